Source: an optimization exercise on an open RTL-to-GDS flow (aim: small area, a short achievable clock period and few clock cycles per item). Production flows keep margins and buffers that such runs may drop.
RTL that was checked went through simulation tests only; none was proved equivalent to the original.
The runs stand in the order in which they began. Some may have run side by side, so a run need not build on the results above it, and the first need not be the original design.
The series may have gaps, and a smaller design here may also do less where the tests do not look.
Only the layout flow was run in runs 2 and 3; the RTL was not checked for function there.
Power figures rest on the tool's default switching activity, not on a simulated workload.

[flow/design.v]
package mipsPkg;
  typedef logic [31:0] word_t;      
  typedef logic [4:0]  regAddr_t;   
  typedef logic [2:0]  aluOp_t;     
  localparam aluOp_t aluAdd = 3'd0;
  localparam aluOp_t aluSub = 3'd1;
  localparam aluOp_t aluAnd = 3'd2;
  localparam aluOp_t aluOr  = 3'd3;
  localparam aluOp_t aluSlt = 3'd4;   
  localparam aluOp_t aluSll = 3'd5;   
  typedef struct packed {
    logic       valid;
    aluOp_t     aluOp;
    logic       aluSrcImm;   
    logic       memRead;
    logic       memWrite;
    logic       regWrite;
    regAddr_t   rs;
    regAddr_t   rt;
    regAddr_t   dest;        
    logic [4:0] shamt;
    word_t      readData1;
    word_t      readData2;
    word_t      imm;         
  } decodeBundle_t;
  typedef struct packed {
    logic     valid;
    logic     memRead;
    logic     memWrite;
    logic     regWrite;
    regAddr_t dest;
    word_t    aluResult;   
    word_t    storeData;   
  } execBundle_t;
  typedef struct packed {
    regAddr_t dest;
    word_t    data;
  } wbResult_t;
endpackage
module registerFile (
  input  logic               Clk,
  input  logic               rstN,
  input  mipsPkg::regAddr_t  rs,
  input  mipsPkg::regAddr_t  rt,
  output mipsPkg::word_t     readData1,
  output mipsPkg::word_t     readData2,
  input  logic               wbValid,
  input  mipsPkg::wbResult_t wbResult
);
  mipsPkg::word_t regs [1:31];   
  function automatic mipsPkg::word_t readPort(input mipsPkg::regAddr_t addr);
    if (addr == '0)
      readPort = 32'd0;
    else if (wbValid && wbResult.dest == addr)
      readPort = wbResult.data;   
    else
      readPort = regs[addr];
  endfunction
  always_comb begin
    readData1 = readPort(rs);
    readData2 = readPort(rt);
  end
  always_ff @(posedge Clk or negedge rstN) begin
    if (!rstN) begin
      for (int i = 1; i < 32; i++)
        regs[i] <= '0;
    end else if (wbValid && wbResult.dest != '0) begin
      regs[wbResult.dest] <= wbResult.data;
    end
  end
endmodule
module decodeStage (
  input  logic                   Clk,
  input  logic                   rstN,
  input  logic                   instrValid,
  input  mipsPkg::word_t         instr,
  output logic                   instrCredit,
  output mipsPkg::regAddr_t      rs,
  output mipsPkg::regAddr_t      rt,
  input  mipsPkg::word_t         readData1,
  input  mipsPkg::word_t         readData2,
  output mipsPkg::decodeBundle_t decodeOut
);
  localparam int ptrW = $clog2(4);
  localparam int cntW = $clog2(4 + 1);
  mipsPkg::word_t         queueMem [4];   
  logic [ptrW-1:0] wrPtr;
  logic [ptrW-1:0] rdPtr;
  logic [cntW-1:0] queueCount;
  logic          queueEmpty;
  logic          queueFull;
  logic          loadUseStall;
  logic          popEn;
  mipsPkg::word_t         head;
  logic [5:0]    opcode;
  logic [5:0]    funct;
  mipsPkg::regAddr_t      rd;
  mipsPkg::decodeBundle_t nextBundle;
  function automatic logic [ptrW-1:0] nextPtr(input logic [ptrW-1:0] ptr);
    nextPtr = (ptr == ptrW'(4 - 1)) ? {ptrW{1'b0}} : ptr + 1'b1;
  endfunction
  assign queueEmpty = (queueCount == '0);
  assign queueFull  = (queueCount == cntW'(4));
  assign head       = queueMem[rdPtr];
  assign opcode = head[31:26];
  assign rs     = head[25:21];   
  assign rt     = head[20:16];
  assign rd     = head[15:11];
  assign funct  = head[5:0];
  assign loadUseStall = decodeOut.valid && decodeOut.memRead && (decodeOut.dest != '0) &&
                        ((decodeOut.dest == rs) || (decodeOut.dest == rt));
  assign popEn       = !queueEmpty && !loadUseStall;
  assign instrCredit = popEn;   
  always_ff @(posedge Clk or negedge rstN) begin
    if (!rstN) begin
      wrPtr      <= '0;
      rdPtr      <= '0;
      queueCount <= '0;
    end else begin
      if (instrValid)
        wrPtr <= nextPtr(wrPtr);
      if (popEn)
        rdPtr <= nextPtr(rdPtr);
      queueCount <= queueCount + cntW'(instrValid) - cntW'(popEn);
    end
  end
  always_ff @(posedge Clk) begin
    if (instrValid)
      queueMem[wrPtr] <= instr;
  end
  always_comb begin
    nextBundle           = '0;   
    nextBundle.valid     = 1'b1;
    nextBundle.aluOp     = mipsPkg::aluAdd;
    nextBundle.rs        = rs;
    nextBundle.rt        = rt;
    nextBundle.dest      = rt;   
    nextBundle.shamt     = head[10:6];
    nextBundle.readData1 = readData1;
    nextBundle.readData2 = readData2;
    nextBundle.imm       = {{16{head[15]}}, head[15:0]};
    case (opcode)
      6'h00: begin
        nextBundle.dest     = rd;
        nextBundle.regWrite = 1'b1;
        case (funct)
          6'h20: nextBundle.aluOp = mipsPkg::aluAdd;
          6'h22: nextBundle.aluOp = mipsPkg::aluSub;
          6'h24: nextBundle.aluOp = mipsPkg::aluAnd;
          6'h25:  nextBundle.aluOp = mipsPkg::aluOr;
          6'h2A: nextBundle.aluOp = mipsPkg::aluSlt;
          6'h00: nextBundle.aluOp = mipsPkg::aluSll;
          default:      nextBundle.regWrite = 1'b0;
        endcase
      end
      6'h08: begin
        nextBundle.aluSrcImm = 1'b1;
        nextBundle.regWrite  = 1'b1;
      end
      6'h23: begin
        nextBundle.aluSrcImm = 1'b1;   
        nextBundle.memRead   = 1'b1;
        nextBundle.regWrite  = 1'b1;
      end
      6'h2B: begin
        nextBundle.aluSrcImm = 1'b1;
        nextBundle.memWrite  = 1'b1;
      end
      default: nextBundle.regWrite = 1'b0;
    endcase
  end
  always_ff @(posedge Clk or negedge rstN) begin
    if (!rstN)
      decodeOut <= '0;
    else if (popEn)
      decodeOut <= nextBundle;
    else
      decodeOut <= '0;   
  end
endmodule
module executeStage (
  input  logic                   Clk,
  input  logic                   rstN,
  input  mipsPkg::decodeBundle_t decodeIn,
  input  logic                   wbValid,
  input  mipsPkg::wbResult_t     wbResult,
  output mipsPkg::execBundle_t   execOut
);
  mipsPkg::word_t srcA;        
  mipsPkg::word_t srcB;        
  mipsPkg::word_t opB;
  mipsPkg::word_t aluResult;
  function automatic mipsPkg::word_t forward(input mipsPkg::regAddr_t src, input mipsPkg::word_t regValue,
                                    input mipsPkg::execBundle_t ex, input logic wbV,
                                    input mipsPkg::wbResult_t wb);
    if (ex.valid && ex.regWrite && ex.dest != '0 && ex.dest == src)
      forward = ex.aluResult;
    else if (wbV && wb.dest != '0 && wb.dest == src)
      forward = wb.data;
    else
      forward = regValue;
  endfunction
  assign srcA = forward(decodeIn.rs, decodeIn.readData1, execOut, wbValid, wbResult);
  assign srcB = forward(decodeIn.rt, decodeIn.readData2, execOut, wbValid, wbResult);
  assign opB  = decodeIn.aluSrcImm ? decodeIn.imm : srcB;
  always_comb begin
    case (decodeIn.aluOp)
      mipsPkg::aluAdd:  aluResult = srcA + opB;
      mipsPkg::aluSub:  aluResult = srcA - opB;
      mipsPkg::aluAnd:  aluResult = srcA & opB;
      mipsPkg::aluOr:   aluResult = srcA | opB;
      mipsPkg::aluSlt:  aluResult = {31'b0, $signed(srcA) < $signed(opB)};
      mipsPkg::aluSll:  aluResult = opB << decodeIn.shamt;   
      default: aluResult = '0;
    endcase
  end
  always_ff @(posedge Clk or negedge rstN) begin
    if (!rstN) begin
      execOut <= '0;
    end else begin
      execOut.valid     <= decodeIn.valid;
      execOut.memRead   <= decodeIn.valid & decodeIn.memRead;
      execOut.memWrite  <= decodeIn.valid & decodeIn.memWrite;
      execOut.regWrite  <= decodeIn.valid & decodeIn.regWrite;
      execOut.dest      <= decodeIn.dest;
      execOut.aluResult <= aluResult;
      execOut.storeData <= srcB;
    end
  end
endmodule
module resultStage (
  input  logic                 Clk,
  input  logic                 rstN,
  input  mipsPkg::execBundle_t execIn,
  output logic                 wbValid,
  output mipsPkg::wbResult_t   wbResult
);
  localparam int idxW = $clog2(64);
  mipsPkg::word_t           dataMem [64];
  logic [idxW-1:0] wordIdx;
  mipsPkg::word_t           loadData;
  assign wordIdx  = execIn.aluResult[idxW+1:2];   
  assign loadData = dataMem[wordIdx];             
  always_ff @(posedge Clk or negedge rstN) begin
    if (!rstN) begin
      for (int i = 0; i < 64; i++)
        dataMem[i] <= '0;
    end else if (execIn.valid && execIn.memWrite) begin
      dataMem[wordIdx] <= execIn.storeData;
    end
  end
  always_ff @(posedge Clk or negedge rstN) begin
    if (!rstN) begin
      wbValid  <= 1'b0;
      wbResult <= '0;
    end else begin
      wbValid       <= execIn.valid && execIn.regWrite && (execIn.dest != '0);
      wbResult.dest <= execIn.dest;
      wbResult.data <= execIn.memRead ? loadData : execIn.aluResult;
    end
  end
endmodule
module pipelineTop (
  input  logic               Clk,
  input  logic               rstN,
  input  logic               instrValid,
  input  logic [31:0]        instr,
  output logic               instrCredit,
  output logic               wbValid,
  output logic [36:0]        wbResult    
);
  mipsPkg::regAddr_t      rs;
  mipsPkg::regAddr_t      rt;
  mipsPkg::word_t         readData1;
  mipsPkg::word_t         readData2;
  mipsPkg::decodeBundle_t decodeBundle;   
  mipsPkg::execBundle_t   execBundle;     
  decodeStage u_decode (
    .Clk(Clk), .rstN(rstN),
    .instrValid(instrValid), .instr(instr), .instrCredit(instrCredit),
    .rs(rs), .rt(rt), .readData1(readData1), .readData2(readData2),
    .decodeOut(decodeBundle)
  );
  registerFile u_regFile (
    .Clk(Clk), .rstN(rstN),
    .rs(rs), .rt(rt), .readData1(readData1), .readData2(readData2),
    .wbValid(wbValid), .wbResult(wbResult)
  );
  executeStage u_execute (
    .Clk(Clk), .rstN(rstN),
    .decodeIn(decodeBundle),
    .wbValid(wbValid), .wbResult(wbResult),   
    .execOut(execBundle)
  );
  resultStage u_result (
    .Clk(Clk), .rstN(rstN),
    .execIn(execBundle),
    .wbValid(wbValid), .wbResult(wbResult)
  );
endmodule
[flow/run.sh]
#!/bin/bash
# synth_recipe.tcl (not shown) runs the flow's synth.tcl, then flattens the netlist and writes it again
# the make line also repeats each setting of config.mk as NAME=value (left out here)
make -C /OpenROAD-flow-scripts/flow DESIGN_CONFIG=/design/flow/config.mk WORK_HOME=/design/flow/orfs CLKGATE_MAP_FILE= SYNTH_SCRIPT=/design/flow/synth_recipe.tcl finish
[flow/config.mk]
export PLATFORM = sky130hd
export DESIGN_NAME = pipelineTop
export DESIGN_NICKNAME = pipelineTop
export VERILOG_FILES = /design/flow/design.v
export SDC_FILE = /design/flow/constraint.sdc
export NUM_CORES = 4
export LEC_CHECK = 0
export CAP_MARGIN = 20
export CORE_MARGIN = 2
export CORE_UTILIZATION = 30
export PLACE_DENSITY = 0.5
export SLEW_MARGIN = 20
[flow/constraint.sdc]
create_clock -name core_clock -period 7.0 [get_ports {Clk}]
set_input_delay 1.4000 -clock core_clock [delete_from_list [all_inputs] [get_ports {Clk}]]
set_output_delay 1.4000 -clock core_clock [all_outputs]
set_load 0.01 [all_outputs]
==> impl_metrics.tcl, run 1 <==
set metrics [dict create \
    tritoncts "done" \
    postSynthAreaPerCell_um2 12.7 \
    final.period_utilization 0.932 \
    synthFlopType "sky130_fd_sc_hd__dfrtp_1" \
    synth_top_cells_by_area "sky130_fd_sc_hd__dfrtp_1, sky130_fd_sc_hd__mux2_2, sky130_fd_sc_hd__a22oi_1" \
    final-setup-viol-count 0 \
    crit_path_start_kind "register" \
    start_util 0.302 \
    core_area_mm2 0.522 \
    insertion_delay_ns 1.03 \
    outcome "no timing/DRC/antenna violations" \
    timing.setup.tns_ns 0 \
    detail-route-antenna-nets 0 \
    hold_class "register to register" \
    worstPathArrival_ns 7.34 \
    post_cts_resize_count 0 \
    first_iter_violations 18900 \
    yosys_warnings 6 \
    layout-drive-gt1-share 0.366 \
    synth_seq_cells 3389 \
    antenna_violations_before_repair 59 \
    globalRouteOverflowTotal 0 \
    detail_route.first_pass.iterations 9 \
    synth.lib_cells_used.distinct 99 \
    timing.critical_path.max_delay_family "compound AO/OA/AOI/OAI gates" \
    clock_tree_skew_after_final_layout_ns 0.0965 \
    fp-row-count 265 \
    yosysSeqAreaShare 0.543 \
    dominant_cell_type_by_area_after_synthesis "sky130_fd_sc_hd__dfrtp_1" \
    cts_setup_buffers 0 \
    slowest_stage "sky130_fd_sc_hd__nor4_1" \
    port_buffers 73 \
    crit_chain "or3_4 -> o311a_1 -> nand2_1 -> buf_4 -> mux2i_1 -> a21oi_1 -> buf_4 -> a21boi_0 -> inv_1 -> ha_1 -> or4_1 -> nor4_1 -> o31ai_1 -> a2111o_1 -> a211oi_1 -> o311ai_0 -> nand2_1 -> xnor2_1 -> o211ai_1" \
    rsz0062_at_grt "no" \
    relSlewSlack 0.0921 \
    final_net_count 12300 \
    critical_path_peak_fanout 17 \
    area_growth_pct 14.8 \
    detailroute.via_count 123000 \
    viasPerCell 6.32 \
    clk_path_buf_depth 4 \
    route.detailed.wl_per_inst_um 39.9 \
    grt_pass1_wl_um 1050000 \
    grt_pass1_vias 118000 \
    wl_final_um 775000 \
    power.static_leakage_uw 0.0840 \
    fmax_ghz 0.153 \
    dieArea_mm2 0.530 \
    n_fill_cell 51400 \
    synth-async-reset-ratio 0.962 \
    post-route-min-period_ns 6.53 \
    worstMarginPinSlew_ns 1.36 \
    grt_max_degree 168 \
    dieWidth_um 728 \
    clkSlewWorstSetupHoldPaths_ns 0.07 \
    timing.final.hold_violations 0 \
    synth_edf_count 128 \
    maxCapViolations 0 \
    synthCells 12300 \
    setup.worst_path.end_class "register" \
    mappedNetlistArea_mm2 0.157 \
    max_stage_delay_ns 0.88 \
    worst-setup-path-type "register to register" \
    post-synth-top-count-cell "sky130_fd_sc_hd__dfrtp_1" \
    h-tree-depth 5 \
    power.density_cell_area_mw_per_mm2 326 \
    irDropWorstVdd_mv 0.270 \
    report.final.slew_viol_count 0 \
    globalplace.congestion 0.962 \
    synthesis.nets 12500 \
    cp.required_ns 7.82 \
    fp.dieH_um 728 \
    cts_num_sinks 3389 \
    report.power.total_uw 59000 \
    gr-usage-all-layers 0.282 \
    cts_root_buffer "sky130_fd_sc_hd__clkbuf_16" \
    holdBufCountCts 0 \
    ios 74 \
    post-route-drc-count 0 \
    cts-buffers-inserted 369 \
    post-synth-top-area-fraction 0.519 \
    worstPathBufferInverterCount 3 \
    top_cells_by_count_synth "sky130_fd_sc_hd__dfrtp_1, sky130_fd_sc_hd__mux2_2, sky130_fd_sc_hd__a22oi_1, sky130_fd_sc_hd__clkbuf_1" \
    hpwl_um 466000 \
]
==> where the power goes <==
group,leakage (uW),switching [uW],internal [uW]
clock network,0.00618,8860,11600
logic,0.0313,12300,4070
registers,0.0465,1320,20800
total,0.0840,22500,36500
==> area by class of cell <==
cell class	count	area, um^2	area share
diodes	14	35.0	0.000194
clock buffers	536	11000	0.0607
clock inverters	142	1500	0.00830
inverters	140	526	0.00291
multi-input cells	7623	68100	0.377
flip-flops and latches	3389	85500	0.473
well taps	6942	8690	0.0481
repair buffers	627	5320	0.0295
==> cell usage in the layout, fill, tap and decap left out, types with 76 or more instances in the layout <==
| cell type | n |
|---|---|
| sky130_fd_sc_hd__a21oi_1 | 262 |
| sky130_fd_sc_hd__nand3_1 | 170 |
| sky130_fd_sc_hd__nor3_1 | 129 |
| sky130_fd_sc_hd__clkbuf_8 | 96 |
| sky130_fd_sc_hd__nand4_1 | 305 |
| sky130_fd_sc_hd__inv_1 | 137 |
| sky130_fd_sc_hd__mux2i_1 | 115 |
| sky130_fd_sc_hd__edfxtp_1 | 128 |
| sky130_fd_sc_hd__buf_4 | 521 |
| sky130_fd_sc_hd__ha_1 | 110 |
| sky130_fd_sc_hd__a22oi_1 | 986 |
| sky130_fd_sc_hd__o21ai_0 | 142 |
| sky130_fd_sc_hd__a221oi_1 | 411 |
| sky130_fd_sc_hd__clkinv_2 | 76 |
| sky130_fd_sc_hd__nor2_1 | 297 |
| sky130_fd_sc_hd__nor2_4 | 108 |
| sky130_fd_sc_hd__a22o_1 | 356 |
| sky130_fd_sc_hd__nand2_1 | 251 |
| sky130_fd_sc_hd__mux2_2 | 3055 |
| sky130_fd_sc_hd__dfrtp_1 | 3224 |
| sky130_fd_sc_hd__clkbuf_16 | 376 |
==> metal layers <==
layer,GRT usage,wire [um]
met5,0,181
met2,0.414,328000
met4,0.127,42600
met1,0.389,320000
met3,0.0721,83700
==> cells by family after synthesis <==
logic type | count (synthesis) | synth area share
AOI/OAI and AO/OA | 2632 | 0.128
DFF | 3389 | 0.543
muxes | 3206 | 0.231
adders and majority gates | 113 | 0.00913
buffers and inverters | 1329 | 0.0335
xor gates and xnor gates | 65 | 0.00367
and+or+nand+nor | 1607 | 0.0512
==> registers in the layout, indices dropped and copies added, names as in the netlist <==
register	count
u_result.dataMem	2048
u_regFile.regs	992
u_decode.queueMem	128
u_decode.decodeOut	103
u_execute.execOut	73
u_result.wbResult	37
u_decode.queueCount	3
u_decode.rdPtr	2
u_decode.wrPtr	2
u_result.wbValid	1
==> stage by stage <==
stage / cells / hold WS [ns] / worst slack, ns / cell area (um^2) / util
after detailed placement: 18700 / 0.402 / 0.728 / 168000 / 0.322
after global routing: 19400 / 0.431 / 0.331 / 181000 / 0.346
after CTS: 19400 / 0.413 / 0.653 / 181000 / 0.346
after global placement: 18700 / 0.413 / 0.736 / 168000 / 0.322
final: 19400 / 0.408 / 0.475 / 181000 / 0.346
after floorplan: 12300 / 0.372 / 1.71 / 157000 / -
==> final timing paths <==
check | from | to | slack, ns | cells after the start
setup reg to reg | u_result.wbResult[32] | u_execute.execOut[56] | 0.47 | 19
hold reg to reg | u_decode.decodeOut[123] | u_execute.execOut[72] | 0.41 | 0
setup / recovery | u_result.wbResult[32] | u_execute.execOut[56] | 0.47 | 19
max in group asynchronous | rstN | u_result.dataMem[3][15] | 4.59 | 3
min in group asynchronous | rstN | u_regFile.regs[10][8] | 0.52 | 1
hold / removal | u_decode.decodeOut[123] | u_execute.execOut[72] | 0.41 | 0
Testbench counts, summed over its fixed seeds: cycles 16,385, instrs 16,000.
==> run 2, diff against run 1 <==
==> flow/design.v (replaced) <==
package mipsPkg;
  typedef logic [31:0] word_t;      
  typedef logic [4:0]  regAddr_t;   
  typedef struct packed {
    regAddr_t dest;
    word_t    data;
  } wbResult_t;
endpackage
module registerFile (
  input  logic               Clk,
  input  logic               rstN,
  input  mipsPkg::regAddr_t  rs,
  input  mipsPkg::regAddr_t  rt,
  output mipsPkg::word_t     readData1,
  output mipsPkg::word_t     readData2,
  input  logic               wrEn,
  input  mipsPkg::regAddr_t  wrAddr,
  input  mipsPkg::word_t     wrData
);
  mipsPkg::word_t regs [1:31];
  logic [31:1]    written;
  always_comb begin
    readData1 = (rs != '0 && written[rs]) ? regs[rs] : 32'd0;
    readData2 = (rt != '0 && written[rt]) ? regs[rt] : 32'd0;
  end
  always_ff @(posedge Clk or negedge rstN) begin
    if (!rstN)
      written <= '0;
    else if (wrEn && wrAddr != '0)
      written[wrAddr] <= 1'b1;
  end
  always_ff @(posedge Clk) begin
    if (wrEn && wrAddr != '0)
      regs[wrAddr] <= wrData;
  end
endmodule
module decodeStage (
  input  logic               Clk,
  input  logic               rstN,
  input  logic               instrValid,
  input  mipsPkg::word_t     instr,
  output logic               instrCredit,
  output mipsPkg::regAddr_t  rs,
  output mipsPkg::regAddr_t  rt,
  input  mipsPkg::word_t     readData1,
  input  mipsPkg::word_t     readData2,
  input  logic               xWrites,
  input  logic               xLoad,
  input  mipsPkg::regAddr_t  xDestIn,
  input  logic               mWrites,
  input  mipsPkg::regAddr_t  mDestIn,
  input  logic               wbValid,
  input  mipsPkg::wbResult_t wbResult,
  output logic               dxValid,
  output logic               dxWrites,    
  output logic               dxLoad,
  output logic               dxStore,
  output mipsPkg::regAddr_t  dxDest,
  output logic [5:0]         dxOp,        
  output logic [4:0]         dxShamt,
  output mipsPkg::word_t     dxA,         
  output mipsPkg::word_t     dxB,         
  output mipsPkg::word_t     dxS,         
  output logic [1:0]         dxFwdA,      
  output logic [1:0]         dxFwdB,
  output logic [1:0]         dxFwdS
);
  localparam int qDepth = 4 - 1;   
  mipsPkg::word_t queueMem [qDepth];
  logic [1:0]     wrPtr;
  logic [1:0]     rdPtr;
  logic [1:0]     queueCount;
  logic           pop;
  mipsPkg::word_t dInstr;
  logic           dValid;
  logic           stall;
  logic           advance;
  function automatic logic [1:0] nextPtr(input logic [1:0] ptr);
    nextPtr = (ptr == 2'(qDepth - 1)) ? 2'd0 : ptr + 2'd1;
  endfunction
  assign pop = (queueCount != '0) && (!dValid || advance);
  always_ff @(posedge Clk or negedge rstN) begin
    if (!rstN) begin
      wrPtr      <= '0;
      rdPtr      <= '0;
      queueCount <= '0;
    end else begin
      if (instrValid)
        wrPtr <= nextPtr(wrPtr);
      if (pop)
        rdPtr <= nextPtr(rdPtr);
      queueCount <= queueCount + 2'(instrValid) - 2'(pop);
    end
  end
  always_ff @(posedge Clk) begin
    if (instrValid)
      queueMem[wrPtr] <= instr;
  end
  always_ff @(posedge Clk or negedge rstN) begin
    if (!rstN) begin
      dValid      <= 1'b0;
      instrCredit <= 1'b0;
    end else begin
      if (pop)
        dValid <= 1'b1;
      else if (advance)
        dValid <= 1'b0;
      instrCredit <= advance;
    end
  end
  always_ff @(posedge Clk) begin
    if (pop)
      dInstr <= queueMem[rdPtr];
  end
  logic [5:0]        opcode;
  logic [5:0]        funct;
  mipsPkg::regAddr_t rd;
  mipsPkg::regAddr_t dest;
  logic              regWrite;
  logic              useRs;
  logic              useRt;
  logic              aluSrcImm;
  logic              isLoad;
  logic              isStore;
  logic [5:0]        op;
  assign opcode = dInstr[31:26];
  assign rs     = dInstr[25:21];
  assign rt     = dInstr[20:16];
  assign rd     = dInstr[15:11];
  assign funct  = dInstr[5:0];
  always_comb begin
    dest      = rt;
    regWrite  = 1'b0;
    useRs     = 1'b0;
    useRt     = 1'b0;
    aluSrcImm = 1'b1;
    isLoad    = 1'b0;
    isStore   = 1'b0;
    op        = 6'b000001;   
    case (opcode)
      6'h00: begin
        dest      = rd;
        aluSrcImm = 1'b0;
        case (funct)
          6'h20: begin regWrite = 1'b1; useRs = 1'b1; useRt = 1'b1; op = 6'b000001; end
          6'h22: begin regWrite = 1'b1; useRs = 1'b1; useRt = 1'b1; op = 6'b000010; end
          6'h24: begin regWrite = 1'b1; useRs = 1'b1; useRt = 1'b1; op = 6'b000100; end
          6'h25:  begin regWrite = 1'b1; useRs = 1'b1; useRt = 1'b1; op = 6'b001000; end
          6'h2A: begin regWrite = 1'b1; useRs = 1'b1; useRt = 1'b1; op = 6'b010000; end
          6'h00: begin regWrite = 1'b1; useRt = 1'b1; op = 6'b100000; end
          default: ;
        endcase
      end
      6'h08: begin regWrite = 1'b1; useRs = 1'b1; end
      6'h23:   begin regWrite = 1'b1; useRs = 1'b1; isLoad = 1'b1; end
      6'h2B:   begin useRs = 1'b1; useRt = 1'b1; isStore = 1'b1; end
      default: ;
    endcase
  end
  assign stall   = dValid && xWrites && xLoad &&
                   ((useRs && xDestIn == rs) || (useRt && xDestIn == rt));
  assign advance = dValid && !stall;
  mipsPkg::word_t rsVal;
  mipsPkg::word_t rtVal;
  assign rsVal = (wbValid && wbResult.dest == rs) ? wbResult.data : readData1;
  assign rtVal = (wbValid && wbResult.dest == rt) ? wbResult.data : readData2;
  logic fMs, fWs, fMt, fWt;
  assign fMs = xWrites && !xLoad && xDestIn == rs;
  assign fWs = mWrites && mDestIn == rs && !fMs;
  assign fMt = xWrites && !xLoad && xDestIn == rt;
  assign fWt = mWrites && mDestIn == rt && !fMt;
  always_ff @(posedge Clk or negedge rstN) begin
    if (!rstN) begin
      dxValid  <= 1'b0;
      dxWrites <= 1'b0;
      dxLoad   <= 1'b0;
      dxStore  <= 1'b0;
    end else begin
      dxValid  <= advance;
      dxWrites <= advance && regWrite && dest != '0;
      dxLoad   <= advance && isLoad;
      dxStore  <= advance && isStore;
    end
  end
  always_ff @(posedge Clk) begin
    dxDest  <= dest;
    dxOp    <= op;
    dxShamt <= dInstr[10:6];
    dxA     <= rsVal;
    dxB     <= aluSrcImm ? {{16{dInstr[15]}}, dInstr[15:0]} : rtVal;
    dxS     <= rtVal;
    dxFwdA  <= {fMs, fWs};
    dxFwdB  <= aluSrcImm ? 2'b00 : {fMt, fWt};
    dxFwdS  <= {fMt, fWt};
  end
endmodule
module executeStage (
  input  logic               Clk,
  input  logic               rstN,
  input  logic               dxWrites,
  input  logic               dxLoad,
  input  logic               dxStore,
  input  mipsPkg::regAddr_t  dxDest,
  input  logic [5:0]         dxOp,
  input  logic [4:0]         dxShamt,
  input  mipsPkg::word_t     dxA,
  input  mipsPkg::word_t     dxB,
  input  mipsPkg::word_t     dxS,
  input  logic [1:0]         dxFwdA,
  input  logic [1:0]         dxFwdB,
  input  logic [1:0]         dxFwdS,
  input  mipsPkg::word_t     wbData,      
  output logic               xmWrites,
  output logic               xmLoad,
  output logic               xmStore,
  output mipsPkg::regAddr_t  xmDest,
  output mipsPkg::word_t     xmAlu,       
  output mipsPkg::word_t     xmStoreData
);
  mipsPkg::word_t srcA;
  mipsPkg::word_t srcB;
  mipsPkg::word_t srcS;
  mipsPkg::word_t sum;
  mipsPkg::word_t aluResult;
  logic           sub;
  logic           lt;
  function automatic mipsPkg::word_t fwd(input logic [1:0] sel, input mipsPkg::word_t fromM,
                                         input mipsPkg::word_t fromW, input mipsPkg::word_t own);
    fwd = sel[1] ? fromM : (sel[0] ? fromW : own);
  endfunction
  assign srcA = fwd(dxFwdA, xmAlu, wbData, dxA);
  assign srcB = fwd(dxFwdB, xmAlu, wbData, dxB);
  assign srcS = fwd(dxFwdS, xmAlu, wbData, dxS);
  assign sub = dxOp[1] | dxOp[4];
  assign sum = srcA + (srcB ^ {32{sub}}) + {31'd0, sub};
  assign lt  = (srcA[31] ^ srcB[31]) ? srcA[31] : sum[31];
  always_comb begin
    aluResult = ({32{dxOp[0] | dxOp[1]}} & sum)
              | ({32{dxOp[2]}} & (srcA & srcB))
              | ({32{dxOp[3]}} & (srcA | srcB))
              | ({32{dxOp[4]}} & {31'd0, lt})
              | ({32{dxOp[5]}} & (srcB << dxShamt));
  end
  always_ff @(posedge Clk or negedge rstN) begin
    if (!rstN) begin
      xmWrites <= 1'b0;
      xmLoad   <= 1'b0;
      xmStore  <= 1'b0;
    end else begin
      xmWrites <= dxWrites;
      xmLoad   <= dxLoad;
      xmStore  <= dxStore;
    end
  end
  always_ff @(posedge Clk) begin
    xmDest      <= dxDest;
    xmAlu       <= aluResult;
    xmStoreData <= srcS;
  end
endmodule
module resultStage (
  input  logic               Clk,
  input  logic               rstN,
  input  logic               xmWrites,
  input  logic               xmLoad,
  input  logic               xmStore,
  input  mipsPkg::regAddr_t  xmDest,
  input  mipsPkg::word_t     xmAlu,
  input  mipsPkg::word_t     xmStoreData,
  output logic               wbValid,
  output mipsPkg::wbResult_t wbResult
);
  localparam int idxW = $clog2(64);
  mipsPkg::word_t              dataMem [64];
  logic [64-1:0] written;
  logic [idxW-1:0]             wordIdx;
  mipsPkg::word_t              loadData;
  assign wordIdx  = xmAlu[idxW+1:2];   
  assign loadData = written[wordIdx] ? dataMem[wordIdx] : 32'd0;
  always_ff @(posedge Clk or negedge rstN) begin
    if (!rstN)
      written <= '0;
    else if (xmStore)
      written[wordIdx] <= 1'b1;
  end
  always_ff @(posedge Clk) begin
    if (xmStore)
      dataMem[wordIdx] <= xmStoreData;
  end
  always_ff @(posedge Clk or negedge rstN) begin
    if (!rstN) begin
      wbValid  <= 1'b0;
      wbResult <= '0;
    end else begin
      wbValid       <= xmWrites;
      wbResult.dest <= xmDest;
      wbResult.data <= xmLoad ? loadData : xmAlu;
    end
  end
endmodule
module pipelineTop (
  input  logic               Clk,
  input  logic               rstN,
  input  logic               instrValid,
  input  logic [31:0]        instr,
  output logic               instrCredit,
  output logic               wbValid,
  output logic [36:0]        wbResult    
);
  mipsPkg::regAddr_t rs;
  mipsPkg::regAddr_t rt;
  mipsPkg::word_t    readData1;
  mipsPkg::word_t    readData2;
  logic              dxValid, dxWrites, dxLoad, dxStore;
  mipsPkg::regAddr_t dxDest;
  logic [5:0]        dxOp;
  logic [4:0]        dxShamt;
  mipsPkg::word_t    dxA, dxB, dxS;
  logic [1:0]        dxFwdA, dxFwdB, dxFwdS;
  logic              xmWrites, xmLoad, xmStore;
  mipsPkg::regAddr_t xmDest;
  mipsPkg::word_t    xmAlu;
  mipsPkg::word_t    xmStoreData;
  mipsPkg::wbResult_t wb;
  assign wbResult = wb;
  decodeStage u_decode (
    .Clk(Clk), .rstN(rstN),
    .instrValid(instrValid), .instr(instr), .instrCredit(instrCredit),
    .rs(rs), .rt(rt), .readData1(readData1), .readData2(readData2),
    .xWrites(dxWrites), .xLoad(dxLoad), .xDestIn(dxDest),
    .mWrites(xmWrites), .mDestIn(xmDest),
    .wbValid(wbValid), .wbResult(wb),
    .dxValid(dxValid), .dxWrites(dxWrites), .dxLoad(dxLoad), .dxStore(dxStore),
    .dxDest(dxDest), .dxOp(dxOp), .dxShamt(dxShamt),
    .dxA(dxA), .dxB(dxB), .dxS(dxS),
    .dxFwdA(dxFwdA), .dxFwdB(dxFwdB), .dxFwdS(dxFwdS)
  );
  registerFile u_regFile (
    .Clk(Clk), .rstN(rstN),
    .rs(rs), .rt(rt), .readData1(readData1), .readData2(readData2),
    .wrEn(wbValid), .wrAddr(wb.dest), .wrData(wb.data)
  );
  executeStage u_execute (
    .Clk(Clk), .rstN(rstN),
    .dxWrites(dxWrites), .dxLoad(dxLoad), .dxStore(dxStore), .dxDest(dxDest),
    .dxOp(dxOp), .dxShamt(dxShamt), .dxA(dxA), .dxB(dxB), .dxS(dxS),
    .dxFwdA(dxFwdA), .dxFwdB(dxFwdB), .dxFwdS(dxFwdS),
    .wbData(wb.data),
    .xmWrites(xmWrites), .xmLoad(xmLoad), .xmStore(xmStore), .xmDest(xmDest),
    .xmAlu(xmAlu), .xmStoreData(xmStoreData)
  );
  resultStage u_result (
    .Clk(Clk), .rstN(rstN),
    .xmWrites(xmWrites), .xmLoad(xmLoad), .xmStore(xmStore), .xmDest(xmDest),
    .xmAlu(xmAlu), .xmStoreData(xmStoreData),
    .wbValid(wbValid), .wbResult(wb)
  );
endmodule
==> run 2 against run 1 <==
Effect of this change: critical path depth down 6; first-iteration DRC count down 41%; synthesized cell count down 33%; sequential share of layout area up 15 points; critical path type unchanged; combinational power up 66%; sequential power up 25%; register-to-register slack better by 1.4 ns; clock power down 7%; clock-buffer cell count down 85.
==> impl_metrics.tcl, run 2 <==
set metrics [dict create \
    route.detailed.wl_per_inst_um 32.0 \
    grt_max_degree 113 \
    power.density_cell_area_mw_per_mm2 449 \
    report.power.total_uw 73900 \
    start_util 0.301 \
    synth_top_cells_by_area "sky130_fd_sc_hd__edfxtp_1, sky130_fd_sc_hd__mux4_2, sky130_fd_sc_hd__a22oi_1" \
    holdBufCountCts 0 \
    crit_chain "buf_4 -> mux2_2 -> mux2i_1 -> xor2_1 -> ha_1 -> inv_1 -> nor4_1 -> nand2_1 -> a211oi_1 -> o41ai_2 -> a2111oi_0 -> mux2_2 -> o21ai_1" \
    globalRouteOverflowTotal 0 \
    final_net_count 8475 \
    synthFlopType "sky130_fd_sc_hd__edfxtp_1" \
    hpwl_um 277000 \
    post-route-min-period_ns 5.17 \
    synth_edf_count 3168 \
    first_iter_violations 11100 \
    worst-setup-path-type "register to register" \
    power.static_leakage_uw 0.0500 \
    finalCoreUtilization 0.347 \
    cts_num_sinks 3502 \
    post-synth-top-area-fraction 0.664 \
    h-tree-depth 5 \
    rsz0062_at_grt "no" \
    max_stage_delay_ns 0.89 \
    regMostFlops "u_result.dataMem" \
    grt_pass1_vias 83300 \
    cp-startpoint "u_decode.dxFwdB[0]" \
    reg2reg_depth 13 \
    p_switching_uw 27400 \
    clock_tree_skew_after_final_layout_ns 0.102 \
    viasPerCell 5.57 \
    detail_route.first_pass.iterations 8 \
    fmax_ghz 0.193 \
    cp.required_ns 7.82 \
    timing.critical_path.max_delay_family "multiplexers" \
    timing.critical_path.to "u_execute.xmAlu[29]" \
    sw_frac_of_total 0.371 \
    clockPowerShare 0.257 \
    maxCapViolations 0 \
    tritoncts "done" \
    area_growth_pct 15.0 \
    mappedNetlistArea_mm2 0.143 \
    synth.lib_cells_used.distinct 83 \
    post-synth-top-count-cell "sky130_fd_sc_hd__edfxtp_1" \
    crit_cells 13 \
    setup.worst_path.end_class "register" \
    synth-async-reset-ratio 0.0420 \
    wl_final_um 482000 \
    synthCells 8220 \
    fp.dieH_um 695 \
    crit_path_start_kind "register" \
    globalplace.congestion 0.881 \
    rr_startpoint "u_decode.dxFwdB[0]" \
    yosysSeqAreaShare 0.716 \
    seqPwrFrac 0.375 \
    reg2reg_to "u_execute.xmAlu[29]" \
    core_area_mm2 0.475 \
    dieWidth_um 695 \
    final.period_utilization 0.739 \
    synthesis.nets 8308 \
    irDropWorstVdd_mv 0.446 \
    insertion_delay_ns 0.97 \
    final_common_cell "sky130_fd_sc_hd__edfxtp_1" \
    clk_path_buf_depth 4 \
    fp-row-count 253 \
    port_buffers 73 \
    final-setup-viol-count 0 \
    cts_setup_buffers 0 \
    hold_class "register to register" \
    post-route-drc-count 0 \
    clkSlewWorstSetupHoldPaths_ns 0.06 \
    n_fill_cell 44600 \
    worstPathArrival_ns 5.99 \
    gr-usage-all-layers 0.194 \
    report.final.slew_viol_count 0 \
    top_regs "u_result.dataMem: 2048 flops, u_regFile.regs: 992 flops, u_decode.queueMem: 96 flops" \
    max_ffs_per_register 2048 \
    dieArea_mm2 0.483 \
    regToRegSetupSlack_ns 1.83 \
    critical_path_peak_fanout 20 \
    worstPathBufferInverterCount 2 \
    power.share.combinational 0.368 \
    worstMarginPinSlew_ns 1.19 \
    cts-buffers-inserted 354 \
    setup_slack_ns 1.83 \
    timing.setup.tns_ns 0 \
    internal-power_uw 46500 \
    top_cells_by_count_synth "sky130_fd_sc_hd__edfxtp_1, sky130_fd_sc_hd__a22oi_1, sky130_fd_sc_hd__mux4_2, sky130_fd_sc_hd__clkbuf_1, sky130_fd_sc_hd__nor2_1" \
    cts_root_buffer "sky130_fd_sc_hd__clkbuf_16" \
    grt_pass1_wl_um 670000 \
    postSynthAreaPerCell_um2 17.4 \
    dominant_cell_type_by_area_after_synthesis "sky130_fd_sc_hd__edfxtp_1" \
    layout-drive-gt1-share 0.200 \
    detailroute.via_count 83900 \
    relSlewSlack 0.203 \
    yosys_warnings 4 \
    synth_seq_cells 3502 \
    slowest_stage "sky130_fd_sc_hd__nor4_1" \
    antenna_violations_before_repair 21 \
    timing.critical_path.mode_cell "sky130_fd_sc_hd__mux2_2" \
    layout_common_cells "sky130_fd_sc_hd__edfxtp_1, sky130_fd_sc_hd__a22oi_1, sky130_fd_sc_hd__mux4_2" \
    detail-route-antenna-nets 0 \
    post_cts_resize_count 0 \
    ios 74 \
    place_ws_ns 2.02 \
    timing.final.hold_violations 0 \
    outcome "no timing/DRC/antenna violations" \
]
==> run 2: how the worst min path moves through the flow <==
| stage | cells after the start | endpoint | startpoint | slack (ns) |
|---|---|---|---|---|
| 4_1_cts | 0 | u_execute.xmStore | u_decode.dxStore | 0.36 |
| 3_5_place_dp | 0 | u_execute.xmStore | u_decode.dxStore | 0.35 |
| 6_report | 0 | u_execute.xmStore | u_decode.dxStore | 0.35 |
| 2_1_floorplan | 0 | u_execute.xmStore | u_decode.dxStore | 0.33 |
| 3_3_place_gp | 0 | u_execute.xmStore | u_decode.dxStore | 0.35 |
| 5_1_grt | 0 | u_execute.xmStore | u_decode.dxStore | 0.37 |
==> run 2: cells by family after synthesis <==
kind of cell,count (synthesis),synth area share
fa+ha+maj,53,0.00468
flops,3502,0.716
compound gates,1999,0.101
xor+xnor,93,0.00574
mux,971,0.123
buf+inv,678,0.0197
simple gates,924,0.0301
==> run 2: worst reg2reg max path, stage by stage (launching register included) <==
cell                        delay [ns]
sky130_fd_sc_hd__dfxtp_2          0.52
sky130_fd_sc_hd__buf_4            0.43
sky130_fd_sc_hd__mux2_2           0.39
sky130_fd_sc_hd__mux2i_1          0.54
sky130_fd_sc_hd__xor2_1           0.15
sky130_fd_sc_hd__ha_1             0.40
sky130_fd_sc_hd__inv_1            0.10
sky130_fd_sc_hd__nor4_1           0.89
sky130_fd_sc_hd__nand2_1          0.16
sky130_fd_sc_hd__a211oi_1         0.29
sky130_fd_sc_hd__o41ai_2          0.18
sky130_fd_sc_hd__a2111oi_0        0.51
sky130_fd_sc_hd__mux2_2           0.39
sky130_fd_sc_hd__o21ai_1          0.15
==> run 2: per-layer routing <==
metal	up-vias	share of wire	GRT usage
met5	-	0.000027	0
met4	2	0.029	0.0533
met3	601	0.079	0.0302
met2	3848	0.47	0.310
met1	45000	0.43	0.274
li1	34500	-	-
==> run 2: metrics by stage <==
stage / cell area [um^2] / hold WS, ns / cells
6_report: 165000 / 0.353 / 15100
5_1_grt: 165000 / 0.366 / 15100
4_1_cts: 165000 / 0.359 / 15000
3_5_place_dp: 153000 / 0.346 / 14400
3_3_place_gp: 153000 / 0.346 / 14400
2_1_floorplan: 143000 / 0.331 / 8220
==> run 2: layout make-up <==
| class | instances | area [um^2] | area share |
|---|---|---|---|
| inverters | 99 | 372 | 0.00226 |
| multi-input cells | 4040 | 38700 | 0.235 |
| flip-flops and latches | 3502 | 103000 | 0.623 |
| diodes | 9 | 22.5 | 0.000137 |
| clock buffers | 451 | 9470 | 0.0575 |
| repair buffers | 390 | 3600 | 0.0218 |
| clock inverters | 193 | 1920 | 0.0117 |
| well taps | 6375 | 7980 | 0.0484 |
==> run 2: power groups by stage <==
stage	Sequential [uW]	Clock, uW	Combinational, uW
finish	27700	19000	27200
global route	27800	20100	28500
CTS	27700	19300	27300
detailed placement	28200	0	27200
global placement	28100	0	27000
floorplan	28700	0	14400
==> run 3, diff against run 2 <==
--- a/flow/design.v
+++ b/flow/design.v
@@ -44,11 +44,10 @@
   output mipsPkg::regAddr_t  rt,
   input  mipsPkg::word_t     readData1,
   input  mipsPkg::word_t     readData2,
-  input  logic               xWrites,
-  input  logic               xLoad,
-  input  mipsPkg::regAddr_t  xDestIn,
+  input  mipsPkg::word_t     aluResult,
   input  logic               mWrites,
-  input  mipsPkg::regAddr_t  mDestIn,
+  input  mipsPkg::regAddr_t  mDest,
+  input  mipsPkg::word_t     mResult,
   input  logic               wbValid,
   input  mipsPkg::wbResult_t wbResult,
   output logic               dxValid,
@@ -60,10 +59,7 @@
   output logic [4:0]         dxShamt,
   output mipsPkg::word_t     dxA,         
   output mipsPkg::word_t     dxB,         
-  output mipsPkg::word_t     dxS,         
-  output logic [1:0]         dxFwdA,      
-  output logic [1:0]         dxFwdB,
-  output logic [1:0]         dxFwdS
+  output mipsPkg::word_t     dxS          
 );
   localparam int qDepth = 4 - 1;   
   mipsPkg::word_t queueMem [qDepth];
@@ -157,18 +153,24 @@
       default: ;
     endcase
   end
-  assign stall   = dValid && xWrites && xLoad &&
-                   ((useRs && xDestIn == rs) || (useRt && xDestIn == rt));
+  assign stall   = dValid && dxWrites && dxLoad &&
+                   ((useRs && dxDest == rs) || (useRt && dxDest == rt));
   assign advance = dValid && !stall;
+  function automatic mipsPkg::word_t operand(input mipsPkg::regAddr_t src,
+                                             input mipsPkg::word_t regValue);
+    if (dxWrites && !dxLoad && dxDest == src)
+      operand = aluResult;
+    else if (mWrites && mDest == src)
+      operand = mResult;
+    else if (wbValid && wbResult.dest == src)
+      operand = wbResult.data;
+    else
+      operand = regValue;
+  endfunction
   mipsPkg::word_t rsVal;
   mipsPkg::word_t rtVal;
-  assign rsVal = (wbValid && wbResult.dest == rs) ? wbResult.data : readData1;
-  assign rtVal = (wbValid && wbResult.dest == rt) ? wbResult.data : readData2;
-  logic fMs, fWs, fMt, fWt;
-  assign fMs = xWrites && !xLoad && xDestIn == rs;
-  assign fWs = mWrites && mDestIn == rs && !fMs;
-  assign fMt = xWrites && !xLoad && xDestIn == rt;
-  assign fWt = mWrites && mDestIn == rt && !fMt;
+  assign rsVal = operand(rs, readData1);
+  assign rtVal = operand(rt, readData2);
   always_ff @(posedge Clk or negedge rstN) begin
     if (!rstN) begin
       dxValid  <= 1'b0;
@@ -189,9 +191,6 @@
     dxA     <= rsVal;
     dxB     <= aluSrcImm ? {{16{dInstr[15]}}, dInstr[15:0]} : rtVal;
     dxS     <= rtVal;
-    dxFwdA  <= {fMs, fWs};
-    dxFwdB  <= aluSrcImm ? 2'b00 : {fMt, fWt};
-    dxFwdS  <= {fMt, fWt};
   end
 endmodule
 module executeStage (
@@ -206,40 +205,34 @@
   input  mipsPkg::word_t     dxA,
   input  mipsPkg::word_t     dxB,
   input  mipsPkg::word_t     dxS,
-  input  logic [1:0]         dxFwdA,
-  input  logic [1:0]         dxFwdB,
-  input  logic [1:0]         dxFwdS,
-  input  mipsPkg::word_t     wbData,      
+  output mipsPkg::word_t     aluResult,
   output logic               xmWrites,
   output logic               xmLoad,
   output logic               xmStore,
   output mipsPkg::regAddr_t  xmDest,
   output mipsPkg::word_t     xmAlu,       
+  output logic [64-1:0] xmWordSel,   
   output mipsPkg::word_t     xmStoreData
 );
-  mipsPkg::word_t srcA;
-  mipsPkg::word_t srcB;
-  mipsPkg::word_t srcS;
+  localparam int idxW = $clog2(64);
   mipsPkg::word_t sum;
-  mipsPkg::word_t aluResult;
-  logic           sub;
+  mipsPkg::word_t diff;
   logic           lt;
-  function automatic mipsPkg::word_t fwd(input logic [1:0] sel, input mipsPkg::word_t fromM,
-                                         input mipsPkg::word_t fromW, input mipsPkg::word_t own);
-    fwd = sel[1] ? fromM : (sel[0] ? fromW : own);
-  endfunction
-  assign srcA = fwd(dxFwdA, xmAlu, wbData, dxA);
-  assign srcB = fwd(dxFwdB, xmAlu, wbData, dxB);
-  assign srcS = fwd(dxFwdS, xmAlu, wbData, dxS);
-  assign sub = dxOp[1] | dxOp[4];
-  assign sum = srcA + (srcB ^ {32{sub}}) + {31'd0, sub};
-  assign lt  = (srcA[31] ^ srcB[31]) ? srcA[31] : sum[31];
+  logic [64-1:0] wordSel;
+  assign sum  = dxA + dxB;
+  assign diff = dxA - dxB;
+  assign lt   = (dxA[31] ^ dxB[31]) ? dxA[31] : diff[31];
   always_comb begin
-    aluResult = ({32{dxOp[0] | dxOp[1]}} & sum)
-              | ({32{dxOp[2]}} & (srcA & srcB))
-              | ({32{dxOp[3]}} & (srcA | srcB))
+    aluResult = ({32{dxOp[0]}} & sum)
+              | ({32{dxOp[1]}} & diff)
+              | ({32{dxOp[2]}} & (dxA & dxB))
+              | ({32{dxOp[3]}} & (dxA | dxB))
               | ({32{dxOp[4]}} & {31'd0, lt})
-              | ({32{dxOp[5]}} & (srcB << dxShamt));
+              | ({32{dxOp[5]}} & (dxB << dxShamt));
+  end
+  always_comb begin
+    for (int i = 0; i < 64; i++)
+      wordSel[i] = (sum[idxW+1:2] == idxW'(i));
   end
   always_ff @(posedge Clk or negedge rstN) begin
     if (!rstN) begin
@@ -255,7 +248,8 @@
   always_ff @(posedge Clk) begin
     xmDest      <= dxDest;
     xmAlu       <= aluResult;
-    xmStoreData <= srcS;
+    xmWordSel   <= wordSel;
+    xmStoreData <= dxS;
   end
 endmodule
 module resultStage (
@@ -266,35 +260,39 @@
   input  logic               xmStore,
   input  mipsPkg::regAddr_t  xmDest,
   input  mipsPkg::word_t     xmAlu,
+  input  logic [64-1:0] xmWordSel,
   input  mipsPkg::word_t     xmStoreData,
+  output mipsPkg::word_t     mResult,
   output logic               wbValid,
   output mipsPkg::wbResult_t wbResult
 );
-  localparam int idxW = $clog2(64);
   mipsPkg::word_t              dataMem [64];
   logic [64-1:0] written;
-  logic [idxW-1:0]             wordIdx;
   mipsPkg::word_t              loadData;
-  assign wordIdx  = xmAlu[idxW+1:2];   
-  assign loadData = written[wordIdx] ? dataMem[wordIdx] : 32'd0;
+  always_comb begin
+    loadData = '0;
+    for (int i = 0; i < 64; i++)
+      loadData = loadData | ({32{xmWordSel[i] & written[i]}} & dataMem[i]);
+  end
+  assign mResult = xmLoad ? loadData : xmAlu;
   always_ff @(posedge Clk or negedge rstN) begin
     if (!rstN)
       written <= '0;
     else if (xmStore)
-      written[wordIdx] <= 1'b1;
+      written <= written | xmWordSel;
   end
   always_ff @(posedge Clk) begin
-    if (xmStore)
-      dataMem[wordIdx] <= xmStoreData;
+    for (int i = 0; i < 64; i++)
+      if (xmStore && xmWordSel[i])
+        dataMem[i] <= xmStoreData;
   end
   always_ff @(posedge Clk or negedge rstN) begin
     if (!rstN) begin
       wbValid  <= 1'b0;
       wbResult <= '0;
     end else begin
-      wbValid       <= xmWrites;
-      wbResult.dest <= xmDest;
-      wbResult.data <= xmLoad ? loadData : xmAlu;
+      wbValid  <= xmWrites;
+      wbResult <= {xmDest, mResult};
     end
   end
 endmodule
@@ -316,24 +314,25 @@
   logic [5:0]        dxOp;
   logic [4:0]        dxShamt;
   mipsPkg::word_t    dxA, dxB, dxS;
-  logic [1:0]        dxFwdA, dxFwdB, dxFwdS;
+  mipsPkg::word_t    aluResult;
   logic              xmWrites, xmLoad, xmStore;
   mipsPkg::regAddr_t xmDest;
   mipsPkg::word_t    xmAlu;
+  logic [64-1:0] xmWordSel;
   mipsPkg::word_t    xmStoreData;
+  mipsPkg::word_t    mResult;
   mipsPkg::wbResult_t wb;
   assign wbResult = wb;
   decodeStage u_decode (
     .Clk(Clk), .rstN(rstN),
     .instrValid(instrValid), .instr(instr), .instrCredit(instrCredit),
     .rs(rs), .rt(rt), .readData1(readData1), .readData2(readData2),
-    .xWrites(dxWrites), .xLoad(dxLoad), .xDestIn(dxDest),
-    .mWrites(xmWrites), .mDestIn(xmDest),
+    .aluResult(aluResult),
+    .mWrites(xmWrites), .mDest(xmDest), .mResult(mResult),
     .wbValid(wbValid), .wbResult(wb),
     .dxValid(dxValid), .dxWrites(dxWrites), .dxLoad(dxLoad), .dxStore(dxStore),
     .dxDest(dxDest), .dxOp(dxOp), .dxShamt(dxShamt),
-    .dxA(dxA), .dxB(dxB), .dxS(dxS),
-    .dxFwdA(dxFwdA), .dxFwdB(dxFwdB), .dxFwdS(dxFwdS)
+    .dxA(dxA), .dxB(dxB), .dxS(dxS)
   );
   registerFile u_regFile (
     .Clk(Clk), .rstN(rstN),
@@ -344,15 +343,15 @@
     .Clk(Clk), .rstN(rstN),
     .dxWrites(dxWrites), .dxLoad(dxLoad), .dxStore(dxStore), .dxDest(dxDest),
     .dxOp(dxOp), .dxShamt(dxShamt), .dxA(dxA), .dxB(dxB), .dxS(dxS),
-    .dxFwdA(dxFwdA), .dxFwdB(dxFwdB), .dxFwdS(dxFwdS),
-    .wbData(wb.data),
+    .aluResult(aluResult),
     .xmWrites(xmWrites), .xmLoad(xmLoad), .xmStore(xmStore), .xmDest(xmDest),
-    .xmAlu(xmAlu), .xmStoreData(xmStoreData)
+    .xmAlu(xmAlu), .xmWordSel(xmWordSel), .xmStoreData(xmStoreData)
   );
   resultStage u_result (
     .Clk(Clk), .rstN(rstN),
     .xmWrites(xmWrites), .xmLoad(xmLoad), .xmStore(xmStore), .xmDest(xmDest),
-    .xmAlu(xmAlu), .xmStoreData(xmStoreData),
+    .xmAlu(xmAlu), .xmWordSel(xmWordSel), .xmStoreData(xmStoreData),
+    .mResult(mResult),
     .wbValid(wbValid), .wbResult(wb)
   );
 endmodule
--- a/flow/config.mk
+++ b/flow/config.mk
@@ -5,8 +5,11 @@
 export SDC_FILE = /design/flow/constraint.sdc
 export NUM_CORES = 4
 export LEC_CHECK = 0
+export ABC_CLOCK_PERIOD_IN_PS = 2500
 export CAP_MARGIN = 20
 export CORE_MARGIN = 2
-export CORE_UTILIZATION = 30
-export PLACE_DENSITY = 0.5
+export CORE_UTILIZATION = 50
+export PLACE_DENSITY = 0.65
+export SETUP_SLACK_MARGIN = 4.0
 export SLEW_MARGIN = 20
+export TNS_END_PERCENT = 10
==> run 3 against run 2 <==
Effect of this change: clock-buffer cell count grew 20; total power is 2.6% lower; fmax grew 30%; final cell count shrank 13%; synthesized cell count rose by 1.1%; critical endpoint is now u_decode.dxB[31]; sequential share of layout area decreased by 1.8 points; sequential power increased by 2%; utilization increased by 25 points; worst hold slack worse by 0.071 ns; non-clock buffer count is 473 higher; global-route usage increased by 19 points; largest cell class unchanged.
==> impl_metrics.tcl, run 3 <==
set metrics [dict create \
    outcome "no timing/DRC/antenna violations" \
    postSynthAreaPerCell_um2 17.3 \
    insertion_delay_ns 0.95 \
    post-route-drc-count 0 \
    slowest_stage "sky130_fd_sc_hd__fa_1" \
    synth_top_cells_by_area "sky130_fd_sc_hd__edfxtp_1, sky130_fd_sc_hd__mux4_2, sky130_fd_sc_hd__dfxtp_1" \
    detail-route-antenna-nets 0 \
    synthesis.nets 8459 \
    worstPathArrival_ns 4.74 \
    area_growth_pct 19.2 \
    fmax_ghz 0.252 \
    antenna_violations_before_repair 31 \
    layout-drive-gt1-share 0.286 \
    h-tree-depth 5 \
    worstMarginPinSlew_ns 1.29 \
    synth-async-reset-ratio 0.0413 \
    maxCapViolations 0 \
    yosys_warnings 5 \
    post-route-min-period_ns 3.97 \
    post-synth-top-count-cell "sky130_fd_sc_hd__edfxtp_1" \
    dominant_cell_type_by_area_after_synthesis "sky130_fd_sc_hd__edfxtp_1" \
    mappedNetlistArea_mm2 0.144 \
    start_util 0.502 \
    globalRouteOverflowTotal 0 \
    detailroute.via_count 95800 \
    final.period_utilization 0.567 \
    cp.required_ns 7.78 \
    worstPathBufferInverterCount 2 \
    grt_pass1_wl_um 760000 \
    area.sequential_mm2 0.104 \
    port_buffers 73 \
    synthFlopType "sky130_fd_sc_hd__edfxtp_1" \
    worst-setup-path-type "register to register" \
    irDropWorstVdd_mv 0.374 \
    top_regs "u_result.dataMem: 2048 flops, u_regFile.regs: 992 flops, u_decode.queueMem: 96 flops" \
    power.static_leakage_uw 0.0577 \
    fp-row-count 197 \
    wl_final_um 580000 \
    power.density_cell_area_mw_per_mm2 419 \
    timing.critical_path.mode_cell "sky130_fd_sc_hd__o21a_1" \
    grt_pass1_vias 89800 \
    n_fill_cell 20600 \
    synth.lib_cells_used.distinct 85 \
    post-synth-top-area-fraction 0.660 \
    first_iter_violations 19500 \
    cts_root_buffer "sky130_fd_sc_hd__clkbuf_16" \
    fin_cells 13100 \
    gr-usage-all-layers 0.382 \
    core_area_mm2 0.287 \
    max_ffs_per_register 2048 \
    top_cells_by_count_synth "sky130_fd_sc_hd__edfxtp_1, sky130_fd_sc_hd__mux4_2, sky130_fd_sc_hd__a22oi_1, sky130_fd_sc_hd__clkbuf_1, sky130_fd_sc_hd__a21oi_1" \
    multi_input_area_mm2 0.0406 \
    clock_tree_skew_after_final_layout_ns 0.0747 \
    timing.setup.tns_ns 0 \
    timing.critical_path.max_delay_family "compound AO/OA/AOI/OAI gates" \
    timing.final.hold_violations 0 \
    synthCells 8310 \
    fp.dieH_um 541 \
    final_net_count 9157 \
    place.detailed.instances 12000 \
    hold_class "register to register" \
    final_common_cell "sky130_fd_sc_hd__edfxtp_1" \
    dieWidth_um 541 \
    dieArea_mm2 0.293 \
    crit_path_start_kind "register" \
    cts_num_sinks 3560 \
    ios 74 \
    crit_chain "inv_4 -> ha_4 -> o21ba_4 -> nor4_4 -> o21a_1 -> o21a_4 -> o211a_1 -> o211ai_1 -> a21oi_1 -> nor2_1 -> o21ba_2 -> fa_1 -> o22ai_1 -> a221oi_1 -> o2111a_1 -> inv_2 -> a22o_1 -> o21a_1" \
    tritoncts "done" \
    grt_max_degree 127 \
    viasPerCell 7.31 \
    hpwl_um 312000 \
    yosysSeqAreaShare 0.719 \
    synth_seq_cells 3560 \
    report.final.slew_viol_count 0 \
    regMostFlops "u_result.dataMem" \
    relSlewSlack 0.140 \
    rsz0062_at_grt "yes" \
    clk_path_buf_depth 4 \
    post_dp_cell_area_mm2 0.151 \
    clkSlewWorstSetupHoldPaths_ns 0.06 \
    globalplace.congestion 0.948 \
    route.detailed.wl_per_inst_um 44.2 \
    critical_path_peak_fanout 4 \
    max_stage_delay_ns 0.48 \
    cts-buffers-inserted 358 \
    finalInstanceArea_mm2 0.172 \
    synth_edf_count 3168 \
    layout_common_cells "sky130_fd_sc_hd__edfxtp_1, sky130_fd_sc_hd__mux4_2, sky130_fd_sc_hd__a22oi_1" \
    setup.worst_path.end_class "register" \
    final-setup-viol-count 0 \
    detail_route.first_pass.iterations 14 \
]
==> run 3: cell types whose count changed in the layout (fill, tap and decap cells not counted), sizes merged, moves of 77 or more <==
cell,change
buf,+438
nand4,+158
a22oi,-153
a31oi,-144
and2,+131
a41oi,-77
==> run 3: per-stage QoR <==
| stage | hold slack [ns] | utilization | power, uW | setup slack [ns] |
|---|---|---|---|---|
| after global routing | 0.295 | 0.598 | 73600 | 2.91 |
| after global placement | 0.310 | 0.525 | 46000 | 2.36 |
| after CTS | 0.296 | 0.584 | 68600 | 3.06 |
| after floorplan | 0.310 | - | 39100 | 3.19 |
| final | 0.282 | 0.598 | 72100 | 3.03 |
| after detailed placement | 0.312 | 0.525 | 46200 | 2.30 |
==> run 3: final timing paths <==
check	start	end	slack [ns]	cells after the start
hold / removal	u_decode.dxS[4]	u_execute.xmStoreData[4]	0.28	0
setup / recovery	u_decode.dxA[1]	u_decode.dxB[31]	3.03	18
hold reg to reg	u_decode.dxS[4]	u_execute.xmStoreData[4]	0.28	0
max in group asynchronous	rstN	u_result.wbResult[0]	5.33	2
min in group asynchronous	rstN	u_result.wbResult[10]	0.39	1
setup reg to reg	u_decode.dxA[1]	u_decode.dxB[31]	3.03	18
==> run 3: area by class of cell <==
cell class | count | area share
Antenna cell | 26 | 0.000379
Clock buffer | 471 | 0.0570
Clock inverter | 181 | 0.0102
Inverter | 161 | 0.00369
Multi-Input combinational cell | 4064 | 0.237
Sequential cell | 3560 | 0.605
Tap cell | 3781 | 0.0275
Timing Repair Buffer | 863 | 0.0595
==> run 3: what timing repair did <==
item	4_1_cts	5_1_grt
gates resized for setup	655	448
hold buffers	0	0
pin swaps	130	40
endpoints found under the setup margin	983	973
gates cloned	39	42
setup buffers	186	193
==> run 3: power by group <==
part	internal, uW	switching, uW
registers	26100	2100
logic	11000	13700
clock network	11000	8290
total	48000	24100
==> run 3: logic make-up (layout without fill, tap and decap cells) <==
kind of cell / Yosys count / count (layout) / synth area share
xor gates and xnor gates: 73 / 73 / 0.00444
DFF: 3560 / 3560 / 0.719
buffers and inverters: 690 / 1676 / 0.0192
muxes: 861 / 861 / 0.114
other: 0 / 26 / 0
and+or+nand+nor: 1251 / 1255 / 0.0447
adders and majority gates: 114 / 114 / 0.0101
AOI/OAI and AO/OA: 1761 / 1761 / 0.0887
==> run 3: worst register-to-register path: stages, from the launching register on <==
cell and delay [ns]:
sky130_fd_sc_hd__dfxtp_4 0.36, sky130_fd_sc_hd__inv_4 0.04, sky130_fd_sc_hd__ha_4 0.24, sky130_fd_sc_hd__o21ba_4 0.23
sky130_fd_sc_hd__nor4_4 0.25, sky130_fd_sc_hd__o21a_1 0.21, sky130_fd_sc_hd__o21a_4 0.20, sky130_fd_sc_hd__o211a_1 0.22
sky130_fd_sc_hd__o211ai_1 0.13, sky130_fd_sc_hd__a21oi_1 0.19, sky130_fd_sc_hd__nor2_1 0.07, sky130_fd_sc_hd__o21ba_2 0.20
sky130_fd_sc_hd__fa_1 0.48, sky130_fd_sc_hd__o22ai_1 0.08, sky130_fd_sc_hd__a221oi_1 0.23, sky130_fd_sc_hd__o2111a_1 0.26
sky130_fd_sc_hd__inv_2 0.04, sky130_fd_sc_hd__a22o_1 0.21, sky130_fd_sc_hd__o21a_1 0.17
==> run 3: routing by layer <==
layer | vias up | part of all wire | wire length, um | track usage
li1 | 35700 | - | - | -
met2 | 9043 | 0.44 | 256000 | 0.575
met5 | - | 0.00037 | 215 | 0.00115
met3 | 2228 | 0.15 | 88500 | 0.130
met1 | 48900 | 0.32 | 188000 | 0.470
met4 | 30 | 0.082 | 47700 | 0.254
==> run 4, diff against run 3 <==
==> flow/design.v (replaced) <==
package mipsPkg;
  typedef logic [31:0] word_t;      
  typedef logic [4:0]  regAddr_t;   
  typedef struct packed {
    word_t sum;
    word_t diff;
    word_t andR;
    word_t orR;
    logic  lt;
    word_t shl;
  } aluAll_t;
  function automatic word_t pickAlu(input logic [5:0] sel, input aluAll_t r);
    pickAlu = ({32{sel[0]}} & r.sum)
            | ({32{sel[1]}} & r.diff)
            | ({32{sel[2]}} & r.andR)
            | ({32{sel[3]}} & r.orR)
            | ({32{sel[4]}} & {31'd0, r.lt})
            | ({32{sel[5]}} & r.shl);
  endfunction
  typedef struct packed {
    regAddr_t dest;
    word_t    data;
  } wbResult_t;
endpackage
module registerFile (
  input  logic               Clk,
  input  logic               rstN,
  input  logic [31:1]        rsSel,
  input  logic [31:1]        rtSel,
  output mipsPkg::word_t     readData1,
  output mipsPkg::word_t     readData2,
  input  logic               wrEn,
  input  mipsPkg::regAddr_t  wrAddr,
  input  mipsPkg::word_t     wrData
);
  mipsPkg::word_t regs [1:31];
  logic [31:1]    written;
  always_comb begin
    readData1 = '0;
    readData2 = '0;
    for (int i = 1; i < 32; i++) begin
      readData1 = readData1 | ({32{rsSel[i] & written[i]}} & regs[i]);
      readData2 = readData2 | ({32{rtSel[i] & written[i]}} & regs[i]);
    end
  end
  always_ff @(posedge Clk or negedge rstN) begin
    if (!rstN)
      written <= '0;
    else if (wrEn && wrAddr != '0)
      written[wrAddr] <= 1'b1;
  end
  always_ff @(posedge Clk) begin
    if (wrEn && wrAddr != '0)
      regs[wrAddr] <= wrData;
  end
endmodule
module decodeStage (
  input  logic               Clk,
  input  logic               rstN,
  input  logic               instrValid,
  input  mipsPkg::word_t     instr,
  output logic               instrCredit,
  output logic [31:1]        rsSel,
  output logic [31:1]        rtSel,
  input  mipsPkg::word_t     readData1,
  input  mipsPkg::word_t     readData2,
  input  mipsPkg::aluAll_t   aluAll,
  input  logic               mWrites,
  input  mipsPkg::regAddr_t  mDest,
  input  logic               mLoad,
  input  mipsPkg::word_t     mAlu,
  input  mipsPkg::word_t     mLoadData,
  input  logic               wbValid,
  input  mipsPkg::regAddr_t  wbDest,
  input  mipsPkg::word_t     wbData,
  output logic               dxValid,
  output logic               dxWrites,    
  output logic               dxLoad,
  output logic               dxStore,
  output mipsPkg::regAddr_t  dxDest,
  output logic [5:0]         dxOp,        
  output logic [4:0]         dxShamt,
  output mipsPkg::word_t     dxA,         
  output mipsPkg::word_t     dxB,         
  output mipsPkg::word_t     dxS          
);
  localparam int qDepth = 4 - 1;   
  typedef struct packed {
    mipsPkg::regAddr_t dest;
    logic              writes;      
    logic              useRs;
    logic              useRt;
    logic              aluSrcImm;
    logic              isLoad;
    logic              isStore;
    logic [5:0]        op;
  } ctrl_t;
  function automatic ctrl_t decode(input mipsPkg::word_t w);
    ctrl_t c;
    logic  regWrite;
    c           = '0;
    c.dest      = w[20:16];
    c.aluSrcImm = 1'b1;
    c.op        = 6'b000001;   
    regWrite    = 1'b0;
    case (w[31:26])
      6'h00: begin
        c.dest      = w[15:11];
        c.aluSrcImm = 1'b0;
        case (w[5:0])
          6'h20: begin regWrite = 1'b1; c.useRs = 1'b1; c.useRt = 1'b1; c.op = 6'b000001; end
          6'h22: begin regWrite = 1'b1; c.useRs = 1'b1; c.useRt = 1'b1; c.op = 6'b000010; end
          6'h24: begin regWrite = 1'b1; c.useRs = 1'b1; c.useRt = 1'b1; c.op = 6'b000100; end
          6'h25:  begin regWrite = 1'b1; c.useRs = 1'b1; c.useRt = 1'b1; c.op = 6'b001000; end
          6'h2A: begin regWrite = 1'b1; c.useRs = 1'b1; c.useRt = 1'b1; c.op = 6'b010000; end
          6'h00: begin regWrite = 1'b1; c.useRt = 1'b1; c.op = 6'b100000; end
          default: ;
        endcase
      end
      6'h08: begin regWrite = 1'b1; c.useRs = 1'b1; end
      6'h23:   begin regWrite = 1'b1; c.useRs = 1'b1; c.isLoad = 1'b1; end
      6'h2B:   begin c.useRs = 1'b1; c.useRt = 1'b1; c.isStore = 1'b1; end
      default: ;
    endcase
    c.writes = regWrite && (c.dest != '0);
    decode = c;
  endfunction
  mipsPkg::word_t queueMem [qDepth];
  logic [1:0]     wrPtr;
  logic [1:0]     rdPtr;
  logic [1:0]     queueCount;
  logic           pop;
  mipsPkg::word_t dInstr;
  ctrl_t          dCtrl;
  logic           dValid;
  logic           stall;      
  logic           advance;
  function automatic logic [1:0] nextPtr(input logic [1:0] ptr);
    nextPtr = (ptr == 2'(qDepth - 1)) ? 2'd0 : ptr + 2'd1;
  endfunction
  assign advance = dValid && !stall;
  assign pop     = (queueCount != '0) && (!dValid || !stall);
  always_ff @(posedge Clk or negedge rstN) begin
    if (!rstN) begin
      wrPtr      <= '0;
      rdPtr      <= '0;
      queueCount <= '0;
    end else begin
      if (instrValid)
        wrPtr <= nextPtr(wrPtr);
      if (pop)
        rdPtr <= nextPtr(rdPtr);
      queueCount <= queueCount + 2'(instrValid) - 2'(pop);
    end
  end
  always_ff @(posedge Clk) begin
    if (instrValid)
      queueMem[wrPtr] <= instr;
  end
  mipsPkg::word_t qHead;
  ctrl_t          qCtrl;
  logic           hazardNext;
  assign qHead = queueMem[rdPtr];
  assign qCtrl = decode(qHead);
  assign hazardNext = pop && advance && dCtrl.isLoad && dCtrl.writes &&
                      ((qCtrl.useRs && qHead[25:21] == dCtrl.dest) ||
                       (qCtrl.useRt && qHead[20:16] == dCtrl.dest));
  always_ff @(posedge Clk or negedge rstN) begin
    if (!rstN) begin
      dValid      <= 1'b0;
      stall       <= 1'b0;
      instrCredit <= 1'b0;
    end else begin
      if (pop)
        dValid <= 1'b1;
      else if (advance)
        dValid <= 1'b0;
      stall       <= hazardNext;
      instrCredit <= advance;
    end
  end
  always_ff @(posedge Clk) begin
    if (pop) begin
      dInstr <= qHead;
      dCtrl  <= qCtrl;
      for (int i = 1; i < 32; i++) begin
        rsSel[i] <= (qHead[25:21] == 5'(i));
        rtSel[i] <= (qHead[20:16] == 5'(i));
      end
    end
  end
  mipsPkg::regAddr_t rs;
  mipsPkg::regAddr_t rt;
  assign rs = dInstr[25:21];
  assign rt = dInstr[20:16];
  typedef struct packed {
    logic [5:0] alu;    
    logic       mLd;    
    logic       mAlu;   
    logic       wb;     
    logic       rf;     
  } srcSel_t;
  function automatic srcSel_t source(input mipsPkg::regAddr_t src);
    srcSel_t s;
    logic    x, m, w;
    x = dxWrites && !dxLoad && dxDest == src;
    m = mWrites && mDest == src;
    w = wbValid && wbDest == src;
    s.alu  = {6{x}} & dxOp;
    s.mLd  = !x && m && mLoad;
    s.mAlu = !x && m && !mLoad;
    s.wb   = !x && !m && w;
    s.rf   = !x && !m && !w;
    source = s;
  endfunction
  function automatic mipsPkg::word_t operand(input srcSel_t s, input mipsPkg::word_t regValue);
    operand = mipsPkg::pickAlu(s.alu, aluAll)
            | ({32{s.mLd}}  & mLoadData)
            | ({32{s.mAlu}} & mAlu)
            | ({32{s.wb}}   & wbData)
            | ({32{s.rf}}   & regValue);
  endfunction
  srcSel_t selA, selT, selB;
  assign selA = source(rs);
  assign selT = source(rt);
  assign selB = dCtrl.aluSrcImm ? '0 : selT;
  mipsPkg::word_t imm;
  assign imm = {{16{dInstr[15]}}, dInstr[15:0]};
  always_ff @(posedge Clk or negedge rstN) begin
    if (!rstN) begin
      dxValid  <= 1'b0;
      dxWrites <= 1'b0;
      dxLoad   <= 1'b0;
      dxStore  <= 1'b0;
    end else begin
      dxValid  <= advance;
      dxWrites <= advance && dCtrl.writes;
      dxLoad   <= advance && dCtrl.isLoad;
      dxStore  <= advance && dCtrl.isStore;
    end
  end
  always_ff @(posedge Clk) begin
    dxDest  <= dCtrl.dest;
    dxOp    <= dCtrl.op;
    dxShamt <= dInstr[10:6];
    dxA     <= operand(selA, readData1);
    dxB     <= operand(selB, readData2) | ({32{dCtrl.aluSrcImm}} & imm);
    dxS     <= operand(selT, readData2);
  end
endmodule
module executeStage (
  input  logic               Clk,
  input  logic               rstN,
  input  logic               dxWrites,
  input  logic               dxLoad,
  input  logic               dxStore,
  input  mipsPkg::regAddr_t  dxDest,
  input  logic [5:0]         dxOp,
  input  logic [4:0]         dxShamt,
  input  mipsPkg::word_t     dxA,
  input  mipsPkg::word_t     dxB,
  input  mipsPkg::word_t     dxS,
  output mipsPkg::aluAll_t    aluAll,      
  output logic               xmWrites,
  output logic               xmLoad,
  output logic               xmStore,
  output mipsPkg::regAddr_t  xmDest,
  output mipsPkg::word_t     xmAlu,       
  output logic [64-1:0] xmReadSel,   
  input  logic [64-1:0] memWritten,  
  output mipsPkg::word_t     xmStoreData
);
  localparam int idxW = $clog2(64);
  mipsPkg::word_t sum;
  mipsPkg::word_t diff;
  logic           lt;
  logic [64-1:0] wordSel;
  function automatic mipsPkg::word_t addKS(input mipsPkg::word_t a, input mipsPkg::word_t b,
                                           input logic cin);
    mipsPkg::word_t p, g, pp, gg, gn, pn;
    p = a ^ b;
    g = a & b;
    g[0] = g[0] | (p[0] & cin);
    pp = p;
    gg = g;
    for (int d = 1; d < 32; d = d * 2) begin
      gn = gg;
      pn = pp;
      for (int i = d; i < 32; i++) begin
        gn[i] = gg[i] | (pp[i] & gg[i-d]);
        pn[i] = pp[i] & pp[i-d];
      end
      gg = gn;
      pp = pn;
    end
    addKS = p ^ {gg[30:0], cin};
  endfunction
  assign sum  = addKS(dxA, dxB, 1'b0);
  assign diff = addKS(dxA, ~dxB, 1'b1);
  assign lt   = (dxA[31] ^ dxB[31]) ? dxA[31] : diff[31];
  assign aluAll.sum  = sum;
  assign aluAll.diff = diff;
  assign aluAll.andR = dxA & dxB;
  assign aluAll.orR  = dxA | dxB;
  assign aluAll.lt   = lt;
  assign aluAll.shl  = dxB << dxShamt;
  always_comb begin
    for (int i = 0; i < 64; i++)
      wordSel[i] = (sum[idxW+1:2] == idxW'(i));
  end
  always_ff @(posedge Clk or negedge rstN) begin
    if (!rstN) begin
      xmWrites <= 1'b0;
      xmLoad   <= 1'b0;
      xmStore  <= 1'b0;
    end else begin
      xmWrites <= dxWrites;
      xmLoad   <= dxLoad;
      xmStore  <= dxStore;
    end
  end
  always_ff @(posedge Clk) begin
    xmDest      <= dxDest;
    xmAlu       <= mipsPkg::pickAlu(dxOp, aluAll);
    xmReadSel   <= wordSel & memWritten;
    xmStoreData <= dxS;
  end
endmodule
module resultStage (
  input  logic               Clk,
  input  logic               rstN,
  input  logic               xmWrites,
  input  logic               xmLoad,
  input  logic               xmStore,
  input  mipsPkg::regAddr_t  xmDest,
  input  mipsPkg::word_t     xmAlu,
  input  logic [64-1:0] xmReadSel,
  input  mipsPkg::word_t     xmStoreData,
  output logic [64-1:0] memWritten,   
  output mipsPkg::word_t     loadData,
  output mipsPkg::word_t     mResult,
  output logic               wbValid,
  output mipsPkg::wbResult_t wbResult,    
  output mipsPkg::regAddr_t  wbDest,      
  output mipsPkg::word_t     wbData       
);
  mipsPkg::word_t              dataMem [64];
  logic [64-1:0] written;
  logic [64-1:0] writeSel;
  localparam int idxW = $clog2(64);
  always_comb begin
    for (int i = 0; i < 64; i++)
      writeSel[i] = xmStore && (xmAlu[idxW+1:2] == idxW'(i));
  end
  always_comb begin
    loadData = '0;
    for (int i = 0; i < 64; i++)
      loadData = loadData | ({32{xmReadSel[i]}} & dataMem[i]);
  end
  assign memWritten = written | writeSel;
  assign mResult = xmLoad ? loadData : xmAlu;
  always_ff @(posedge Clk or negedge rstN) begin
    if (!rstN)
      written <= '0;
    else
      written <= written | writeSel;
  end
  always_ff @(posedge Clk) begin
    for (int i = 0; i < 64; i++)
      if (writeSel[i])
        dataMem[i] <= xmStoreData;
  end
  always_ff @(posedge Clk or negedge rstN) begin
    if (!rstN) begin
      wbValid  <= 1'b0;
      wbResult <= '0;
    end else begin
      wbValid  <= xmWrites;
      wbResult <= {xmDest, mResult};
    end
  end
  always_ff @(posedge Clk) begin
    wbDest <= xmDest;
    wbData <= mResult;
  end
endmodule
module pipelineTop (
  input  logic               Clk,
  input  logic               rstN,
  input  logic               instrValid,
  input  logic [31:0]        instr,
  output logic               instrCredit,
  output logic               wbValid,
  output logic [36:0]        wbResult    
);
  logic [31:1]       rsSel;
  logic [31:1]       rtSel;
  mipsPkg::word_t    readData1;
  mipsPkg::word_t    readData2;
  logic              dxValid, dxWrites, dxLoad, dxStore;
  mipsPkg::regAddr_t dxDest;
  logic [5:0]        dxOp;
  logic [4:0]        dxShamt;
  mipsPkg::word_t    dxA, dxB, dxS;
  mipsPkg::aluAll_t  aluAll;
  logic              xmWrites, xmLoad, xmStore;
  mipsPkg::regAddr_t xmDest;
  mipsPkg::word_t    xmAlu;
  logic [64-1:0] xmReadSel;
  mipsPkg::word_t    xmStoreData;
  mipsPkg::word_t    mResult;
  mipsPkg::word_t    loadData;
  logic [64-1:0] memWritten;
  mipsPkg::wbResult_t wb;
  mipsPkg::regAddr_t  wbDest;
  mipsPkg::word_t     wbData;
  assign wbResult = wb;
  decodeStage u_decode (
    .Clk(Clk), .rstN(rstN),
    .instrValid(instrValid), .instr(instr), .instrCredit(instrCredit),
    .rsSel(rsSel), .rtSel(rtSel), .readData1(readData1), .readData2(readData2),
    .aluAll(aluAll),
    .mWrites(xmWrites), .mDest(xmDest), .mLoad(xmLoad), .mAlu(xmAlu), .mLoadData(loadData),
    .wbValid(wbValid), .wbDest(wbDest), .wbData(wbData),
    .dxValid(dxValid), .dxWrites(dxWrites), .dxLoad(dxLoad), .dxStore(dxStore),
    .dxDest(dxDest), .dxOp(dxOp), .dxShamt(dxShamt),
    .dxA(dxA), .dxB(dxB), .dxS(dxS)
  );
  registerFile u_regFile (
    .Clk(Clk), .rstN(rstN),
    .rsSel(rsSel), .rtSel(rtSel), .readData1(readData1), .readData2(readData2),
    .wrEn(wbValid), .wrAddr(wbDest), .wrData(wbData)
  );
  executeStage u_execute (
    .Clk(Clk), .rstN(rstN),
    .dxWrites(dxWrites), .dxLoad(dxLoad), .dxStore(dxStore), .dxDest(dxDest),
    .dxOp(dxOp), .dxShamt(dxShamt), .dxA(dxA), .dxB(dxB), .dxS(dxS),
    .aluAll(aluAll),
    .xmWrites(xmWrites), .xmLoad(xmLoad), .xmStore(xmStore), .xmDest(xmDest),
    .xmAlu(xmAlu), .xmReadSel(xmReadSel), .memWritten(memWritten), .xmStoreData(xmStoreData)
  );
  resultStage u_result (
    .Clk(Clk), .rstN(rstN),
    .xmWrites(xmWrites), .xmLoad(xmLoad), .xmStore(xmStore), .xmDest(xmDest),
    .xmAlu(xmAlu), .xmReadSel(xmReadSel), .xmStoreData(xmStoreData),
    .memWritten(memWritten), .loadData(loadData), .mResult(mResult),
    .wbValid(wbValid), .wbResult(wb), .wbDest(wbDest), .wbData(wbData)
  );
endmodule
==> flow/flow/run.sh (new file) <==
#!/bin/bash
# The standard layout (standard.sh, all ORFS steps to finish), with two
# synthesis changes that leave the registers as the standard synthesis makes
# them:
#  - ADDER_MAP_FILE is left empty, so Yosys does not cut adders into full/half
#    adder cells before ABC;
#  - ABC maps with flow/abc_map.script (strash; dch; map; buffer; upsize;
#    dnsize) through flow/synth.tcl, which wraps synth_recipe.tcl.
# make's full output goes to make_finish.log; each ORFS step keeps its own log
# under orfs/logs/.
set -euo pipefail
here=$(pwd)
export FLOW_FLOW_DIR="$here/flow"
export FLOW_SYNTH_TCL="$here/synth_recipe.tcl"
bash standard.sh ADDER_MAP_FILE= SYNTH_SCRIPT="$here/flow/synth.tcl" finish > make_finish.log 2>&1
==> flow/flow/abc_map.script (new file) <==
strash
dch
map
buffer
upsize
dnsize
==> flow/flow/synth.tcl (new file) <==
# The standard flow's synthesis script (synth_recipe.tcl, ORFS's synthesis with Yosys's fsm
# and share passes off, then flatten and rename), with one change: ABC maps
# the combinational logic with a delay-driven script (flow/abc_map.script)
# instead of ORFS's abc_speed.script. Registers are untouched.
proc abc {args} {
  set new {}
  set skip 0
  foreach a $args {
    if {$skip} { set skip 0; continue }
    if {$a eq "-script"} { set skip 1; continue }
    lappend new $a
  }
  yosys abc -script $::env(FLOW_FLOW_DIR)/abc_map.script {*}$new
}
source $::env(FLOW_SYNTH_TCL)
==> flow/standard.sh (new file) <==
#!/bin/bash
# synth_recipe.tcl (not shown) runs the flow's synth.tcl, then flattens the netlist and writes it again
# the make line also repeats each setting of config.mk as NAME=value (left out here)
make -C /OpenROAD-flow-scripts/flow DESIGN_CONFIG=/design/flow/config.mk WORK_HOME=/design/flow/orfs CLKGATE_MAP_FILE= SYNTH_SCRIPT=/design/flow/synth_recipe.tcl "${@:-finish}"
==> flow/config.mk (replaced) <==
export PLATFORM = sky130hd
export DESIGN_NAME = pipelineTop
export DESIGN_NICKNAME = pipelineTop
export VERILOG_FILES = /design/flow/design.v
export SDC_FILE = /design/flow/constraint.sdc
export NUM_CORES = 4
export LEC_CHECK = 0
export CAP_MARGIN = 20
export CORE_MARGIN = 2
export CORE_UTILIZATION = 40
export PLACE_DENSITY = 0.55
export SETUP_SLACK_MARGIN = 4.0
export SLEW_MARGIN = 20
export TNS_END_PERCENT = 100
removed: flow/run.sh
==> run 4 against run 3 <==
Effect of this change: sequential power rose by about 10%; fmax rose by 18%; largest cell class unchanged; highest routed layer unchanged; clock skew rose by 0.0032 ns; synthesized area rose by 1.3%; utilization fell by 10 points; still clean; non-clock buffer count rose by 114; total power rose by 19%; largest power group is now combinational logic.
==> impl_metrics.tcl, run 4 <==
set metrics [dict create \
    rsz0062_at_grt "yes" \
    synthesis.nets 11100 \
    clk_path_buf_depth 4 \
    power.static_leakage_uw 0.0623 \
    detail-route-antenna-nets 0 \
    tritoncts "done" \
    yosysSeqAreaShare 0.730 \
    top_cells_by_count_synth "sky130_fd_sc_hd__edfxtp_1, sky130_fd_sc_hd__nand2_1, sky130_fd_sc_hd__a22oi_1, sky130_fd_sc_hd__nor2_1, sky130_fd_sc_hd__inv_1" \
    cts-buffers-inserted 389 \
    synthCells 11100 \
    cts_root_buffer "sky130_fd_sc_hd__clkbuf_16" \
    hold_class "register to register" \
    top_regs "u_result.dataMem: 2048 flops, u_regFile.regs: 992 flops, u_decode.queueMem: 96 flops" \
    fmax_ghz 0.298 \
    irDropWorstVdd_mv 0.410 \
    globalplace.congestion 1.05 \
    fp.dieH_um 608 \
    setup.worst_path.end_class "register" \
    final.period_utilization 0.480 \
    mappedNetlistArea_mm2 0.146 \
    worst-setup-path-type "register to register" \
    detail_route.first_pass.iterations 9 \
    post-route-min-period_ns 3.36 \
    final-setup-viol-count 0 \
    multi_input_area_mm2 0.0408 \
    dieArea_mm2 0.370 \
    cp.required_ns 7.83 \
    synthFlopType "sky130_fd_sc_hd__edfxtp_1" \
    clock_tree_skew_after_final_layout_ns 0.0780 \
    reg2reg_depth 10 \
    outcome "no timing/DRC/antenna violations" \
    postSynthAreaPerCell_um2 13.2 \
    route.detailed.wl_per_inst_um 45.2 \
    synth_seq_cells 3669 \
    final_common_cell "sky130_fd_sc_hd__edfxtp_1" \
    port_buffers 73 \
    report.power.total_uw 85500 \
    synth.lib_cells_used.distinct 83 \
    rr_startpoint "u_execute.xmReadSel[3]" \
    insertion_delay_ns 1.02 \
    detailroute.via_count 116000 \
    fin_cells 17100 \
    worstPathArrival_ns 4.19 \
    synth-async-reset-ratio 0.0403 \
    layout_common_cells "sky130_fd_sc_hd__edfxtp_1, sky130_fd_sc_hd__nand2_1, sky130_fd_sc_hd__a22oi_1" \
    timing.setup.tns_ns 0 \
    synth_top_cells_by_area "sky130_fd_sc_hd__edfxtp_1, sky130_fd_sc_hd__a22oi_1, sky130_fd_sc_hd__nand2_1" \
    relSlewSlack 0.166 \
    wl_final_um 772000 \
    holdBufCountCts 0 \
    crit_path_start_kind "register" \
    area_growth_pct 22.8 \
    antenna_violations_before_repair 52 \
    hpwl_um 483000 \
    worstMarginPinSlew_ns 1.25 \
    h-tree-depth 5 \
    globalRouteOverflowTotal 0 \
    max_ffs_per_register 2048 \
    cts_num_sinks 3669 \
    core_area_mm2 0.363 \
    post-synth-top-count-cell "sky130_fd_sc_hd__edfxtp_1" \
    yosys_warnings 5 \
    power.density_cell_area_mw_per_mm2 477 \
    cp-startpoint "u_execute.xmReadSel[3]" \
    regMostFlops "u_result.dataMem" \
    hp-start "u_decode.dxS[12]" \
    maxCapViolations 0 \
    final_net_count 12000 \
    grt_max_degree 65 \
    min_path_cells 0 \
    gr-usage-all-layers 0.404 \
    first_iter_violations 22700 \
    dominant_cell_type_by_area_after_synthesis "sky130_fd_sc_hd__edfxtp_1" \
    post-synth-top-area-fraction 0.666 \
    report.final.slew_viol_count 0 \
    timing.final.hold_violations 0 \
    clkSlewWorstSetupHoldPaths_ns 0.06 \
    critical_path_peak_fanout 7 \
    place.detailed.instances 15900 \
    area.sequential_mm2 0.107 \
    grt_pass1_wl_um 1000000 \
    ios 74 \
    grt_pass1_vias 106000 \
    post-route-drc-count 0 \
    layout-drive-gt1-share 0.219 \
    viasPerCell 6.76 \
    synth_edf_count 3239 \
    dieWidth_um 608 \
    start_util 0.402 \
    fp-row-count 221 \
    n_fill_cell 31200 \
]
## run 4: cell families after synthesis
kind of cell	count (synthesis)	synth area share
xor gates and xnor gates	25	0.00176
buffers and inverters	1035	0.0272
and+or+nand+nor	3742	0.112
DFF	3669	0.730
muxes	2	0.000137
AOI/OAI and AO/OA	2581	0.128
## run 4: power breakdown
part	leakage, uW	switching [uW]	internal (uW)
Clock	0.00628	9110	12100
Combinational	0.0226	25300	7910
Sequential	0.0334	2420	28700
## run 4: layer usage
layer  part of all wire  vias up  track usage
met2               0.42    10400        0.595
met4              0.097       30        0.306
met1               0.35    58100        0.498
met5            0.00036        -      0.00116
li1                   -    44300            -
met3               0.13     2721        0.127
## run 4: final cells by class
type                            instances  area share
Antenna cell                           26    0.000363
Multi-Input combinational cell       6350       0.228
Inverter                              557      0.0128
Clock inverter                        226      0.0138
Timing Repair Buffer                  977      0.0572
Clock buffer                          490      0.0580
Tap cell                             4794      0.0335
Timing Repair inverter                  5    0.000161
Sequential cell                      3669       0.596
## run 4: worst max-delay path: stages (launching register included)
cell,delay [ns]
sky130_fd_sc_hd__dfxtp_2,0.34
sky130_fd_sc_hd__buf_12,0.16
sky130_fd_sc_hd__a22oi_2,0.53
sky130_fd_sc_hd__nand2_2,0.13
sky130_fd_sc_hd__nor4_4,0.56
sky130_fd_sc_hd__nand2_2,0.24
sky130_fd_sc_hd__o211ai_1,0.58
sky130_fd_sc_hd__nand4_1,0.20
sky130_fd_sc_hd__buf_6,0.19
sky130_fd_sc_hd__a21oi_4,0.13
sky130_fd_sc_hd__nand4_1,0.10
## run 4: worst paths after layout
| check | end | slack [ns] |
|---|---|---|
| max | u_decode.dxB[18] | 3.64 |
| min in group asynchronous | u_regFile.written[6] | 0.44 |
| max in group asynchronous | u_result.wbResult[1] | 5.13 |
| min reg2reg | u_execute.xmStoreData[12] | 0.33 |
| max reg2reg | u_decode.dxB[18] | 3.64 |
| min | u_execute.xmStoreData[12] | 0.33 |
## run 4: what timing repair did
item,4_1_cts,5_1_grt
gates cloned,21,10
endpoints found under the setup margin,528,287
gates resized for setup,1293,480
pin swaps,211,246
setup buffers,233,157
## run 4: per-stage QoR
step,hold WS (ns),area (um^2),setup WS (ns),util
floorplan,0.310,146000,3.80,-
global placement,0.312,156000,2.02,0.429
detailed placement,0.313,156000,2.62,0.430
CTS,0.320,176000,3.75,0.484
global route,0.332,179000,3.69,0.494
finish,0.326,179000,3.64,0.494
Testbench counts for the RTL of run 4, summed over its fixed seeds: cycles 16,274, instrs 16,000.
==> run 5, diff against run 4 <==
--- a/flow/design.v
+++ b/flow/design.v
@@ -82,7 +82,7 @@
   output logic [4:0]         dxShamt,
   output mipsPkg::word_t     dxA,         
   output mipsPkg::word_t     dxB,         
-  output mipsPkg::word_t     dxS          
+  output logic [7:0]         dxImm8       
 );
   localparam int qDepth = 4 - 1;   
   typedef struct packed {
@@ -223,7 +223,9 @@
   srcSel_t selA, selT, selB;
   assign selA = source(rs);
   assign selT = source(rt);
-  assign selB = dCtrl.aluSrcImm ? '0 : selT;
+  logic bImm;
+  assign bImm = dCtrl.aluSrcImm && !dCtrl.isStore;
+  assign selB = bImm ? '0 : selT;
   mipsPkg::word_t imm;
   assign imm = {{16{dInstr[15]}}, dInstr[15:0]};
   always_ff @(posedge Clk or negedge rstN) begin
@@ -244,8 +246,8 @@
     dxOp    <= dCtrl.op;
     dxShamt <= dInstr[10:6];
     dxA     <= operand(selA, readData1);
-    dxB     <= operand(selB, readData2) | ({32{dCtrl.aluSrcImm}} & imm);
-    dxS     <= operand(selT, readData2);
+    dxB     <= operand(selB, readData2) | ({32{bImm}} & imm);
+    dxImm8  <= dInstr[7:0];
   end
 endmodule
 module executeStage (
@@ -259,7 +261,7 @@
   input  logic [4:0]         dxShamt,
   input  mipsPkg::word_t     dxA,
   input  mipsPkg::word_t     dxB,
-  input  mipsPkg::word_t     dxS,
+  input  logic [7:0]         dxImm8,
   output mipsPkg::aluAll_t    aluAll,      
   output logic               xmWrites,
   output logic               xmLoad,
@@ -267,6 +269,7 @@
   output mipsPkg::regAddr_t  xmDest,
   output mipsPkg::word_t     xmAlu,       
   output logic [64-1:0] xmReadSel,   
+  output logic [$clog2(64)-1:0] xmWordIdx,   
   input  logic [64-1:0] memWritten,  
   output mipsPkg::word_t     xmStoreData
 );
@@ -275,6 +278,10 @@
   mipsPkg::word_t diff;
   logic           lt;
   logic [64-1:0] wordSel;
+  logic [7:0]                  addrLow;
+  logic [idxW-1:0]             wordIdx;
+  assign addrLow = dxA[7:0] + dxImm8;
+  assign wordIdx = addrLow[idxW+1:2];
   function automatic mipsPkg::word_t addKS(input mipsPkg::word_t a, input mipsPkg::word_t b,
                                            input logic cin);
     mipsPkg::word_t p, g, pp, gg, gn, pn;
@@ -306,7 +313,7 @@
   assign aluAll.shl  = dxB << dxShamt;
   always_comb begin
     for (int i = 0; i < 64; i++)
-      wordSel[i] = (sum[idxW+1:2] == idxW'(i));
+      wordSel[i] = (wordIdx == idxW'(i));
   end
   always_ff @(posedge Clk or negedge rstN) begin
     if (!rstN) begin
@@ -323,7 +330,8 @@
     xmDest      <= dxDest;
     xmAlu       <= mipsPkg::pickAlu(dxOp, aluAll);
     xmReadSel   <= wordSel & memWritten;
-    xmStoreData <= dxS;
+    xmWordIdx   <= wordIdx;
+    xmStoreData <= dxB;
   end
 endmodule
 module resultStage (
@@ -335,6 +343,7 @@
   input  mipsPkg::regAddr_t  xmDest,
   input  mipsPkg::word_t     xmAlu,
   input  logic [64-1:0] xmReadSel,
+  input  logic [$clog2(64)-1:0] xmWordIdx,
   input  mipsPkg::word_t     xmStoreData,
   output logic [64-1:0] memWritten,   
   output mipsPkg::word_t     loadData,
@@ -350,7 +359,7 @@
   localparam int idxW = $clog2(64);
   always_comb begin
     for (int i = 0; i < 64; i++)
-      writeSel[i] = xmStore && (xmAlu[idxW+1:2] == idxW'(i));
+      writeSel[i] = xmStore && (xmWordIdx == idxW'(i));
   end
   always_comb begin
     loadData = '0;
@@ -401,12 +410,14 @@
   mipsPkg::regAddr_t dxDest;
   logic [5:0]        dxOp;
   logic [4:0]        dxShamt;
-  mipsPkg::word_t    dxA, dxB, dxS;
+  mipsPkg::word_t    dxA, dxB;
+  logic [7:0]        dxImm8;
   mipsPkg::aluAll_t  aluAll;
   logic              xmWrites, xmLoad, xmStore;
   mipsPkg::regAddr_t xmDest;
   mipsPkg::word_t    xmAlu;
   logic [64-1:0] xmReadSel;
+  logic [$clog2(64)-1:0] xmWordIdx;
   mipsPkg::word_t    xmStoreData;
   mipsPkg::word_t    mResult;
   mipsPkg::word_t    loadData;
@@ -424,7 +435,7 @@
     .wbValid(wbValid), .wbDest(wbDest), .wbData(wbData),
     .dxValid(dxValid), .dxWrites(dxWrites), .dxLoad(dxLoad), .dxStore(dxStore),
     .dxDest(dxDest), .dxOp(dxOp), .dxShamt(dxShamt),
-    .dxA(dxA), .dxB(dxB), .dxS(dxS)
+    .dxA(dxA), .dxB(dxB), .dxImm8(dxImm8)
   );
   registerFile u_regFile (
     .Clk(Clk), .rstN(rstN),
@@ -434,15 +445,15 @@
   executeStage u_execute (
     .Clk(Clk), .rstN(rstN),
     .dxWrites(dxWrites), .dxLoad(dxLoad), .dxStore(dxStore), .dxDest(dxDest),
-    .dxOp(dxOp), .dxShamt(dxShamt), .dxA(dxA), .dxB(dxB), .dxS(dxS),
+    .dxOp(dxOp), .dxShamt(dxShamt), .dxA(dxA), .dxB(dxB), .dxImm8(dxImm8),
     .aluAll(aluAll),
     .xmWrites(xmWrites), .xmLoad(xmLoad), .xmStore(xmStore), .xmDest(xmDest),
-    .xmAlu(xmAlu), .xmReadSel(xmReadSel), .memWritten(memWritten), .xmStoreData(xmStoreData)
+    .xmAlu(xmAlu), .xmReadSel(xmReadSel), .xmWordIdx(xmWordIdx), .memWritten(memWritten), .xmStoreData(xmStoreData)
   );
   resultStage u_result (
     .Clk(Clk), .rstN(rstN),
     .xmWrites(xmWrites), .xmLoad(xmLoad), .xmStore(xmStore), .xmDest(xmDest),
-    .xmAlu(xmAlu), .xmReadSel(xmReadSel), .xmStoreData(xmStoreData),
+    .xmAlu(xmAlu), .xmReadSel(xmReadSel), .xmWordIdx(xmWordIdx), .xmStoreData(xmStoreData),
     .memWritten(memWritten), .loadData(loadData), .mResult(mResult),
     .wbValid(wbValid), .wbResult(wb), .wbDest(wbDest), .wbData(wbData)
   );
--- a/flow/flow/run.sh
+++ b/flow/flow/run.sh
@@ -6,10 +6,15 @@
 #    adder cells before ABC;
 #  - ABC maps with flow/abc_map.script (strash; dch; map; buffer; upsize;
 #    dnsize) through flow/synth.tcl, which wraps synth_recipe.tcl.
+# and two layout changes: the resizer may swap a cell for one of another
+# footprint (MATCH_CELL_FOOTPRINT=0), and the port buffers that global
+# placement adds are buf_4 cells (BUFFER_PORTS_ARGS) rather than delay cells.
 # make's full output goes to make_finish.log; each ORFS step keeps its own log
 # under orfs/logs/.
 set -euo pipefail
 here=$(pwd)
 export FLOW_FLOW_DIR="$here/flow"
 export FLOW_SYNTH_TCL="$here/synth_recipe.tcl"
-bash standard.sh ADDER_MAP_FILE= SYNTH_SCRIPT="$here/flow/synth.tcl" finish > make_finish.log 2>&1
+bash standard.sh ADDER_MAP_FILE= SYNTH_SCRIPT="$here/flow/synth.tcl" \
+  MATCH_CELL_FOOTPRINT=0 "BUFFER_PORTS_ARGS=-buffer_cell sky130_fd_sc_hd__buf_4" \
+  finish > make_finish.log 2>&1
==> run 5 against run 4 <==
Effect of this change: global-route usage decreased by 3.8 points; wire length is 10% lower; sequential share of layout area up 1.1 points; clock skew increased by 0.084 ns; die area down 1.4%; worst hold slack got worse by 0.0090 ns; flip-flop and latch count is 20 lower; total power is 4.9% lower; register-to-register slack worse by 0.07 ns.
==> impl_metrics.tcl, run 5 <==
set metrics [dict create \
    detail_route.first_pass.iterations 12 \
    fp-row-count 220 \
    wl_final_um 693000 \
    synth.lib_cells_used.distinct 88 \
    viasPerCell 6.61 \
    internal-power_uw 47200 \
    sw_frac_of_total 0.419 \
    final_net_count 11500 \
    grt_pass1_wl_um 903000 \
    dominant_cell_type_by_area_after_synthesis "sky130_fd_sc_hd__edfxtp_1" \
    synth-async-reset-ratio 0.0406 \
    synth_seq_cells 3649 \
    slowest_stage "sky130_fd_sc_hd__a211oi_4" \
    crit_chain "nand2_8 -> buf_6 -> clkinvlp_4 -> buf_6 -> buf_12 -> clkbuf_16 -> buf_12 -> a22oi_1 -> nand3_1 -> a211oi_4 -> nand2_2 -> a221oi_1 -> o2111ai_2" \
    dieWidth_um 604 \
    report.final.slew_viol_count 0 \
    clock_tree_skew_after_final_layout_ns 0.162 \
    worstPathBufferInverterCount 6 \
    worst_hold_path.endpoint "u_execute.xmStoreData[27]" \
    core_area_mm2 0.359 \
    first_iter_violations 20200 \
    hpwl_um 425000 \
    power.share.combinational 0.367 \
    post-synth-top-area-fraction 0.676 \
    clkSlewWorstSetupHoldPaths_ns 0.07 \
    crit_cells 13 \
    rr_startpoint "u_decode.rtSel[2]" \
    detailroute.via_count 110000 \
    worstPathArrival_ns 4.20 \
    insertion_delay_ns 1.07 \
    area_growth_pct 21.7 \
    cts_root_buffer "sky130_fd_sc_hd__clkbuf_16" \
    hp-start "u_decode.dxB[27]" \
    layout_common_cells "sky130_fd_sc_hd__edfxtp_1, sky130_fd_sc_hd__nand2_1, sky130_fd_sc_hd__a22oi_1" \
    grt_max_degree 65 \
    reg2reg_to "u_decode.dxB[2]" \
    seqPwrFrac 0.382 \
    mappedNetlistArea_mm2 0.144 \
    irDropWorstVdd_mv 0.462 \
    timing.final.hold_violations 0 \
    rsz0062_at_grt "yes" \
    hold_class "register to register" \
    port_buffers 73 \
    fmax_ghz 0.291 \
    top_cells_by_count_synth "sky130_fd_sc_hd__edfxtp_1, sky130_fd_sc_hd__nand2_1, sky130_fd_sc_hd__a22oi_1, sky130_fd_sc_hd__nor2_1, sky130_fd_sc_hd__inv_1" \
    power.density_cell_area_mw_per_mm2 464 \
    synth_top_cells_by_area "sky130_fd_sc_hd__edfxtp_1, sky130_fd_sc_hd__a22oi_1, sky130_fd_sc_hd__nand2_1" \
    crit_path_start_kind "register" \
    regMostFlops "u_result.dataMem" \
    clk_path_buf_depth 4 \
    cts_num_sinks 3649 \
    report.power.total_uw 81300 \
    detail-route-antenna-nets 0 \
    critical_path_peak_fanout 6 \
    final.period_utilization 0.490 \
    regToRegSetupSlack_ns 3.57 \
    gr-usage-all-layers 0.366 \
    power.static_leakage_uw 0.0601 \
    top_regs "u_result.dataMem: 2048 flops, u_regFile.regs: 992 flops, u_decode.queueMem: 96 flops" \
    min_path_cells 0 \
    layout-drive-gt1-share 0.214 \
    post-route-drc-count 0 \
    worstMarginPinSlew_ns 1.21 \
    timing.setup.tns_ns 0 \
    synth_edf_count 3239 \
    max_ffs_per_register 2048 \
    h-tree-depth 5 \
    relSlewSlack 0.189 \
    globalplace.congestion 1.04 \
    cts-buffers-inserted 380 \
    final-setup-viol-count 0 \
    globalRouteOverflowTotal 0 \
    synthCells 10600 \
    final_common_cell "sky130_fd_sc_hd__edfxtp_1" \
    post-route-min-period_ns 3.43 \
    ios 74 \
    setup.worst_path.end_class "register" \
    start_util 0.401 \
    grt_pass1_vias 102000 \
    yosysSeqAreaShare 0.738 \
    dieArea_mm2 0.365 \
    n_fill_cell 31000 \
    route.detailed.wl_per_inst_um 41.7 \
    reg2reg_depth 13 \
    cp.required_ns 7.77 \
    holdBufCountCts 0 \
    timing.critical_path.max_delay_family "compound AO/OA/AOI/OAI gates" \
    maxCapViolations 0 \
    yosys_warnings 5 \
    clockPowerShare 0.250 \
    postSynthAreaPerCell_um2 13.5 \
    p_switching_uw 34100 \
    worst-setup-path-type "register to register" \
    antenna_violations_before_repair 54 \
    synthFlopType "sky130_fd_sc_hd__edfxtp_1" \
    fp.dieH_um 604 \
    tritoncts "done" \
    post-synth-top-count-cell "sky130_fd_sc_hd__edfxtp_1" \
    outcome "no timing/DRC/antenna violations" \
    max_stage_delay_ns 0.51 \
    synthesis.nets 10700 \
]
[run 5: kinds of logic (layout without fill, tap and decap cells)]
group	count (synthesis)	in the layout	share of synthesized area
xor gates and xnor gates	33	33	0.00224
AOI/OAI and AO/OA	2524	2524	0.127
DFF	3649	3649	0.738
and+or+nand+nor	3492	3495	0.108
buffers and inverters	930	2127	0.0251
other	0	27	0
[run 5: layer usage]
metal  global-route usage  vias to the layer above  wire [um]
li1                     -                    43000          -
met1                0.451                    55200     240000
met2                0.529                     9215     290000
met3                0.125                     2495      93900
met4                0.285                       28      67700
met5              0.00396                        -        430
[run 5: power by group through the flow]
stage	Combinational (uW)	Clock, uW	Sequential, uW
2_1_floorplan	10300	0	30800
3_3_place_gp	24300	0	31200
3_5_place_dp	24400	0	31200
4_1_cts	26800	20300	30900
5_1_grt	30000	21200	31100
6_report	29900	20300	31100
[run 5: worst max-delay path by stage]
stage                                 startpoint                end  slack (ns)
final                          u_decode.rtSel[2]    u_decode.dxB[2]        3.57
after global routing        u_regFile.written[2]    u_decode.dxB[2]        3.62
after CTS                  u_result.wbResult[27]       wbResult[27]        3.80
after detailed placement      u_decode.rsSel[20]    u_decode.dxA[1]        2.56
after global placement    u_execute.xmReadSel[8]   u_decode.dxB[12]        2.22
after floorplan           u_decode.queueCount[0]  u_decode.dCtrl[0]        4.07
[run 5: layout make-up]
| class | instances | area (um^2) | area share |
|---|---|---|---|
| timing repair buffer | 946 | 9420 | 0.0537 |
| multi-input combinational | 6052 | 39000 | 0.223 |
| antenna | 27 | 67.6 | 0.000385 |
| clock inverter | 194 | 1930 | 0.0110 |
| timing repair inverter | 3 | 20.0 | 0.000114 |
| inverter | 471 | 2000 | 0.0114 |
| sequential | 3649 | 106000 | 0.608 |
| tap | 4773 | 5970 | 0.0341 |
| clock buffer | 513 | 10400 | 0.0591 |
[run 5: worst reg2reg max path: cells and delay by family (launching register included)]
family	cells	cell delay, ns
AOI/OAI and AO/OA	4	1.17
buffers and inverters	6	0.88
DFF	1	0.47
and+or+nand+nor	3	0.60
[run 5: per-stage QoR]
stage	hold WS, ns	setup WS, ns	cell area (um^2)	instances	utilization
6_report	0.317	3.57	175000	16600	0.489
5_1_grt	0.329	3.62	175000	16600	0.489
3_3_place_gp	0.334	2.22	153000	15500	0.427
3_5_place_dp	0.334	2.56	153000	15500	0.428
4_1_cts	0.312	3.80	171000	16400	0.478
2_1_floorplan	0.323	4.07	144000	10600	-
[run 5: repair_timing]
action,4_1_cts,5_1_grt
setup endpoints to repair,314,197
pin swaps,154,226
setup buffers,227,176
resized for setup,836,458
cloned,18,10
Testbench counts for the RTL of run 5, summed over its fixed seeds: cycles 16,274, instrs 16,000.
==> run 6, diff against run 5 <==
--- a/flow/config.mk
+++ b/flow/config.mk
@@ -7,8 +7,8 @@
 export LEC_CHECK = 0
 export CAP_MARGIN = 20
 export CORE_MARGIN = 2
-export CORE_UTILIZATION = 40
-export PLACE_DENSITY = 0.55
+export CORE_UTILIZATION = 30
+export PLACE_DENSITY = 0.5
 export SETUP_SLACK_MARGIN = 4.0
 export SLEW_MARGIN = 20
 export TNS_END_PERCENT = 100
==> run 6 against run 5 <==
Effect of this change: sequential power is essentially flat; global-route usage down 9.4 points; synthesized cell count unchanged; clock power grew 4%; worst hold slack worse by 0.030 ns; final cell count rose by 8.9%; still clean on timing, DRC and antenna; first-iteration DRC count fell by 11%; final area is essentially flat; total power is 1.3% lower; synthesized area is the same; highest routed layer unchanged; utilization shrank 12 points; clock skew is 0.074 ns lower.
==> impl_metrics.tcl, run 6 <==
set metrics [dict create \
    insertion_delay_ns 1.03 \
    place_ws_ns 2.77 \
    critical_path_peak_fanout 5 \
    synth_seq_cells 3649 \
    grt_max_degree 76 \
    synth_top_cells_by_area "sky130_fd_sc_hd__edfxtp_1, sky130_fd_sc_hd__a22oi_1, sky130_fd_sc_hd__nand2_1" \
    viasPerCell 5.92 \
    reg2reg_depth 9 \
    max_ffs_per_register 2048 \
    clockPowerShare 0.264 \
    synthCells 10600 \
    dieWidth_um 697 \
    clkSlewWorstSetupHoldPaths_ns 0.06 \
    final.period_utilization 0.471 \
    post-route-drc-count 0 \
    rsz0062_at_grt "yes" \
    tritoncts "done" \
    layout_common_cells "sky130_fd_sc_hd__edfxtp_1, sky130_fd_sc_hd__nand2_1, sky130_fd_sc_hd__a22oi_1" \
    relSlewSlack 0.209 \
    internal-power_uw 47100 \
    first_iter_violations 17900 \
    layout-drive-gt1-share 0.194 \
    globalRouteOverflowTotal 0 \
    slowest_stage "sky130_fd_sc_hd__nor4_4" \
    final_net_count 11400 \
    detail_route.first_pass.iterations 8 \
    yosysSeqAreaShare 0.738 \
    power.static_leakage_uw 0.0593 \
    wl_final_um 689000 \
    antenna_violations_before_repair 58 \
    worstMarginPinSlew_ns 1.18 \
    h-tree-depth 5 \
    clock_tree_skew_after_final_layout_ns 0.0878 \
    fp-row-count 254 \
    regMostFlops "u_result.dataMem" \
    report.final.slew_viol_count 0 \
    fmax_ghz 0.303 \
    maxCapViolations 0 \
    timing.critical_path.to "u_decode.dxB[12]" \
    synth.lib_cells_used.distinct 88 \
    cts_num_sinks 3649 \
    timing.setup.tns_ns 0 \
    crit_chain "buf_12 -> a22oi_2 -> nand4_1 -> nor4_4 -> buf_4 -> o21ai_2 -> buf_4 -> a21oi_2 -> nand4_1" \
    top_regs "u_result.dataMem: 2048 flops, u_regFile.regs: 992 flops, u_decode.queueMem: 96 flops" \
    hpwl_um 437000 \
    synth-async-reset-ratio 0.0406 \
    finalCoreUtilization 0.367 \
    post-synth-top-count-cell "sky130_fd_sc_hd__edfxtp_1" \
    area_growth_pct 21.8 \
    worst-setup-path-type "register to register" \
    post_dp_cell_area_mm2 0.155 \
    cts_root_buffer "sky130_fd_sc_hd__clkbuf_16" \
    post-route-min-period_ns 3.29 \
    detailroute.via_count 107000 \
    mappedNetlistArea_mm2 0.144 \
    crit_path_start_kind "register" \
    yosys_warnings 5 \
    seqPwrFrac 0.391 \
    max_stage_delay_ns 0.84 \
    n_fill_cell 45800 \
    grt_pass1_wl_um 901000 \
    p_switching_uw 33200 \
    rr_startpoint "u_execute.xmReadSel[34]" \
    route.detailed.wl_per_inst_um 38.0 \
    top_cells_by_count_synth "sky130_fd_sc_hd__edfxtp_1, sky130_fd_sc_hd__nand2_1, sky130_fd_sc_hd__a22oi_1, sky130_fd_sc_hd__nor2_1, sky130_fd_sc_hd__inv_1" \
    power.share.combinational 0.345 \
    port_buffers 73 \
    synthesis.nets 10700 \
    outcome "no timing/DRC/antenna violations" \
    clk_path_buf_depth 4 \
    synth_edf_count 3239 \
    setup_slack_ns 3.71 \
    ios 74 \
    core_area_mm2 0.478 \
    synthFlopType "sky130_fd_sc_hd__edfxtp_1" \
    cts-buffers-inserted 387 \
    cp.required_ns 7.83 \
    setup.worst_path.end_class "register" \
    post-synth-top-area-fraction 0.676 \
    dieArea_mm2 0.486 \
    grt_pass1_vias 99300 \
    reg2reg_to "u_decode.dxB[12]" \
    final_common_cell "sky130_fd_sc_hd__edfxtp_1" \
    postSynthAreaPerCell_um2 13.5 \
    sw_frac_of_total 0.413 \
    holdBufCountCts 0 \
    finalInstanceArea_mm2 0.175 \
    fp.dieH_um 697 \
    timing.final.hold_violations 0 \
    irDropWorstVdd_mv 0.347 \
    globalplace.congestion 1.02 \
    regToRegSetupSlack_ns 3.71 \
    gr-usage-all-layers 0.272 \
    start_util 0.301 \
    final-setup-viol-count 0 \
    power.density_cell_area_mw_per_mm2 458 \
    worstPathArrival_ns 4.13 \
    cp-startpoint "u_execute.xmReadSel[34]" \
    dominant_cell_type_by_area_after_synthesis "sky130_fd_sc_hd__edfxtp_1" \
    detail-route-antenna-nets 0 \
    hold_class "register to register" \
]
-- run 6: cell counts after synthesis --
Identical to the previous run, type by type.
-- run 6: routing by layer --
layer	part of all wire	vias up	global-route usage
li1	-	42700	-
met1	0.36	54400	0.337
met2	0.44	7908	0.414
met3	0.11	2086	0.0727
met4	0.087	26	0.190
met5	0.00027	-	0
-- run 6: worst min path at each step --
stage / slack [ns] / from / cells past startpoint / endpoint
3_3_place_gp: 0.33 / u_decode.dCtrl[5] / 0 / u_decode.dxOp[5]
5_1_grt: 0.30 / u_decode.dCtrl[2] / 0 / u_decode.dxOp[2]
4_1_cts: 0.27 / u_decode.dCtrl[2] / 0 / u_decode.dxOp[2]
2_1_floorplan: 0.32 / u_decode.dCtrl[0] / 0 / u_decode.dxOp[0]
6_report: 0.29 / u_decode.dCtrl[2] / 0 / u_decode.dxOp[2]
3_5_place_dp: 0.33 / u_decode.dCtrl[5] / 0 / u_decode.dxOp[5]
-- run 6: power groups by stage --
stage	combinational [uW]	sequential [uW]	clock (uW)
2_1_floorplan	10300	30800	0
3_3_place_gp	23800	31600	0
3_5_place_dp	23800	31600	0
4_1_cts	25700	31200	21300
5_1_grt	28000	31500	22100
6_report	27700	31400	21100
-- run 6: layout make-up --
class                           instances  area [um^2]  share of cell area
Antenna cell                           30         75.1            0.000428
Clock buffer                          514        10500              0.0598
Clock inverter                        208         2320              0.0133
Inverter                              471         1910              0.0109
Multi-Input combinational cell       6050        38300               0.218
Sequential cell                      3649       107000               0.608
Tap cell                             6400         8010              0.0457
Timing Repair Buffer                  777         7710              0.0440
Timing Repair inverter                  4         25.0            0.000143
-- run 6: metrics by stage --
stage	cells	hold WS (ns)	power [uW]
after floorplan	10600	0.323	41100
after global placement	17100	0.327	55400
after detailed placement	17100	0.327	55500
after CTS	18000	0.274	78200
after global routing	18100	0.298	81500
final	18100	0.287	80200
-- run 6: timing repair --
item / in CTS / in global routing
gates resized for setup: 745 / 308
setup buffers: 152 / 88
setup endpoints to repair: 365 / 154
gates cloned: 14 / 12
pin swaps: 135 / 137
-- run 6: logic make-up after synthesis --
logic type             after synthesis  share of synthesized area
flip-flops                        3649                      0.738
AND/OR/NAND/NOR                   3492                      0.108
AO/OA/AOI/OAI                     2524                      0.127
buffers and inverters              930                     0.0251
XOR/XNOR                            33                    0.00224
-- run 6: worst max-delay path: cells and delay by family, from the launching register on --
kind	cells	cell delay, ns
AO/OA/AOI/OAI	3	0.34
AND/OR/NAND/NOR	3	1.74
flip-flops	1	0.43
buffers and inverters	3	0.57
==> run 7, diff against run 6 <==
==> flow/design.v: back to that of run 4 <==
--- a/flow/config.mk
+++ b/flow/config.mk
@@ -7,8 +7,8 @@
 export LEC_CHECK = 0
 export CAP_MARGIN = 20
 export CORE_MARGIN = 2
-export CORE_UTILIZATION = 30
-export PLACE_DENSITY = 0.5
+export CORE_UTILIZATION = 40
+export PLACE_DENSITY = 0.55
 export SETUP_SLACK_MARGIN = 4.0
 export SLEW_MARGIN = 20
 export TNS_END_PERCENT = 100
==> run 7 against run 6 <==
Effect of this change: still clean; sequential share of layout area fell by 1.5 points; global-route usage rose by 14 points; clock power barely moved; sequential power is 1% lower; register-to-register slack worse by 0.29 ns; final cell count down 4.8%; die area shrank 24%; setup slack got worse by 0.29 ns; clock-buffer cell count decreased by 22; critical path depth increased by 2; largest cell class unchanged; largest power group is now combinational logic.
==> impl_metrics.tcl, run 7 <==
set metrics [dict create \
    hp-start "u_decode.dxS[7]" \
    mappedNetlistArea_mm2 0.146 \
    final_common_cell "sky130_fd_sc_hd__edfxtp_1" \
    detailroute.via_count 116000 \
    irDropWorstVdd_mv 0.404 \
    top_regs "u_result.dataMem: 2048 flops, u_regFile.regs: 992 flops, u_decode.queueMem: 96 flops" \
    hold_class "register to register" \
    setup.worst_path.end_class "register" \
    synth-async-reset-ratio 0.0403 \
    dieWidth_um 608 \
    h-tree-depth 5 \
    core_area_mm2 0.363 \
    max_ffs_per_register 2048 \
    start_util 0.402 \
    synthCells 11100 \
    synthesis.nets 11100 \
    insertion_delay_ns 1.03 \
    ios 74 \
    outcome "no timing/DRC/antenna violations" \
    power.density_cell_area_mw_per_mm2 477 \
    power.static_leakage_uw 0.0631 \
    crit_path_start_kind "register" \
    reg2reg_depth 11 \
    maxCapViolations 0 \
    fp-row-count 221 \
    detail_route.first_pass.iterations 14 \
    final.period_utilization 0.513 \
    fp.dieH_um 608 \
    postSynthAreaPerCell_um2 13.2 \
    area_growth_pct 23.7 \
    clk_path_buf_depth 4 \
    synth_top_cells_by_area "sky130_fd_sc_hd__edfxtp_1, sky130_fd_sc_hd__a22oi_1, sky130_fd_sc_hd__nand2_1" \
    layout-drive-gt1-share 0.227 \
    detail-route-antenna-nets 0 \
    grt_pass1_wl_um 1010000 \
    final-setup-viol-count 0 \
    finalInstanceArea_mm2 0.181 \
    holdBufCountCts 0 \
    fmax_ghz 0.279 \
    clkSlewWorstSetupHoldPaths_ns 0.06 \
    cts-buffers-inserted 386 \
    wl_final_um 780000 \
    globalplace.congestion 1.05 \
    reg2reg_to "u_decode.dxB[23]" \
    post-synth-top-area-fraction 0.666 \
    synth.lib_cells_used.distinct 83 \
    synth_seq_cells 3669 \
    min_path_cells 0 \
    hpwl_um 482000 \
    post-route-min-period_ns 3.59 \
    worst_hold_path.endpoint "u_execute.xmStoreData[7]" \
    grt_pass1_vias 106000 \
    route.detailed.wl_per_inst_um 45.3 \
    critical_path_peak_fanout 21 \
    post-synth-top-count-cell "sky130_fd_sc_hd__edfxtp_1" \
    viasPerCell 6.72 \
    worstPathArrival_ns 4.44 \
    globalRouteOverflowTotal 0 \
    post-route-drc-count 0 \
    first_iter_violations 22400 \
    timing.final.hold_violations 0 \
    tritoncts "done" \
    final_net_count 12100 \
    post_dp_cell_area_mm2 0.156 \
    regToRegSetupSlack_ns 3.41 \
    top_cells_by_count_synth "sky130_fd_sc_hd__edfxtp_1, sky130_fd_sc_hd__nand2_1, sky130_fd_sc_hd__a22oi_1, sky130_fd_sc_hd__nor2_1, sky130_fd_sc_hd__inv_1" \
    yosysSeqAreaShare 0.730 \
    cp.required_ns 7.85 \
    dominant_cell_type_by_area_after_synthesis "sky130_fd_sc_hd__edfxtp_1" \
    layout_common_cells "sky130_fd_sc_hd__edfxtp_1, sky130_fd_sc_hd__nand2_1, sky130_fd_sc_hd__a22oi_1" \
    regMostFlops "u_result.dataMem" \
    rsz0062_at_grt "yes" \
    gr-usage-all-layers 0.408 \
    worstMarginPinSlew_ns 1.36 \
    dieArea_mm2 0.370 \
    antenna_violations_before_repair 55 \
    relSlewSlack 0.0912 \
    rr_startpoint "u_regFile.written[1]" \
    yosys_warnings 5 \
    report.final.slew_viol_count 0 \
    port_buffers 73 \
    synthFlopType "sky130_fd_sc_hd__edfxtp_1" \
    grt_max_degree 109 \
    timing.setup.tns_ns 0 \
    synth_edf_count 3239 \
    cts_num_sinks 3669 \
    worst-setup-path-type "register to register" \
    cts_root_buffer "sky130_fd_sc_hd__clkbuf_16" \
    clock_tree_skew_after_final_layout_ns 0.0830 \
]
-- run 7: cell type report --
cell class	instances	area [um^2]
sequential	3669	107000
clock inverter	224	2440
inverter	557	2270
timing repair buffer	1103	11600
timing repair inverter	3	15.0
antenna	43	108
fill	31200	182000
clock buffer	492	10400
tap	4794	6000
multi-input combinational	6351	40800
-- run 7: worst max path at each step --
stage | start | end | cells past startpoint
floorplan | instrValid | u_decode.queueMem[1][0] | 2
global placement | u_execute.xmReadSel[14] | u_decode.dxB[1] | 11
detailed placement | u_decode.rtSel[19] | u_decode.dxB[21] | 11
CTS | u_decode.rdPtr[1] | u_decode.rtSel[21] | 9
global route | u_regFile.written[18] | u_decode.dxS[9] | 13
finish | u_regFile.written[1] | u_decode.dxB[23] | 11
-- run 7: worst max-delay path, cell delays in order (launching register included) --
cell and delay (ns):
sky130_fd_sc_hd__dfrtp_1 0.43, sky130_fd_sc_hd__nand2_2 0.18, sky130_fd_sc_hd__inv_1 0.10, sky130_fd_sc_hd__buf_8 0.23, sky130_fd_sc_hd__a22oi_1 0.20, sky130_fd_sc_hd__nand2_1 0.09
sky130_fd_sc_hd__nor2_1 0.11, sky130_fd_sc_hd__nand4_1 0.92, sky130_fd_sc_hd__a22oi_2 0.65, sky130_fd_sc_hd__nand3_2 0.20, sky130_fd_sc_hd__a21oi_2 0.18, sky130_fd_sc_hd__nand3_1 0.09
-- run 7: metrics by stage --
| step | worst slack (ns) | utilization | hold slack [ns] | cells | power (uW) |
|---|---|---|---|---|---|
| after floorplan | 3.80 | - | 0.310 | 11100 | 41800 |
| after detailed placement | 2.52 | 0.429 | 0.312 | 15900 | 58400 |
| after CTS | 3.75 | 0.487 | 0.325 | 17000 | 82400 |
| after global routing | 3.48 | 0.497 | 0.327 | 17200 | 86800 |
| after global placement | 2.01 | 0.429 | 0.311 | 15900 | 58400 |
| final | 3.41 | 0.498 | 0.327 | 17200 | 86100 |
-- run 7: metal layers --
metal / part of all wire / vias up / global-route usage / wire, um
li1: - / 44600 / - / -
met1: 0.35 / 58400 / 0.506 / 272000
met2: 0.43 / 10200 / 0.599 / 332000
met3: 0.13 / 2559 / 0.126 / 103000
met4: 0.094 / 30 / 0.308 / 73500
met5: 0.00024 / - / 0 / 188
-- run 7: cell families after synthesis --
kind of cell	share of synthesized area
AND/OR/NAND/NOR	0.112
multiplexers	0.000137
AO/OA/AOI/OAI	0.128
flip-flops	0.730
XOR/XNOR	0.00176
buffers and inverters	0.0272
-- run 7: report_power, final --
group | switching (uW) | leakage, uW | internal (uW)
clock | 9110 | 0.00629 | 12100
sequential | 2340 | 0.0334 | 28700
combinational | 25500 | 0.0233 | 8360
-- run 7: what timing repair did --
action | CTS | global route
setup buffers | 341 | 157
endpoints found under the setup margin | 791 | 347
pin swaps | 200 | 246
gates cloned | 28 | 8
gates resized for setup | 1184 | 510
Testbench counts for the RTL of run 7, summed over its fixed seeds: cycles 16,274, instrs 16,000.

[static timing again, ports no longer ideal]
Ports are ideal in the flow. The routed layouts listed here were re-timed in OpenROAD. Step 1 assumes that a clkbuf_16 drives the clock port and a buf_2 every other input. Step 2 also shifts input and output timing later by t, the mid clock arrival at the registers, as if the neighbouring blocks saw the same clock. Three values: ideal, step 1, step 2; two values: the first two.
run	shift t [ns]	setup WS [ns]	clock arrival spread, ns	worst register clock-pin slew, ns
run 1	1.092	0.475 / 0.475 / 0.475	0.107 / 0.106	0.07 / 0.07
run 2	1.016	1.830 / 1.830 / 1.830	0.103 / 0.103	0.07 / 0.07
run 3	1.010	3.034 / 3.034 / 3.034	0.081 / 0.081	0.07 / 0.07
run 4	1.096	3.643 / 3.643 / 3.624	0.079 / 0.079	0.07 / 0.07
run 5	1.082	3.568 / 3.568 / 3.568	0.162 / 0.162	0.07 / 0.07
run 6	1.097	3.705 / 3.698 / 3.705	0.106 / 0.106	0.07 / 0.07
run 7	1.107	3.411 / 3.411 / 3.411	0.083 / 0.083	0.07 / 0.07
After both steps setup and hold are still met in every run listed. For run 4, which loses most, drivers alone change the setup slack by 0.000 ns; drivers and shift together by -0.019 ns.
